From an optimization exercise on the open Yosys and OpenROAD flow, aimed at small area, a short achievable clock period and few clock cycles per item; shortcuts taken in it are not production practice.
In this exercise RTL edits were held to simulation tests only and were not proved equivalent to the original.
The runs stand in the order in which they began. Some may have run side by side, so a run need not build on the results above it, and the first need not be the original design.
Not every run is shown, and edits may drop behaviour that the tests do not exercise.
Power and IR drop assume default switching activity.

File: config.mk
export PLATFORM = sky130hd
export DESIGN_NAME = alu_seq_responder
export DESIGN_NICKNAME = alu_seq_responder
export VERILOG_FILES = /design/flow/design.v
export SDC_FILE = /design/flow/constraint.sdc
export NUM_CORES = 4
export LEC_CHECK = 0
export CAP_MARGIN = 20
export CORE_MARGIN = 2
export CORE_UTILIZATION = 40
export SLEW_MARGIN = 20
File: constraint.sdc
create_clock -name core_clock -period 6.0 [get_ports {clock}]
set_input_delay 1.2000 -clock core_clock [delete_from_list [all_inputs] [get_ports {clock}]]
set_output_delay 1.2000 -clock core_clock [all_outputs]
set_load 0.01 [all_outputs]
File: design.v
package alu_pkg;
  localparam int DATA_W = 32;
  localparam int CNT_W  = 6;
  localparam logic [3:0] OP_AND  = 4'd0;
  localparam logic [3:0] OP_OR   = 4'd1;
  localparam logic [3:0] OP_ADD  = 4'd2;
  localparam logic [3:0] OP_SUB  = 4'd3;
  localparam logic [3:0] OP_MUL  = 4'd4;
  localparam logic [3:0] OP_DIV  = 4'd5;
  localparam logic [3:0] OP_SHR  = 4'd6;
  localparam logic [3:0] OP_SHRA = 4'd7;
  localparam logic [3:0] OP_SHL  = 4'd8;
  localparam logic [3:0] OP_ROR  = 4'd9;
  localparam logic [3:0] OP_ROL  = 4'd10;
  localparam logic [3:0] OP_NEG  = 4'd11;
  localparam logic [3:0] OP_NOT  = 4'd12;
  typedef enum logic [1:0] {
    IDLE,
    ITER,
    FIX,
    DONE
  } state_t;
  typedef enum logic [1:0] {
    MD_IDLE,
    MD_ITER,
    MD_FIX
  } md_phase_t;
endpackage
import alu_pkg::*;
module alu_seq_muldiv (
  input  logic                clock,
  input  logic                clear,
  input  logic                start,
  input  logic                is_div,
  input  logic [DATA_W-1:0]   a,
  input  logic [DATA_W-1:0]   b,
  output logic                last,
  output logic                done,
  output logic [2*DATA_W-1:0] result,
  output logic                div_by_zero
);
  alu_pkg::md_phase_t phase, phase_n;
  logic [CNT_W-1:0]  cnt;
  logic [DATA_W:0]   acc, acc_n, m;
  logic [DATA_W-1:0] q, q_n;
  logic              q1, q1_n;
  logic              div_q, neg_a, neg_b, dz;
  logic [DATA_W-1:0] sa;
  logic [DATA_W-1:0] a_mag, b_mag;
  logic [DATA_W:0]   bsum, shifted;
  logic [DATA_W+1:0] diff;
  logic [DATA_W-1:0] quo, rem;
  assign a_mag = a[DATA_W-1] ? -a : a;
  assign b_mag = b[DATA_W-1] ? -b : b;
  always_comb begin
    acc_n   = acc;
    q_n     = q;
    q1_n    = q1;
    bsum    = acc;
    shifted = '0;
    diff    = '0;
    if (div_q) begin
      shifted = {acc[DATA_W-1:0], q[DATA_W-1]};
      diff    = {1'b0, shifted} - {1'b0, m};
      if (!diff[DATA_W+1]) begin
        acc_n = diff[DATA_W:0];
        q_n   = {q[DATA_W-2:0], 1'b1};
      end else begin
        acc_n = shifted;
        q_n   = {q[DATA_W-2:0], 1'b0};
      end
    end else begin
      case ({q[0], q1})
        2'b01:   bsum = acc + m;
        2'b10:   bsum = acc - m;
        default: bsum = acc;
      endcase
      acc_n = {bsum[DATA_W], bsum[DATA_W:1]};
      q_n   = {bsum[0], q[DATA_W-1:1]};
      q1_n  = q[0];
    end
  end
  always_comb begin
    quo = (neg_a ^ neg_b) ? -q : q;
    rem = neg_a ? -acc[DATA_W-1:0] : acc[DATA_W-1:0];
    if (!div_q)
      result = {acc[DATA_W-1:0], q};
    else if (dz)
      result = {sa, {DATA_W{1'b1}}};
    else
      result = {rem, quo};
  end
  always_comb begin
    phase_n = phase;
    case (phase)
      MD_IDLE: if (start) phase_n = MD_ITER;
      MD_ITER: if (last) phase_n = MD_FIX;
      MD_FIX:  phase_n = MD_IDLE;
      default: phase_n = MD_IDLE;
    endcase
  end
  always_ff @(posedge clock or negedge clear) begin
    if (!clear) phase <= MD_IDLE;
    else        phase <= phase_n;
  end
  always_ff @(posedge clock or negedge clear) begin
    if (!clear) begin
      cnt   <= '0;
      acc   <= '0;
      m     <= '0;
      q     <= '0;
      q1    <= 1'b0;
      div_q <= 1'b0;
      neg_a <= 1'b0;
      neg_b <= 1'b0;
      dz    <= 1'b0;
      sa    <= '0;
    end else begin
      case (phase)
        MD_IDLE: if (start) begin
          div_q <= is_div;
          sa    <= a;
          neg_a <= a[DATA_W-1];
          neg_b <= b[DATA_W-1];
          dz    <= (b == '0);
          cnt   <= '0;
          acc   <= '0;
          q1    <= 1'b0;
          if (is_div) begin
            q <= a_mag;
            m <= {1'b0, b_mag};
          end else begin
            q <= b;
            m <= {a[DATA_W-1], a};
          end
        end
        MD_ITER: begin
          acc <= acc_n;
          q   <= q_n;
          q1  <= q1_n;
          cnt <= cnt + 1'b1;
        end
        default: cnt <= '0;
      endcase
    end
  end
  assign last = (phase == MD_ITER) && (cnt == CNT_W'(DATA_W - 1));
  assign done = (phase == MD_FIX);
  assign div_by_zero = div_q && dz;
endmodule
import alu_pkg::*;
module alu_seq_responder (
  input  logic                clock,
  input  logic                clear,
  input  logic                in_valid,
  output logic                in_ready,
  input  logic [DATA_W-1:0]   a,
  input  logic [DATA_W-1:0]   b,
  input  logic [3:0]          op,
  output logic                out_valid,
  input  logic                out_ready,
  output logic [2*DATA_W-1:0] result,
  output logic                div_by_zero,
  output logic                illegal_op
);
  alu_pkg::state_t state, state_n;
  logic                accept, is_md;
  logic                md_last, md_done, md_dz;
  logic [2*DATA_W-1:0] md_result;
  logic [DATA_W-1:0]   simple;
  logic                bad;
  logic [4:0]          sh;
  logic [2*DATA_W-1:0] rot_r, rot_l;
  logic [2*DATA_W-1:0] result_q;
  logic                dz_q, ill_q;
  assign in_ready  = (state == IDLE);
  assign out_valid = (state == DONE);
  assign accept    = in_valid && in_ready;
  assign is_md     = (op == OP_MUL) || (op == OP_DIV);
  alu_seq_muldiv u_muldiv (
    .clock       (clock),
    .clear       (clear),
    .start       (accept && is_md),
    .is_div      (op == OP_DIV),
    .a           (a),
    .b           (b),
    .last        (md_last),
    .done        (md_done),
    .result      (md_result),
    .div_by_zero (md_dz)
  );
  always_comb begin
    simple = '0;
    bad    = 1'b0;
    sh     = b[4:0];
    rot_r  = {a, a} >> sh;
    rot_l  = {a, a} << sh;
    case (op)
      OP_AND:  simple = a & b;
      OP_OR:   simple = a | b;
      OP_ADD:  simple = a + b;
      OP_SUB:  simple = a - b;
      OP_SHR:  simple = a >> sh;
      OP_SHRA: simple = $signed(a) >>> sh;
      OP_SHL:  simple = a << sh;
      OP_ROR:  simple = rot_r[DATA_W-1:0];
      OP_ROL:  simple = rot_l[2*DATA_W-1:DATA_W];
      OP_NEG:  simple = -a;
      OP_NOT:  simple = ~a;
      OP_MUL,
      OP_DIV:  simple = '0;
      default: bad = 1'b1;
    endcase
  end
  always_comb begin
    state_n = state;
    case (state)
      IDLE: if (accept) state_n = is_md ? ITER : DONE;
      ITER: if (md_last) state_n = FIX;
      FIX:  if (md_done) state_n = DONE;
      DONE: if (out_ready) state_n = IDLE;
      default: state_n = IDLE;
    endcase
  end
  always_ff @(posedge clock or negedge clear) begin
    if (!clear) state <= IDLE;
    else        state <= state_n;
  end
  always_ff @(posedge clock or negedge clear) begin
    if (!clear) begin
      result_q <= '0;
      dz_q     <= 1'b0;
      ill_q    <= 1'b0;
    end else if (accept && !is_md) begin
      result_q <= {{DATA_W{1'b0}}, simple};
      dz_q     <= 1'b0;
      ill_q    <= bad;
    end else if (state == FIX && md_done) begin
      result_q <= md_result;
      dz_q     <= md_dz;
      ill_q    <= 1'b0;
    end
  end
  assign result      = result_q;
  assign div_by_zero = dz_q;
  assign illegal_op  = ill_q;
endmodule
File: run.sh
#!/bin/bash
# synth_recipe.tcl (not shown) runs the flow's synth.tcl, then flattens the netlist and writes it again
# the make line also repeats each setting of config.mk as NAME=value (left out here)
make -C /OpenROAD-flow-scripts/flow DESIGN_CONFIG=/design/flow/config.mk WORK_HOME=/design/flow/orfs CLKGATE_MAP_FILE= SYNTH_SCRIPT=/design/flow/synth_recipe.tcl finish
==> results of run 1 <==
==> routing by layer <==
metal | wire (um) | GRT usage, % | vias to the layer above | share of wire, %
met5 | 12 | 0 | - | 0.0099
met2 | 53400 | 55.7 | 1636 | 44
met1 | 47700 | 46.1 | 13400 | 39
li1 | - | - | 12800 | -
met3 | 10700 | 4.50 | 376 | 8.8
met4 | 9170 | 23.1 | 2 | 7.6
==> through the flow <==
| stage | cell area [um^2] | power, W |
|---|---|---|
| 3_5_place_dp | 28100 | 0.00856 |
| 6_report | 29000 | 0.0104 |
| 5_1_grt | 29000 | 0.0111 |
| 2_1_floorplan | 25500 | 0.00656 |
| 3_3_place_gp | 28100 | 0.00857 |
| 4_1_cts | 29000 | 0.0103 |
==> worst min path at each step <==
stage / startpoint / endpoint / cells after the start
after floorplan: u_muldiv.sa[12] / u_muldiv.sa[12] / 2
after global placement: u_muldiv.sa[13] / u_muldiv.sa[13] / 2
after detailed placement: u_muldiv.sa[28] / u_muldiv.sa[28] / 2
after CTS: u_muldiv.sa[28] / u_muldiv.sa[28] / 2
after global routing: result_q[62] / result_q[62] / 2
final: u_muldiv.sa[28] / u_muldiv.sa[28] / 2
==> synth_stat cells (41+ instances only) <==
master	instances	area, um^2
mux4_2	41	923
a221oi_1	65	569
nand3_1	57	285
nand2_1	375	1410
nor3_1	72	360
a31oi_1	49	307
a21o_1	45	338
ha_1	112	1400
a21oi_1	389	1950
mux2_2	43	484
o31ai_1	46	345
clkbuf_1	248	931
o21ai_0	275	1380
dfrtp_1	210	5260
o22ai_1	53	332
nor2_1	341	1280
mux2i_1	101	1010
a211oi_1	64	480
xnor2_1	136	1190
inv_1	97	364
xor2_1	109	955
==> cells by family after synthesis <==
logic type / after synthesis / synth area share [%]
mux: 185 / 9.48
compound gates: 1239 / 30.7
flops: 210 / 20.6
simple gates: 1058 / 18.9
fa+ha+maj: 117 / 5.80
xor+xnor: 245 / 8.41
buf+inv: 404 / 6.16
==> worst max-delay path, cell delays in order <==
cell and delay (ns):
clkdlybuf4s50_1 0.56, or3_1 0.52, or3_1 0.40, o31ai_1 0.25
xor2_1 0.20, ha_1 0.31, nand3_1 0.11, o211ai_1 0.14
or3_1 0.33, o221ai_1 0.28, a21oi_1 0.19, o21ai_1 0.35
nor3b_1 0.11, or4b_1 0.50, a21boi_0 0.13, o21ai_1 0.12
==> sequential cells by signal (all words and copies together) (netlist names), 2 cells and up <==
signal	flops
result_q	64
state	2
u_muldiv.acc	33
u_muldiv.cnt	6
u_muldiv.m	33
u_muldiv.phase	2
u_muldiv.q	32
u_muldiv.sa	31
==> power groups by stage <==
stage | registers [W] | logic (W) | clock network (W)
3_5_place_dp | 0.00259 | 0.00597 | 0
2_1_floorplan | 0.00227 | 0.00428 | 0
4_1_cts | 0.00257 | 0.00601 | 0.00172
3_3_place_gp | 0.00260 | 0.00597 | 0
5_1_grt | 0.00265 | 0.00666 | 0.00178
6_report | 0.00260 | 0.00612 | 0.00169
==> final cells by class <==
cell class	count	area (um^2)
diodes	1	2.50
clock buffers	36	759
clock inverters	14	148
fillers	6656	34100
inverters	99	372
multi-input cells	2844	18800
flip-flops and latches	210	5260
well taps	846	1060
repair buffers	305	2620
==> run_results.csv, run 1 <==
group,metric,value,unit
run_status,status,"timing/DRC/antenna clean",
die,dieArea,65800,um^2
route,detail_route.wl_per_cell,27.8,um
grt,antenna_found_initial,2,
clock_network,cts-buffers-inserted,27,
synth,syn-cell-area,25500,um^2
grt,grt_max_degree,89,
sta,hold_ws,0.480,ns
die,die_x,257,um
critical_path,worstPathRequired,6.53,ns
grt,grt_pass1_wl,178000,um
route,drt_wl_total,121000,um
critical_path,critPathCapture,"result_q[24]",
synth,ys_ff_latch,210,
route,ant_nets,0,
die,core-area,63100,um^2
die,num_rows,92,
critical_path,r2r_start,"u_muldiv.m[1]",
sta,worst_pin_slew,1.09,ns
critical_path,r2r_end,"u_muldiv.acc[20]",
clock_network,cts_buffer_depth,3,
synth,synth.avg_cell_area,7.38,um^2
synth,synth_edf_count,0,
critical_path,critical_path_class,"in2reg",
sta,finalHoldViolCount,0,
clock_network,post_cts_resized,0,
clock_network,clock-root-buffer,"clkbuf_16",
sta,skew,0.0547,ns
synth,synth_nets,3645,
synth,ys_warn_count,2,
place,gp_congestion,1.08,
synth,ys_types,93,
sta,fmax,193,MHz
pwr,sw_frac_of_total,48.7,%
critical_path,crit_path_start_kind,"input pin",
critical_path,rrSetupSlack,0.99,ns
pwr,p_leak,12.1,nW
clock_network,post_cts_buffers,0,
finish,layout.cells.non_filler,4355,
sta,rsz0062_at_grt,"no",
finish,final_cell_mix,"a21oi_1 (388), nand2_1 (373), nor2_1 (340)",
route,num_vias,28200,
route,vias_per_cell,6.48,
pwr,power.share.clock,16.3,%
synth,async_reset_ff_share,100,%
clock_network,clk_latency,0.60,ns
sta,finalSetupViolCount,0,
clock_network,clock-sinks,210,
critical_path,worst_r2r_path_depth,17,
pwr,pwr-share-seq,25.0,%
finish,fin_nets,3674,
place,dp_slack,0.269,ns
die,pin_count,140,
finish,fin_util,45.9,%
place,io_buffer_count,139,
clock_network,hold_buffers,0,
synth,syn_inst,3458,
sta,layout_setup_ws,0.828,ns
synth,synth_ff_type,"dfrtp_1",
route,drcViolationCount,0,
place,dp.cells,4304,
clock_network,clkTransAtPathRegs,0.07,ns
synth,ys_seq_area_share,20.6,%
critical_path,startpoint,"b[5]",
pwr,intPower,0.00534,W
route,drt_iter0_markers,3409,
sta,final.min_clock_period,5.17,ns
critical_path,cp.arrival,5.70,ns
clock_network,cts_tree,"done",
pwr,p_switching,0.00507,W
place,hpwl,91300,um
pwr,combPwrFrac,58.7,%
grt,grt_overflow,0,
sta,drv_slew,0,
pwr,ir_drop,0.000324,V
sta,finalCritPeriodShare,86.2,%
grt,track_usage,35.5,%
grt,grt_pass1_vias,26200,
critical_path,cp-end-kind,"flop",
finish,drive_gt1_share,10.0,%
min_path,hold_class,"reg2reg",
route,drt_pre_antenna_iters,5,
die,initial_core_util,40.5,%
finish,area_growth_syn_to_layout,13.6,%
flow_run,maxCapViolCount,0,
critical_path,crit_fanout,6,
sta,slew_headroom,27.1,%
sta,tns,0,ns
clock_network,cts.htree.levels,1,
finish,layout_commonest_cell,"a21oi_1",
die,die-height,257,um
pwr,power_density,359,nW/um^2
Testbench counts, summed over its fixed seeds: cycles 46,099, items 3,200.
==> run 2: changes to the inputs <==
==> design.v (replaced) <==
package alu_pkg;
  localparam int DATA_W = 32;
  localparam logic [3:0] OP_AND  = 4'd0;
  localparam logic [3:0] OP_OR   = 4'd1;
  localparam logic [3:0] OP_ADD  = 4'd2;
  localparam logic [3:0] OP_SUB  = 4'd3;
  localparam logic [3:0] OP_MUL  = 4'd4;
  localparam logic [3:0] OP_DIV  = 4'd5;
  localparam logic [3:0] OP_SHR  = 4'd6;
  localparam logic [3:0] OP_SHRA = 4'd7;
  localparam logic [3:0] OP_SHL  = 4'd8;
  localparam logic [3:0] OP_ROR  = 4'd9;
  localparam logic [3:0] OP_ROL  = 4'd10;
  localparam logic [3:0] OP_NEG  = 4'd11;
  localparam logic [3:0] OP_NOT  = 4'd12;
  localparam int U_SIMPLE = 0;   
  localparam int U_MUL    = 1;   
  localparam int U_NEGA   = 2;   
  localparam int U_NEGB   = 3;   
  localparam int U_CLZ    = 4;   
  localparam int U_NORM   = 5;   
  localparam int U_DITER  = 6;   
  localparam int U_FIXQ   = 7;   
  localparam int U_FIXR   = 8;   
  localparam int U_DZ     = 9;   
  localparam int NU       = 10;
endpackage
import alu_pkg::*;
module alu_booth_pp (
  input  logic [2:0]        sel,
  input  logic [DATA_W-1:0] m,
  input  logic              msigned,
  output logic [35:0]       pp,
  output logic              neg
);
  logic one, two;
  logic [35:0] m1, m2, mag;
  assign one = sel[1] ^ sel[0];
  assign two = (sel[2] & ~sel[1] & ~sel[0]) | (~sel[2] & sel[1] & sel[0]);
  assign neg = sel[2];
  logic s;
  assign s   = msigned & m[DATA_W-1];
  assign m1  = {{4{s}}, m};
  assign m2  = {{3{s}}, m, 1'b0};
  assign mag = ({36{one}} & m1) | ({36{two}} & m2);
  assign pp  = mag ^ {36{neg}};
endmodule
module alu_clz32 (
  input  logic [DATA_W-1:0] x,
  output logic [5:0]        n
);
  logic [7:0]      z4;      
  logic [1:0]      c4 [8];  
  logic [3:0]      z16;     
  logic [2:0]      c8 [4];
  logic [1:0]      z32;
  logic [3:0]      c16 [2];
  always_comb begin
    for (int g = 0; g < 8; g++) begin
      logic [3:0] v;
      v = x[4*g +: 4];
      z4[g] = (v == 4'b0);
      c4[g] = v[3] ? 2'd0 : v[2] ? 2'd1 : v[1] ? 2'd2 : 2'd3;
    end
    for (int g = 0; g < 4; g++) begin
      z16[g] = z4[2*g+1] & z4[2*g];
      c8[g]  = z4[2*g+1] ? {1'b1, c4[2*g]} : {1'b0, c4[2*g+1]};
    end
    for (int g = 0; g < 2; g++) begin
      z32[g]  = z16[2*g+1] & z16[2*g];
      c16[g]  = z16[2*g+1] ? {1'b1, c8[2*g]} : {1'b0, c8[2*g+1]};
    end
    if (z32[1] & z32[0]) n = 6'd32;
    else if (z32[1])     n = {2'b01, c16[0]};
    else                 n = {2'b00, c16[1]};
  end
endmodule
import alu_pkg::*;
module alu_seq_responder (
  input  logic                clock,
  input  logic                clear,
  input  logic                in_valid,
  output logic                in_ready,
  input  logic [DATA_W-1:0]   a,
  input  logic [DATA_W-1:0]   b,
  input  logic [3:0]          op,
  output logic                out_valid,
  input  logic                out_ready,
  output logic [2*DATA_W-1:0] result,
  output logic                div_by_zero,
  output logic                illegal_op
);
  typedef struct packed {
    logic          first;    
    logic          fin;      
    logic          x1_ra, x1_nra, x1_hi, x1_nlo, x1_nhi, x1_hs, x1_rs;
    logic          d0_one, d0_two, d0_neg, msigned;
    logic          d1_one, d1_two, d1_neg;
    logic          cin, cin2;   
    logic          r_and, r_or, r_add, r_sh, ill;
    logic          sh_sign, sh_rot, sh_left, sh_rol;
  } ctl_t;
  ctl_t          c, cn;
  logic [NU-1:0] u, un;       
  logic       ev;              
  logic       ov;              
  logic [DATA_W-1:0] ra, rb, hi, lo;
  logic              hs;       
  logic [4:0]        cnt;
  logic              neg_a, neg_q, negb_p, dz_r, ill_r;
  logic slot, go, free, accept, last;
  assign slot      = !ov || out_ready;
  assign go        = ev && (!c.first || slot);
  assign free      = !ev || (go && c.fin);
  assign in_ready  = free;
  assign accept    = in_valid && free;
  assign out_valid = ov;
  assign last      = (cnt == 5'd0);
  function automatic logic [2:0] booth(input logic [2:0] s);
    booth[0] = s[1] ^ s[0];
    booth[1] = (s[2] & ~s[1] & ~s[0]) | (~s[2] & s[1] & s[0]);
    booth[2] = s[2];
  endfunction
  always_comb begin : first_decode
    logic [2:0] g0, g1;
    ctl_t k;
    logic [NU-1:0] ku;
    k  = '0;
    ku = '0;
    k.first = 1'b1;
    k.fin   = 1'b1;
    g0 = booth({a[1], a[0], 1'b0});
    g1 = booth({a[3], a[2], a[1]});
    case (op)
      OP_AND: begin ku[U_SIMPLE] = 1'b1; k.r_and = 1'b1; end
      OP_OR:  begin ku[U_SIMPLE] = 1'b1; k.r_or  = 1'b1; end
      OP_ADD: begin
        ku[U_SIMPLE] = 1'b1; k.r_add = 1'b1;
        k.x1_ra = 1'b1; k.d0_one = 1'b1;
      end
      OP_SUB: begin
        ku[U_SIMPLE] = 1'b1; k.r_add = 1'b1;
        k.x1_ra = 1'b1; k.d0_one = 1'b1; k.d0_neg = 1'b1; k.cin = 1'b1;
      end
      OP_NEG: begin
        ku[U_SIMPLE] = 1'b1; k.r_add = 1'b1;
        k.x1_nra = 1'b1; k.cin = 1'b1;
      end
      OP_NOT: begin
        ku[U_SIMPLE] = 1'b1; k.r_add = 1'b1;
        k.x1_nra = 1'b1;
      end
      OP_SHR:  begin ku[U_SIMPLE] = 1'b1; k.r_sh = 1'b1; end
      OP_SHRA: begin ku[U_SIMPLE] = 1'b1; k.r_sh = 1'b1; k.sh_sign = 1'b1; end
      OP_ROR:  begin ku[U_SIMPLE] = 1'b1; k.r_sh = 1'b1; k.sh_rot  = 1'b1; end
      OP_SHL:  begin ku[U_SIMPLE] = 1'b1; k.r_sh = 1'b1; k.sh_left = 1'b1; end
      OP_ROL:  begin ku[U_SIMPLE] = 1'b1; k.r_sh = 1'b1; k.sh_rol  = 1'b1; end
      OP_MUL: begin
        ku[U_MUL] = 1'b1;
        k.fin     = 1'b0;
        k.msigned = 1'b1;
        {k.d0_neg, k.d0_two, k.d0_one} = g0;
        {k.d1_neg, k.d1_two, k.d1_one} = g1;
        k.cin     = g0[2];
      end
      OP_DIV: begin
        k.fin = 1'b0;
        if (b == '0) begin
          ku[U_DZ] = 1'b1;
          k.fin    = 1'b1;
          k.x1_ra  = 1'b1;
        end else if (a[DATA_W-1]) begin
          ku[U_NEGA] = 1'b1;
          k.x1_nra = 1'b1; k.cin = 1'b1;
        end else if (b[DATA_W-1]) begin
          ku[U_NEGB] = 1'b1;
          k.d0_one = 1'b1; k.d0_neg = 1'b1; k.cin = 1'b1;
        end else begin
          ku[U_CLZ] = 1'b1;
          k.x1_ra = 1'b1;
        end
      end
      default: begin ku[U_SIMPLE] = 1'b1; k.ill = 1'b1; end
    endcase
    fc  = k;
    fcu = ku;
  end
  ctl_t          fc;
  logic [NU-1:0] fcu;
  logic [35:0] pp0, pp1, x1, sum;
  logic        ms;
  assign ms   = c.msigned & rb[DATA_W-1];
  assign pp0  = (({36{c.d0_one}} & {{4{ms}}, rb}) |
                 ({36{c.d0_two}} & {{3{ms}}, rb, 1'b0})) ^ {36{c.d0_neg}};
  assign pp1  = (({36{c.d1_one}} & {{4{rb[DATA_W-1]}}, rb}) |
                 ({36{c.d1_two}} & {{3{rb[DATA_W-1]}}, rb, 1'b0})) ^ {36{c.d1_neg}};
  assign x1[DATA_W-1:0] = ({DATA_W{c.x1_ra}}  & ra)  |
                          ({DATA_W{c.x1_nra}} & ~ra) |
                          ({DATA_W{c.x1_hi}}  & hi)  |
                          ({DATA_W{c.x1_nlo}} & ~lo) |
                          ({DATA_W{c.x1_nhi}} & ~hi);
  assign x1[35:DATA_W]  = {4{(c.x1_hs & hi[DATA_W-1]) | (c.x1_rs & hs)}};
  logic [35:0] x3, cs_s, cs_c;
  logic        k1;
  assign x3   = {pp1[33:0], c.cin2 | c.d1_neg, c.cin};
  assign cs_s = x1 ^ pp0 ^ x3;
  assign cs_c = (x1 & pp0) | (x1 & x3) | (pp0 & x3);
  assign k1   = c.d1_neg;
  assign sum  = cs_s + {cs_c[34:0], k1} + {35'b0, k1};
  logic [DATA_W-1:0] src, fx, fy, fsh;
  logic [4:0]        fk;
  logic [5:0]        la, lb, sdiff;
  logic              qzero, norm;
  assign norm = u[U_NORM];
  alu_clz32 u_clz_a (.x(ra), .n(la));
  alu_clz32 u_clz_b (.x(rb), .n(lb));
  assign sdiff = lb - la;
  assign qzero = (lb < la);
  always_comb begin
    src = norm ? rb : ra;
    fx  = '0;
    fy  = src;
    fk  = rb[4:0];
    if (norm || c.sh_left) begin
      fx = {1'b0, src[DATA_W-1:1]};
      fy = {src[0], {(DATA_W-1){1'b0}}};
      fk = norm ? ~cnt : ~rb[4:0];
    end else if (c.sh_rol) begin
      fx = {src[0], src[DATA_W-1:1]};
      fy = {src[0], src[DATA_W-1:1]};
      fk = ~rb[4:0];
    end else if (c.sh_rot) begin
      fx = src;
    end else if (c.sh_sign) begin
      fx = {DATA_W{src[DATA_W-1]}};
    end
  end
  logic [47:0] f1;
  logic [39:0] f2;
  logic [35:0] f3;
  logic [33:0] f4;
  assign f1  = fk[4] ? {fx, fy[31:16]}  : {fx[15:0], fy};
  assign f2  = fk[3] ? f1[47:8] : f1[39:0];
  assign f3  = fk[2] ? f2[39:4] : f2[35:0];
  assign f4  = fk[1] ? f3[35:2] : f3[33:0];
  assign fsh = fk[0] ? f4[32:1] : f4[31:0];
  logic [2:0] ng0, ng1;
  logic       rneg;       
  assign ng0  = booth({ra[5], ra[4], ra[3]});
  assign ng1  = booth({ra[7], ra[6], ra[5]});
  assign rneg = sum[35];
  always_comb begin
    cn = '0;
    un = '0;
    if (accept) begin
      cn = fc;
      un = fcu;
    end else if (ev && !(go && c.fin)) begin
      cn = c;
      un = u;
      if (go) begin
        cn = '0;
        un = '0;
        if (u[U_MUL]) begin
          un[U_MUL]  = 1'b1;
          cn.fin     = (cnt == 5'd1);
          cn.x1_hi   = 1'b1;
          cn.x1_hs   = 1'b1;
          cn.msigned = 1'b1;
          {cn.d0_neg, cn.d0_two, cn.d0_one} = ng0;
          {cn.d1_neg, cn.d1_two, cn.d1_one} = ng1;
          cn.cin     = ng0[2];
        end else if (u[U_NEGA] && negb_p) begin
          un[U_NEGB] = 1'b1;
          cn.d0_one = 1'b1; cn.d0_neg = 1'b1; cn.cin = 1'b1;
        end else if (u[U_NEGA] || u[U_NEGB]) begin
          un[U_CLZ] = 1'b1;
          cn.x1_ra  = 1'b1;
        end else if (u[U_CLZ]) begin
          if (qzero) begin
            un[U_FIXR] = 1'b1;
            cn.fin     = 1'b1;
            cn.x1_hi   = !neg_a;
            cn.x1_nhi  = neg_a;
            cn.cin     = neg_a;
          end else begin
            un[U_NORM]  = (sdiff[4:0] != 5'd0);
            un[U_DITER] = (sdiff[4:0] == 5'd0);
            cn.x1_hi  = 1'b1; cn.x1_rs = 1'b1;
            cn.d0_one = 1'b1; cn.d0_neg = 1'b1; cn.cin = 1'b1;
          end
        end else if (u[U_NORM]) begin
          un[U_DITER] = 1'b1;
          cn.x1_hi  = 1'b1; cn.x1_rs = 1'b1;
          cn.d0_one = 1'b1; cn.d0_neg = 1'b1; cn.cin = 1'b1;
        end else if (u[U_DITER] && !last) begin
          un[U_DITER] = 1'b1;
          cn.x1_hi  = 1'b1; cn.x1_rs = 1'b1;
          cn.d0_one = 1'b1; cn.d0_neg = !rneg; cn.cin = !rneg;
        end else if (u[U_DITER] && neg_q) begin
          un[U_FIXQ] = 1'b1;
          cn.x1_nlo  = 1'b1; cn.cin = 1'b1;
        end else if (u[U_DITER] || u[U_FIXQ]) begin
          logic corr;
          corr = u[U_DITER] ? rneg : hs;
          un[U_FIXR] = 1'b1;
          cn.fin     = 1'b1;
          cn.x1_hi   = !neg_a;
          cn.x1_nhi  = neg_a;
          cn.d0_one  = corr;
          cn.d0_neg  = neg_a & corr;
          cn.cin     = neg_a & !corr;
          cn.cin2    = neg_a & corr;
        end
      end
    end
  end
  logic [DATA_W-1:0] simple;
  assign simple = ({DATA_W{c.r_and}} & (ra & rb)) |
                  ({DATA_W{c.r_or}}  & (ra | rb)) |
                  ({DATA_W{c.r_add}} & sum[DATA_W-1:0]) |
                  ({DATA_W{c.r_sh}}  & fsh);
  always_ff @(posedge clock or negedge clear) begin
    if (!clear) begin
      ev <= 1'b0;
      ov <= 1'b0;
      u  <= '0;
    end else begin
      ev <= accept || (ev && !free);
      ov <= (go && c.fin) || (ov && !out_ready);
      u  <= un;
    end
  end
  always_ff @(posedge clock) begin
    c <= cn;
    if (accept) begin
      ra     <= a;
      rb     <= b;
      neg_a  <= a[DATA_W-1];
      neg_q  <= a[DATA_W-1] ^ b[DATA_W-1];
      negb_p <= b[DATA_W-1];
      cnt    <= 5'd7;
    end else if (go) begin
      if (u[U_NEGA])  ra <= sum[DATA_W-1:0];
      if (u[U_NEGB])  rb <= sum[DATA_W-1:0];
      if (u[U_MUL])   ra <= {4'b0, ra[DATA_W-1:4]};
      if (u[U_NORM])  rb <= fsh;
      if (u[U_DITER] && !last) rb <= {1'b0, rb[DATA_W-1:1]};
      if (u[U_CLZ])   cnt <= sdiff[4:0];
      if (u[U_MUL] || u[U_DITER]) cnt <= cnt - 5'd1;
    end
    if (go) begin
      if (u[U_SIMPLE]) begin
        hi <= '0;
        lo <= simple;
      end
      if (u[U_MUL]) begin
        hi <= sum[35:4];
        lo <= {sum[3:0], lo[DATA_W-1:4]};
      end
      if (u[U_CLZ] || u[U_DZ]) hi <= sum[DATA_W-1:0];
      if (u[U_CLZ]) begin
        lo <= '0;
        hs <= 1'b0;
      end
      if (u[U_DZ])   lo <= '1;
      if (u[U_DITER]) begin
        hi <= sum[DATA_W-1:0];
        hs <= rneg;
        lo <= {lo[DATA_W-2:0], !rneg};
      end
      if (u[U_FIXQ]) lo <= sum[DATA_W-1:0];
      if (u[U_FIXR]) hi <= sum[DATA_W-1:0];
      if (c.first) begin
        dz_r  <= u[U_DZ];
        ill_r <= c.ill;
      end
    end
  end
  assign result      = {hi, lo};
  assign div_by_zero = dz_r;
  assign illegal_op  = ill_r;
endmodule
==> run 2 against run 1 <==
Clock skew fell by 0.038 ns. Die area fell by 20%. Non-clock buffer count fell by 50. Worst setup slack got worse by 0.30 ns. Hold slack got worse by 0.055 ns. Final cell count fell by 25%. Largest cell class unchanged. Routed wire length fell by 14%. Global-route usage rose by 3.1 points.
==> run_results.csv, run 2 <==
group,metric,value,unit
synth,synth_nets,2729,
place,io_buffer_count,139,
min_path,hold_class,"reg2reg",
synth,synth_edf_count,154,
sta,final.min_clock_period,5.47,ns
sta,finalSetupViolCount,0,
critical_path,critPathTopFamily,"compound AO/OA/AOI/OAI gates",
sta,skew,0.0163,ns
grt,grt_pass1_vias,21100,
route,num_vias,22700,
critical_path,cp.arrival,5.66,ns
sta,finalCritPeriodShare,91.2,%
synth,synth.area.top_cells,"edfxtp_1 (23%), a21oi_1 (5.6%), mux2i_1 (5.4%)",
clock_network,cts_buffer_depth,2,
critical_path,path_buf_inv,4,
critical_path,rrSetupSlack,0.53,ns
finish,fin_area,23100,um^2
route,detail_route.wl_per_cell,31.9,um
grt,grt_overflow,0,
grt,track_usage,38.6,%
die,core-area,50300,um^2
finish,seq_area,5170,um^2
critical_path,worstPathCellList,"clkinv_1, buf_4, o221ai_1, a21oi_1, fa_1, inv_1, ha_1, nand3_1, a211oi_1, o21ai_0, a41oi_1, a21o_1, xnor2_1, buf_4, nor2_1, a21oi_1, o21ai_0",
critical_path,crit_path_start_kind,"flop",
finish,multi_input_area,13800,um^2
critical_path,worstPathRequired,6.19,ns
synth,syn-cell-area,20400,um^2
finish,layout_commonest_cell,"a21oi_1",
die,pin_count,140,
clock_network,hold_buffers,0,
die,num_rows,82,
route,drt_wl_total,104000,um
clock_network,clock-sinks,178,
grt,grt_max_degree,68,
sta,drv_slew,0,
clock_network,cts-buffers-inserted,17,
synth,ys_warn_count,5,
synth,async_reset_ff_share,6.74,%
synth,synth.avg_cell_area,7.94,um^2
die,die-height,230,um
critical_path,r2r_start,"c[23]",
synth,ys_seq_area_share,25.3,%
finish,final_cell_mix,"a21oi_1 (228), nor2_1 (193), nand2_1 (191)",
critical_path,r2r_end,"ra[25]",
critical_path,slowest_delay,0.66,ns
synth,synth.most_common_cell,"a21oi_1",
clock_network,clock-root-buffer,"clkbuf_16",
finish,nFillCells,5014,
route,drt_pre_antenna_iters,7,
critical_path,crit_cells,17,
grt,grt_pass1_wl,150000,um
synth,syn_inst,2573,
critical_path,critPathCapture,"ra[25]",
route,drt_iter0_markers,3691,
finish,fin_util,45.9,%
critical_path,cp-end-kind,"flop",
critical_path,crit_fanout,26,
route,vias_per_cell,6.95,
die,dieArea,52900,um^2
route,ant_nets,0,
die,initial_core_util,40.7,%
synth,synth_top_area_cell,"edfxtp_1",
die,die_x,230,um
synth,synth_top_area_share,22.6,%
clock_network,cts.htree.levels,4,
sta,rsz0062_at_grt,"no",
sta,finalHoldViolCount,0,
finish,drive_gt1_share,9.37,%
sta,slew_headroom,22.8,%
critical_path,worst_r2r_path_depth,17,
place,hpwl,78700,um
synth,ys_types,90,
critical_path,slowest_stage,"a41oi_1",
clock_network,post_cts_buffers,0,
place,place_area,22500,um^2
synth,synth_ff_type,"edfxtp_1",
finish,area_growth_syn_to_layout,13.0,%
synth,ys_ff_latch,178,
place,gp_congestion,1.05,
grt,antenna_found_initial,3,
sta,worst_pin_slew,1.15,ns
clock_network,clk_latency,0.48,ns
synth,synthTopCellsByCount,"a21oi_1 (230), nor2_1 (193), clkbuf_1 (192), nand2_1 (192), o21ai_0 (174)",
sta,fmax,183,MHz
flow_run,maxCapViolCount,0,
clock_network,cts_tree,"done",
clock_network,clkTransAtPathRegs,0.08,ns
sta,tns,0,ns
critical_path,startpoint,"c[23]",
critical_path,critical_path_class,"reg2reg",
run_status,status,"timing/DRC/antenna clean",
sta,hold_ws,0.425,ns
route,drcViolationCount,0,
finish,fin_nets,2736,
clock_network,post_cts_resized,0,
[run 2: cell types whose count changed after synthesis, moves of 37 or more]
cell      change
a21oi_1     -159
mux4_2       -37
a221oi_1     -42
clkbuf_1     -56
xor2_1       -47
dfrtp_1     -198
nand2_1     -183
a22oi_1      +60
o21ai_0     -101
nor2_1      -148
xnor2_1      -90
edfxtp_1    +154
ha_1         -65
[run 2: layout make-up]
class                   count  area share, %
clock inverters            11          0.385
inverters                 109           1.77
multi-input cells        2019           59.9
diodes                      1         0.0108
repair buffers            255           9.85
flip-flops and latches    178           22.4
clock buffers              21           2.09
well taps                 672           3.64
[run 2: metrics by stage]
| step | instances | setup WS (ns) |
|---|---|---|
| 2_1_floorplan | 2573 | 1.37 |
| 6_report | 3266 | 0.525 |
| 4_1_cts | 3265 | 0.611 |
| 3_3_place_gp | 3233 | 0.797 |
| 5_1_grt | 3265 | 0.0237 |
| 3_5_place_dp | 3233 | 0.654 |
[run 2: cell families (layout without fill, tap and decap cells)]
| logic type | count (synthesis) | after routing | synth area share [%] |
|---|---|---|---|
| adder cells (fa/ha/maj) | 84 | 84 | 6.50 |
| multiplexers | 149 | 149 | 7.77 |
| AO/OA/AOI/OAI | 976 | 976 | 32.1 |
| other | 0 | 1 | 0 |
| flip-flops | 178 | 178 | 25.3 |
| AND/OR/NAND/NOR | 702 | 702 | 16.2 |
| buffers and inverters | 376 | 396 | 7.50 |
| XOR/XNOR | 108 | 108 | 4.63 |
[run 2: worst register-to-register path, stage by stage, from the launching register on]
cell	delay (ns)
edfxtp_1	0.57
clkinv_1	0.11
buf_4	0.25
o221ai_1	0.25
a21oi_1	0.08
fa_1	0.50
inv_1	0.05
ha_1	0.41
nand3_1	0.14
a211oi_1	0.36
o21ai_0	0.25
a41oi_1	0.66
a21o_1	0.29
xnor2_1	0.13
buf_4	0.21
nor2_1	0.06
a21oi_1	0.64
o21ai_0	0.21
[run 2: worst min path at each step]
| stage | depth (start not counted) | startpoint | slack [ns] | to |
|---|---|---|---|---|
| floorplan | 0 | c[4] | 0.40 | ill_r |
| global placement | 0 | c[4] | 0.40 | ill_r |
| detailed placement | 0 | c[4] | 0.41 | ill_r |
| CTS | 0 | c[4] | 0.42 | ill_r |
| global route | 0 | c[4] | 0.45 | ill_r |
| finish | 0 | c[4] | 0.42 | ill_r |
[run 2: routing by layer]
layer / vias up / global-route usage (%) / wire, um
li1: 9682 / - / -
met1: 11000 / 52.5 / 40800
met2: 1692 / 55.3 / 42600
met3: 336 / 9.10 / 13400
met4: 4 / 23.1 / 7390
met5: - / 0 / 28
Testbench counts for the RTL of run 2, summed over its fixed seeds: cycles 12,033, items 3,200.
Power of run 2 is not shown: the default activity estimate is doubtful for this run.
==> run 3: changes to the inputs <==
--- a/config.mk
+++ b/config.mk
@@ -9,3 +9,4 @@
 export CORE_MARGIN = 2
 export CORE_UTILIZATION = 40
+export SETUP_SLACK_MARGIN = 1.5
 export SLEW_MARGIN = 20
==> run 3 against run 2 <==
Sequential share of layout area is 1.3 points lower. Non-clock buffer count is 85 higher. Routed wire length is 9.4% higher. Maximum frequency is 20% higher. Final cell count is 2.6% higher. Via count is 5.1% higher. Hold slack better by 0.0081 ns. Register-to-register slack better by 0.92 ns. Cell area is 6.1% higher.
==> run_results.csv, run 3 <==
group,metric,value,unit
run_status,status,"timing/DRC/antenna clean",
sta,tns,0,ns
synth,ys_warn_count,5,
synth,synth.avg_cell_area,7.94,um^2
synth,synth.most_common_cell,"a21oi_1",
sta,rsz0062_at_grt,"yes",
critical_path,r2r_start,"ra[17]",
sta,worst_pin_slew,1.15,ns
route,drt_pre_antenna_iters,9,
grt,grt_overflow,0,
die,die-height,230,um
critical_path,critical_path_class,"reg2reg",
route,drt_iter0_markers,3817,
die,dieArea,52900,um^2
critical_path,worstPathRequired,6.26,ns
sta,hold_ws,0.433,ns
clock_network,clkTransAtPathRegs,0.08,ns
place,io_buffer_count,139,
die,core-area,50300,um^2
critical_path,crit_path_start_kind,"flop",
clock_network,cts_tree,"done",
sta,finalCritPeriodShare,76.0,%
die,num_rows,82,
critical_path,cp-end-kind,"flop",
synth,synth_top_area_cell,"edfxtp_1",
synth,syn-cell-area,20400,um^2
sta,finalSetupViolCount,0,
clock_network,cts_buffer_depth,2,
finish,drive_gt1_share,15.6,%
finish,area_growth_syn_to_layout,19.9,%
synth,synth_top_area_share,22.6,%
finish,seq_area,5170,um^2
route,vias_per_cell,7.11,
synth,synth_nets,2729,
clock_network,hold_buffers,0,
finish,fin_nets,2821,
route,drt_wl_total,114000,um
finish,nFillCells,4988,
sta,final.min_clock_period,4.56,ns
die,die_x,230,um
clock_network,clock-sinks,178,
die,initial_core_util,40.7,%
clock_network,clk_latency,0.52,ns
flow_run,maxCapViolCount,0,
finish,fin_util,48.8,%
route,detail_route.wl_per_cell,34.0,um
critical_path,rrSetupSlack,1.44,ns
grt,grt_max_degree,63,
route,num_vias,23800,
critical_path,r2r_end,"c[10]",
synth,synth_ff_type,"edfxtp_1",
sta,slew_headroom,23.5,%
grt,grt_pass1_wl,162000,um
clock_network,cts.htree.levels,4,
sta,skew,0.0169,ns
sta,finalHoldViolCount,0,
route,drcViolationCount,0,
min_path,hold_class,"reg2reg",
die,pin_count,140,
sta,fmax,219,MHz
critical_path,startpoint,"ra[17]",
finish,fin_area,24500,um^2
synth,ys_types,90,
place,place_area,22500,um^2
clock_network,clock-root-buffer,"clkbuf_16",
critical_path,critPathCapture,"c[10]",
critical_path,worst_r2r_path_depth,19,
finish,multi_input_area,14400,um^2
finish,final_cell_mix,"a21oi_1 (218), nor2_1 (188), nand2_1 (187)",
grt,antenna_found_initial,2,
grt,track_usage,42.2,%
synth,async_reset_ff_share,6.74,%
synth,ys_ff_latch,178,
grt,grt_pass1_vias,22600,
synth,ys_seq_area_share,25.3,%
clock_network,cts-buffers-inserted,17,
synth,synth.area.top_cells,"edfxtp_1 (23%), a21oi_1 (5.6%), mux2i_1 (5.4%)",
place,gp_congestion,1.04,
place,hpwl,84300,um
synth,synth_edf_count,154,
finish,layout_commonest_cell,"a21oi_1",
synth,syn_inst,2573,
critical_path,cp.arrival,4.82,ns
sta,drv_slew,0,
route,ant_nets,0,
critical_path,crit_fanout,11,
synth,synthTopCellsByCount,"a21oi_1 (230), nor2_1 (193), clkbuf_1 (192), nand2_1 (192), o21ai_0 (174)",
run 3: worst max-delay path: stages (launching register included):
cell and delay, ns:
edfxtp_1 0.81, nor2b_1 0.30, o21ai_0 0.18, a21oi_1 0.09
o21bai_1 0.13, a21oi_1 0.11, nor2_1 0.12, nor2_1 0.05
o31ai_1 0.24, ha_1 0.19, inv_1 0.06, fa_1 0.45
a21o_1 0.20, a21oi_2 0.17, o21bai_1 0.10, a21oi_2 0.27
nand2_2 0.15, o21ai_0 0.19, a211oi_1 0.09, or3_1 0.37
run 3: worst min-delay path by stage:
stage / slack (ns) / end / cells past startpoint / from
2_1_floorplan: 0.40 / ill_r / 0 / c[4]
6_report: 0.43 / ill_r / 0 / c[4]
3_5_place_dp: 0.42 / ill_r / 0 / c[4]
4_1_cts: 0.43 / ill_r / 0 / c[4]
3_3_place_gp: 0.41 / ill_r / 0 / c[4]
5_1_grt: 0.44 / ill_r / 0 / c[4]
run 3: routing by layer:
layer | track usage (%) | wire [um] | vias to the layer above
met5 | 0 | 8 | -
met4 | 29.5 | 9790 | 2
met3 | 12.5 | 15500 | 513
met2 | 60.3 | 46100 | 2050
met1 | 54.2 | 42600 | 11400
li1 | - | - | 9862
run 3: final cells by class:
type / count / share of cell area (%)
tap: 672 / 3.43
antenna: 2 / 0.0204
clock inverter: 12 / 0.633
timing repair buffer: 340 / 12.5
inverter: 109 / 1.67
multi-input combinational: 2019 / 58.9
clock buffer: 20 / 1.78
sequential: 178 / 21.1
run 3: timing repair:
item | 4_1_cts | 5_1_grt
gates resized for setup | 59 | 98
setup buffers | 62 | 31
setup endpoints to repair | 87 | 84
hold endpoints to repair | 0 | 0
pin swaps | 13 | 32
run 3: logic make-up after synthesis:
logic type      count (synthesis)  share of synthesized area [%]
compound gates                976                           32.1
simple gates                  702                           16.2
buf+inv                       376                           7.50
flops                         178                           25.3
mux                           149                           7.77
xor+xnor                      108                           4.63
fa+ha+maj                      84                           6.50
run 3: through the flow:
stage	setup slack, ns	cells
2_1_floorplan	1.50	2573
3_3_place_gp	0.606	3225
3_5_place_dp	0.584	3225
4_1_cts	1.48	3319
5_1_grt	1.13	3350
6_report	1.44	3352
Power of run 3 is not shown: the default activity estimate is doubtful for this run.
==> run 4: changes to the inputs <==
--- a/config.mk
+++ b/config.mk
@@ -6,7 +6,8 @@
 export NUM_CORES = 4
 export LEC_CHECK = 0
+export ABC_AREA = 1
 export CAP_MARGIN = 20
 export CORE_MARGIN = 2
 export CORE_UTILIZATION = 40
-export SETUP_SLACK_MARGIN = 1.5
+export SETUP_SLACK_MARGIN = 2.5
 export SLEW_MARGIN = 20
==> run 4 against run 3 <==
Count of clock-buffer cells in the layout down 3. Clock skew up 0.0029 ns. Sequential share of layout area down 2.2 points. Via count up 6.2%. Flip-flop and latch count unchanged. Cell area up 12%. Critical path depth up 8. Synthesized cell count up 17%. First-iteration DRC count up 5.0%.
==> run_results.csv, run 4 <==
group,metric,value,unit
place,io_buffer_count,139,
min_path,hold_class,"reg2reg",
synth,synth_edf_count,154,
sta,finalHoldViolCount,0,
synth,syn_inst,3000,
synth,synth.most_common_cell,"nand2_1",
critical_path,crit_fanout,4,
sta,worst_pin_slew,1.16,ns
route,drt_pre_antenna_iters,9,
die,pin_count,140,
synth,synth.area.top_cells,"edfxtp_1 (23%), nand2_1 (12%), nand3_1 (12%)",
place,gp_congestion,1.06,
grt,grt_overflow,0,
clock_network,cts.htree.levels,4,
die,num_rows,81,
clock_network,cts_tree,"done",
place,hpwl,77800,um
sta,rsz0062_at_grt,"yes",
flow_run,maxCapViolCount,0,
clock_network,clk_latency,0.52,ns
finish,final_cell_mix,"nand2_1 (539), nand3_1 (445), inv_1 (248)",
grt,grt_pass1_vias,22700,
sta,skew,0.0197,ns
grt,grt_pass1_wl,152000,um
die,die-height,226,um
finish,nFillCells,4606,
clock_network,cts_buffer_depth,2,
clock_network,clkTransAtPathRegs,0.08,ns
die,core-area,48700,um^2
sta,layout_setup_ws,1.89,ns
clock_network,cts-buffers-inserted,17,
clock_network,clock-sinks,178,
sta,slew_headroom,22.0,%
die,initial_core_util,40.4,%
clock_network,hold_buffers,0,
synth,syn-cell-area,19700,um^2
finish,num_antenna_cells,0,
grt,grt_max_degree,62,
route,vias_per_cell,6.39,
synth,ys_warn_count,5,
route,drcViolationCount,0,
clock_network,clock-root-buffer,"clkbuf_16",
run_status,status,"timing/DRC/antenna clean",
sta,finalCritPeriodShare,68.5,%
sta,drv_slew,0,
route,ant_nets,0,
route,drt_iter0_markers,4008,
synth,ys_ff_latch,178,
sta,fmax,243,MHz
sta,tns,0,ns
synth,synth_ff_type,"edfxtp_1",
route,detail_route.wl_per_cell,27.4,um
critical_path,cp-end-kind,"flop",
critical_path,worstPathRequired,6.28,ns
die,dieArea,51100,um^2
synth,synth_top_area_share,23.5,%
route,drt_wl_total,109000,um
critical_path,critical_path_class,"reg2reg",
critical_path,crit_path_start_kind,"flop",
synth,synthTopCellsByCount,"nand2_1 (653), nand3_1 (472), inv_1 (327)",
sta,hold_ws,0.456,ns
finish,area_growth_syn_to_layout,39.1,%
sta,final.min_clock_period,4.11,ns
critical_path,cp.arrival,4.39,ns
finish,drive_gt1_share,26.1,%
place,dp_slack,1.07,ns
route,num_vias,25300,
synth,synth.avg_cell_area,6.57,um^2
grt,antenna_found_initial,2,
die,die_x,226,um
synth,ys_seq_area_share,26.2,%
grt,track_usage,41.0,%
sta,finalSetupViolCount,0,
synth,ys_types,60,
synth,async_reset_ff_share,6.74,%
finish,layout_commonest_cell,"nand2_1",
synth,synth_nets,3156,
finish,fin_nets,3443,
synth,synth_top_area_cell,"edfxtp_1",
-- run 4: changes by cell type after synthesis, sizes merged, moves of 50 or more --
cell,before,now
mux2i,110,0
nand2,192,661
a22oi,77,5
nand3,89,472
o21ai,185,130
inv,108,341
clkbuf,192,95
o22ai,59,109
-- run 4: stage by stage --
stage	utilization, %	cell area (um^2)	std cells
3_5_place_dp	44.3	21600	3679
4_1_cts	52.4	25600	3877
5_1_grt	56.2	27400	3964
3_3_place_gp	44.3	21600	3679
2_1_floorplan	-	19800	3000
6_report	56.2	27400	3964
-- run 4: layout make-up --
class	count	area, um^2	area share, %
Multi-Input combinational cell	2305	15200	55.4
Tap cell	664	831	3.03
Clock inverter	15	161	0.589
Inverter	344	1400	5.11
Sequential cell	178	5180	18.9
Timing Repair Buffer	436	4190	15.3
Timing Repair inverter	5	37.5	0.137
Clock buffer	17	425	1.55
-- run 4: final timing paths --
check | from | to | slack, ns | cells past startpoint
worst max-delay path | c[23] | rb[28] | 1.89 | 27
worst min-delay path | c[4] | ill_r | 0.46 | 0
worst max register to register | c[23] | rb[28] | 1.89 | 27
worst min register to register | c[4] | ill_r | 0.46 | 0
max in group asynchronous | clear | u[5] | 4.45 | 1
min in group asynchronous | clear | asynchronous set/reset pin | 1.09 | 1
-- run 4: kinds of logic after synthesis --
group | count (synthesis) | share of synthesized area (%)
buf+inv | 517 | 10.7
flops | 178 | 26.2
fa+ha+maj | 84 | 6.74
xor+xnor | 88 | 3.91
simple gates | 1447 | 31.8
compound gates | 686 | 20.7
-- run 4: what timing repair did --
item                                    CTS  global route
cloned                                    7             0
endpoints found under the setup margin  180           135
resized for setup                       493           285
pin swaps                                90           124
setup buffers                           159            86
-- run 4: critical path, stage by stage (launching register included) --
cell and delay, ns:
edfxtp_1 0.52, buf_6 0.18, buf_8 0.13, nand2_4 0.06, o2111ai_4 0.09, fa_1 0.51, inv_1 0.08, ha_2 0.17
inv_2 0.04, nand2_2 0.07, inv_2 0.04, fa_2 0.38, nand3b_1 0.23, nand2_2 0.14, nand2_4 0.07, nand2_4 0.10
nand2_4 0.06, nand2_4 0.13, nand2_4 0.08, nand2_4 0.09, nand2_2 0.04, nand2_2 0.08, nand2_2 0.08, and2_4 0.22
nand2_2 0.08, nand3_2 0.07, o21ai_1 0.09, inv_1 0.05
-- run 4: routing by layer --
metal	vias to the layer above	wire length, um	track usage, %
li1	10900	-	-
met1	11900	40900	53.7
met2	2003	46400	61.7
met3	472	13200	9.42
met4	2	8110	24.2
met5	-	10	0
Power of run 4 is not shown: default switching activity piles up to over one toggle a cycle in this logic, so the estimate is an artifact.
==> run 5: changes to the inputs <==
--- a/design.v
+++ b/design.v
@@ -98,5 +98,5 @@
     logic          d1_one, d1_two, d1_neg;
     logic          cin, cin2;   
-    logic          r_and, r_or, r_add, r_sh, ill;
+    logic          r_and, r_or, r_add, r_sh, r_ones, ill;
     logic          sh_sign, sh_rot, sh_left, sh_rol;
   } ctl_t;
@@ -170,4 +170,5 @@
           k.fin    = 1'b1;
           k.x1_ra  = 1'b1;
+          k.r_ones = 1'b1;
         end else if (a[DATA_W-1]) begin
           ku[U_NEGA] = 1'b1;
@@ -300,5 +301,5 @@
         end else if (u[U_DITER] && neg_q) begin
           un[U_FIXQ] = 1'b1;
-          cn.x1_nlo  = 1'b1; cn.cin = 1'b1;
+          cn.x1_nlo  = 1'b1; cn.cin = 1'b1; cn.r_add = 1'b1;
         end else if (u[U_DITER] || u[U_FIXQ]) begin
           logic corr;
@@ -320,5 +321,6 @@
                   ({DATA_W{c.r_or}}  & (ra | rb)) |
                   ({DATA_W{c.r_add}} & sum[DATA_W-1:0]) |
-                  ({DATA_W{c.r_sh}}  & fsh);
+                  ({DATA_W{c.r_sh}}  & fsh) |
+                  {DATA_W{c.r_ones}};
   always_ff @(posedge clock or negedge clear) begin
     if (!clear) begin
@@ -351,8 +353,6 @@
     end
     if (go) begin
-      if (u[U_SIMPLE]) begin
-        hi <= '0;
-        lo <= simple;
-      end
+      if (u[U_SIMPLE] || u[U_CLZ] || u[U_DZ] || u[U_FIXQ]) lo <= simple;
+      if (u[U_SIMPLE]) hi <= '0;
       if (u[U_MUL]) begin
         hi <= sum[35:4];
@@ -360,9 +360,5 @@
       end
       if (u[U_CLZ] || u[U_DZ]) hi <= sum[DATA_W-1:0];
-      if (u[U_CLZ]) begin
-        lo <= '0;
-        hs <= 1'b0;
-      end
-      if (u[U_DZ])   lo <= '1;
+      if (u[U_CLZ]) hs <= 1'b0;
       if (u[U_DITER]) begin
         hi <= sum[DATA_W-1:0];
@@ -370,5 +366,4 @@
         lo <= {lo[DATA_W-2:0], !rneg};
       end
-      if (u[U_FIXQ]) lo <= sum[DATA_W-1:0];
       if (u[U_FIXR]) hi <= sum[DATA_W-1:0];
       if (c.first) begin
--- a/config.mk
+++ b/config.mk
@@ -6,8 +6,7 @@
 export NUM_CORES = 4
 export LEC_CHECK = 0
-export ABC_AREA = 1
 export CAP_MARGIN = 20
 export CORE_MARGIN = 2
 export CORE_UTILIZATION = 40
-export SETUP_SLACK_MARGIN = 2.5
+export SETUP_SLACK_MARGIN = 1.5
 export SLEW_MARGIN = 20
==> run 5 against run 4 <==
Still clean. Count of clock-buffer cells in the layout rose by 3. Via count decreased by 16%. Worst setup slack lost 0.42 ns.
==> run_results.csv, run 5 <==
group,metric,value,unit
critical_path,cp.arrival,4.75,ns
critical_path,r2r_end,"rb[28]",
critical_path,worstPathCellList,"mux2i_1, o221ai_1, a21o_1, fa_2, ha_4, nor2_4, fa_2, nor2b_2, o21ai_2, a2111oi_2, and4bb_2, o21ai_4, a41oi_2, xor2_2, o211ai_1, o21ai_1, nand2_1",
die,pin_count,140,
sta,final.min_clock_period,4.53,ns
die,core-area,47600,um^2
min_path,hold_class,"reg2reg",
run_status,status,"timing/DRC/antenna clean",
synth,synthTopCellsByCount,"nor2_1 (230), nand2_1 (185), a21oi_1 (178)",
synth,synth_ff_type,"edfxtp_1",
clock_network,cts.htree.levels,4,
critical_path,startpoint,"c[24]",
critical_path,worst_r2r_path_depth,17,
clock_network,clock-root-buffer,"clkbuf_16",
synth,syn_inst,2340,
clock_network,cts_tree,"done",
critical_path,slowest_delay,0.59,ns
grt,grt_max_degree,71,
sta,worst_pin_slew,1.08,ns
critical_path,crit_fanout,5,
synth,synth.most_common_cell,"nor2_1",
finish,fin_nets,2623,
place,io_buffer_count,139,
grt,antenna_found_initial,5,
synth,syn-cell-area,19300,um^2
clock_network,clock-sinks,179,
clock_network,hold_buffers,0,
critical_path,crit_path_frequent_cell,"fa_2",
finish,multi_input_area,13400,um^2
route,drt_iter0_markers,3403,
finish,nFillCells,4578,
route,drcViolationCount,0,
grt,grt_pass1_vias,19400,
sta,rsz0062_at_grt,"yes",
sta,finalSetupViolCount,0,
finish,layout_commonest_cell,"nor2_1",
die,die-height,224,um
grt,track_usage,37.8,%
critical_path,crit_path_start_kind,"flop",
finish,final_cell_mix,"nor2_1 (229), buf_4 (194), nand2_1 (183)",
place,gp_congestion,1.01,
synth,synth.avg_cell_area,8.25,um^2
critical_path,rrSetupSlack,1.47,ns
grt,grt_pass1_wl,137000,um
route,ant_nets,0,
sta,slew_headroom,27.5,%
synth,ys_seq_area_share,26.9,%
clock_network,clkTransAtPathRegs,0.08,ns
sta,tns,0,ns
route,vias_per_cell,6.88,
synth,synth_nets,2496,
critical_path,critPathCapture,"rb[28]",
route,detail_route.wl_per_cell,31.9,um
die,dieArea,50000,um^2
synth,ys_types,89,
critical_path,worstPathRequired,6.22,ns
sta,skew,0.0152,ns
critical_path,critical_path_class,"reg2reg",
flow_run,maxCapViolCount,0,
sta,finalHoldViolCount,0,
critical_path,slowest_stage,"fa_2",
die,die_x,224,um
place,hpwl,72900,um
clock_network,clk_latency,0.48,ns
synth,synth_edf_count,155,
die,num_rows,80,
synth,synth.area.top_cells,"edfxtp_1 (24%), mux2i_1 (7.5%), a21oi_1 (4.6%)",
route,num_vias,21300,
clock_network,cts_buffer_depth,2,
sta,finalCritPeriodShare,75.5,%
sta,drv_slew,0,
critical_path,cp-end-kind,"flop",
grt,grt_overflow,0,
finish,seq_area,5200,um^2
synth,async_reset_ff_share,6.70,%
route,drt_wl_total,98700,um
die,initial_core_util,40.5,%
finish,area_growth_syn_to_layout,21.1,%
synth,synth_top_area_cell,"edfxtp_1",
clock_network,cts-buffers-inserted,17,
finish,drive_gt1_share,16.7,%
synth,ys_ff_latch,179,
critical_path,r2r_start,"c[24]",
route,drt_pre_antenna_iters,7,
sta,fmax,221,MHz
synth,synth_top_area_share,24.1,%
synth,ys_warn_count,5,
## run 5: cell type report
class	count	share of cell area, %
multi-input combinational	1829	57.3
sequential	179	22.3
tap	615	3.29
timing repair buffer	346	13.1
inverter	94	1.55
clock buffer	20	2.09
clock inverter	12	0.434
antenna	1	0.0107
## run 5: cells by family (layout without fill, tap and decap cells)
| family | count (synthesis) | count (layout) | synth area share [%] |
|---|---|---|---|
| buffers and inverters | 332 | 472 | 7.23 |
| adder cells (fa/ha/maj) | 84 | 84 | 6.89 |
| flip-flops | 179 | 179 | 26.9 |
| multiplexers | 187 | 187 | 10.4 |
| AND/OR/NAND/NOR | 618 | 618 | 14.6 |
| AO/OA/AOI/OAI | 824 | 824 | 28.7 |
| other | 0 | 1 | 0 |
| XOR/XNOR | 116 | 116 | 5.26 |
## run 5: repair_timing
action	CTS	global route
setup endpoints to repair	80	84
setup buffers	53	54
resized for setup	34	104
gates cloned	0	0
pin swaps	4	36
## run 5: worst min-delay path by stage
stage / endpoint / slack, ns / from / cells past startpoint
floorplan: ill_r / 0.40 / c[4] / 0
global placement: ill_r / 0.41 / c[4] / 0
detailed placement: ill_r / 0.41 / c[4] / 0
CTS: ill_r / 0.43 / c[4] / 0
global route: ill_r / 0.43 / c[4] / 0
finish: ill_r / 0.43 / c[4] / 0
## run 5: through the flow
stage                     setup slack, ns  cell area [um^2]  util, %  std cells  hold WS, ns
after floorplan                      1.55             19300        -       2340        0.400
after global placement              0.891             21200     44.5       2955        0.408
after global routing                 1.32             23400     49.0       3095        0.432
after CTS                            1.37             22500     47.1       3041        0.432
final                                1.47             23400     49.0       3096        0.434
after detailed placement            0.820             21200     44.6       2956        0.412
## run 5: worst max-delay path: cells and delay by family (launching register included)
family | cells | cell delay [ns]
multiplexers | 1 | 0.19
flip-flops | 1 | 0.48
adder cells (fa/ha/maj) | 3 | 1.12
XOR/XNOR | 1 | 0.34
AND/OR/NAND/NOR | 4 | 0.61
AO/OA/AOI/OAI | 8 | 1.50
## run 5: metal layers
layer	vias up	GRT usage (%)	part of all wire (%)	routed length, um
li1	8969	-	-	-
met1	10300	49.7	38	37000
met2	1682	54.7	41	40700
met3	342	9.39	13	13100
met4	0	25.8	7.9	7840
met5	-	0	0	0
Testbench counts for the RTL of run 5, summed over its fixed seeds: cycles 12,033, items 3,200.
Power of run 5 is left out for the same reason.
==> run 6: changes to the inputs <==
--- a/config.mk
+++ b/config.mk
@@ -6,7 +6,8 @@
 export NUM_CORES = 4
 export LEC_CHECK = 0
+export ABC_AREA = 1
 export CAP_MARGIN = 20
 export CORE_MARGIN = 2
 export CORE_UTILIZATION = 40
-export SETUP_SLACK_MARGIN = 1.5
+export SETUP_SLACK_MARGIN = 2.0
 export SLEW_MARGIN = 20
==> run 6 against run 5 <==
Worst setup slack better by 0.43 ns. Critical endpoint is now lo[28]. Highest routed layer unchanged. Non-clock buffer count down 46. Global-route usage is 2.9 points higher. Critical path type unchanged.
==> run_results.csv, run 6 <==
group,metric,value,unit
sta,rsz0062_at_grt,"yes",
clock_network,cts_buffer_depth,2,
synth,synth_edf_count,155,
sta,fmax,244,MHz
synth,synth_nets,3046,
min_path,hold_class,"reg2reg",
route,num_vias,23800,
synth,ys_warn_count,5,
die,pin_count,140,
clock_network,clock-root-buffer,"clkbuf_16",
place,io_buffer_count,139,
sta,tns,0,ns
finish,layout_commonest_cell,"nand2_1",
synth,syn_inst,2890,
sta,final.min_clock_period,4.10,ns
grt,antenna_found_initial,1,
route,drt_wl_total,106000,um
die,dieArea,50100,um^2
synth,synth.most_common_cell,"nand2_1",
grt,grt_pass1_wl,148000,um
die,die-height,224,um
sta,finalCritPeriodShare,68.3,%
synth,synth_top_area_share,24.1,%
synth,synth_top_area_cell,"edfxtp_1",
clock_network,cts_tree,"done",
route,drt_iter0_markers,3986,
route,drt_pre_antenna_iters,6,
route,top_layer,"met4",
route,detail_route.wl_per_cell,28.6,um
grt,grt_pass1_vias,22000,
finish,area_growth_syn_to_layout,28.6,%
flow_run,maxCapViolCount,0,
place,gp_congestion,1.05,
clock_network,cts.htree.levels,4,
clock_network,clock-sinks,179,
clock_network,clkTransAtPathRegs,0.08,ns
critical_path,worstPathRequired,6.27,ns
finish,nFillCells,4740,
sta,worst_pin_slew,1.04,ns
route,dr_wl_met2,43900,um
synth,synth.area.top_cells,"edfxtp_1 (24%), nand3_1 (12%), nand2_1 (12%)",
synth,ys_types,60,
critical_path,crit_fanout,5,
sta,finalHoldViolCount,0,
synth,ys_ff_latch,179,
sta,skew,0.0202,ns
finish,fin_nets,3214,
clock_network,clk_latency,0.52,ns
die,die_x,224,um
run_status,status,"timing/DRC/antenna clean",
synth,synthTopCellsByCount,"nand2_1 (613), nand3_1 (473), inv_1 (334)",
finish,final_cell_mix,"nand2_1 (564), nand3_1 (455), inv_1 (306)",
critical_path,cp.arrival,4.37,ns
route,drt-met1-wl,42000,um
critical_path,critical_path_class,"reg2reg",
synth,syn-cell-area,19300,um^2
finish,drive_gt1_share,17.7,%
synth,synth.avg_cell_area,6.69,um^2
clock_network,cts-buffers-inserted,17,
die,num_rows,80,
sta,finalSetupViolCount,0,
grt,grt_overflow,0,
synth,synth_ff_type,"edfxtp_1",
route,ant_nets,0,
critical_path,crit_path_start_kind,"flop",
die,core-area,47700,um^2
grt,track_usage,40.8,%
sta,drv_slew,0,
synth,ys_seq_area_share,26.9,%
sta,slew_headroom,30.3,%
route,vias_per_cell,6.45,
route,drcViolationCount,0,
die,initial_core_util,40.5,%
grt,grt_max_degree,68,
synth,async_reset_ff_share,6.70,%
route,met3_length,14000,um
critical_path,cp-end-kind,"flop",
finish,num_antenna_cells,0,
place,hpwl,80500,um
## run 6: changes by cell type in the layout (fill, tap and decap cells not counted), moves of 61 or more
cell,previous run,this run
nor2_1,229,160
nand2_1,183,564
buf_4,194,133
inv_1,87,306
mux2i_1,141,0
nand3_1,21,455
## run 6: critical path, stage by stage, from the launching register on
cell and delay (ns):
edfxtp_1 0.51, buf_6 0.18, clkinvlp_4 0.22, o22ai_2 0.22, xor2_2 0.10, fa_1 0.55
inv_1 0.05, ha_2 0.33, a21oi_2 0.22, o21ai_0 0.17, a21oi_2 0.18, nand3_4 0.12
a21o_4 0.24, nand2_2 0.11, nand3b_1 0.22, nand3_2 0.21, nand3_1 0.09, nand2_1 0.08
nand2_1 0.06
## run 6: per-layer routing
layer	vias to the layer above	track usage (%)
li1	10400	-
met1	11400	55.7
met2	1745	59.3
met3	287	12.1
met4	0	18.3
met5	-	0
## run 6: repair_timing
item,4_1_cts,5_1_grt
setup buffers,51,54
endpoints found under the setup margin,214,178
hold buffers,0,0
resized for setup,134,289
hold endpoints to repair,0,0
pin swaps,17,65
cloned,9,2
## run 6: metrics by stage
stage	utilization, %	std cells	area [um^2]	worst slack [ns]	hold WS, ns
floorplan	-	2890	19300	2.08	0.400
global placement	44.5	3536	21300	0.517	0.402
detailed placement	44.6	3538	21300	0.960	0.406
CTS	48.1	3630	22900	1.94	0.424
global route	52.1	3686	24900	1.74	0.432
finish	52.1	3686	24900	1.90	0.424
## run 6: area by class of cell
| class | instances | area (um^2) | area share, % |
|---|---|---|---|
| multi-input cells | 2203 | 14000 | 56.2 |
| flip-flops and latches | 179 | 5200 | 20.9 |
| repair buffers | 300 | 2900 | 11.6 |
| inverters | 351 | 1380 | 5.57 |
| well taps | 615 | 769 | 3.09 |
| clock buffers | 19 | 454 | 1.83 |
| clock inverters | 13 | 138 | 0.554 |
| repair inverters | 6 | 45.0 | 0.181 |
## run 6: cell families (layout without fill, tap and decap cells)
group | count (synthesis) | count (layout) | synth area share (%)
XOR/XNOR | 86 | 86 | 3.90
AND/OR/NAND/NOR | 1369 | 1370 | 30.9
AO/OA/AOI/OAI | 662 | 663 | 21.1
adder cells (fa/ha/maj) | 84 | 84 | 6.88
flip-flops | 179 | 179 | 26.9
buffers and inverters | 510 | 689 | 10.4
## run 6: path summary, 6_finish.rpt
kind | start | to | slack, ns | depth (start not counted)
min reg2reg | c[4] | ill_r | 0.42 | 0
max reg2reg | c[14] | lo[28] | 1.90 | 18
min in group asynchronous | clear | u[6] | 1.09 | 1
max | c[14] | lo[28] | 1.90 | 18
max in group asynchronous | clear | u[5] | 4.43 | 1
min | c[4] | ill_r | 0.42 | 0
Power of run 6 is left out for the same reason.
==> run 7: changes to the inputs <==
--- a/config.mk
+++ b/config.mk
@@ -10,4 +10,4 @@
 export CORE_MARGIN = 2
 export CORE_UTILIZATION = 40
-export SETUP_SLACK_MARGIN = 2.0
+export SETUP_SLACK_MARGIN = 2.5
 export SLEW_MARGIN = 20
==> run 7 against run 6 <==
Routed wire length is 5.6% higher. Synthesized area unchanged. Via count is 5.6% higher. Clock skew down 0.00083 ns. Maximum frequency up 0.61%. Global-route usage grew 1.2 points. Sequential share of layout area fell by 1.7 points. Final cell count up 2.6%. Critical endpoint is now lo[27]. Worst setup slack improved by 0.025 ns. Critical path depth rose by 6. Cell area increased by 9.1%. Critical path type unchanged. Count of clock-buffer cells in the layout is 1 lower.
==> run_results.csv, run 7 <==
group,metric,value,unit
run_status,status,"timing/DRC/antenna clean",
synth,ys_ff_latch,179,
clock_network,clock-root-buffer,"clkbuf_16",
grt,grt_pass1_vias,22500,
sta,drv_slew,0,
place,gp_congestion,1.01,
finish,drive_gt1_share,26.2,%
min_path,hold_class,"reg2reg",
grt,grt_overflow,0,
clock_network,cts-buffers-inserted,17,
clock_network,hold_buffers,0,
die,die_x,224,um
synth,syn-cell-area,19300,um^2
grt,grt_pass1_wl,153000,um
finish,final_cell_mix,"nand2_1 (508), nand3_1 (426), inv_1 (269)",
synth,synth_edf_count,155,
die,die-height,224,um
critical_path,crit_fanout,5,
route,ant_nets,0,
clock_network,clk_latency,0.51,ns
finish,fin_util,56.8,%
synth,synthTopCellsByCount,"nand2_1 (613), nand3_1 (473), inv_1 (334)",
clock_network,cts_buffer_depth,2,
critical_path,cp-end-kind,"flop",
sta,rsz0062_at_grt,"yes",
sta,layout_setup_ws,1.93,ns
synth,synth_ff_type,"edfxtp_1",
critical_path,critical_path_class,"reg2reg",
critical_path,crit_path_start_kind,"flop",
route,drt_pre_antenna_iters,9,
sta,skew,0.0194,ns
critical_path,slowest_stage,"fa_1",
synth,synth_top_area_share,24.1,%
grt,track_usage,42.0,%
sta,finalCritPeriodShare,67.9,%
synth,ys_warn_count,5,
sta,final.min_clock_period,4.07,ns
route,detail_route.wl_per_cell,29.5,um
critical_path,worstPathRequired,6.23,ns
finish,area_growth_syn_to_layout,40.4,%
synth,syn_inst,2890,
place,dp_slack,1.01,ns
route,num_vias,25100,
route,drcViolationCount,0,
critical_path,slowest_delay,0.61,ns
synth,synth_nets,3046,
sta,worst_pin_slew,1.14,ns
clock_network,clkTransAtPathRegs,0.09,ns
finish,nFillCells,4345,
finish,fin_nets,3309,
critical_path,cp.arrival,4.30,ns
route,drt_iter0_markers,4243,
die,num_rows,80,
flow_run,maxCapViolCount,0,
sta,fmax,245,MHz
clock_network,clock-sinks,179,
place,place_area,21200,um^2
die,dieArea,50100,um^2
sta,finalHoldViolCount,0,
synth,synth.area.top_cells,"edfxtp_1 (24%), nand3_1 (12%), nand2_1 (12%)",
sta,tns,0,ns
sta,finalSetupViolCount,0,
clock_network,cts_tree,"done",
sta,slew_headroom,22.9,%
finish,layout_commonest_cell,"nand2_1",
finish,multi_input_area,15200,um^2
synth,ys_seq_area_share,26.9,%
die,initial_core_util,40.5,%
place,io_buffer_count,139,
grt,grt_max_degree,61,
synth,async_reset_ff_share,6.70,%
synth,synth_top_area_cell,"edfxtp_1",
critical_path,crit_path_frequent_cell,"nand2_1",
clock_network,cts.htree.levels,4,
synth,synth.most_common_cell,"nand2_1",
die,core-area,47700,um^2
critical_path,worstPathCellList,"inv_4, buf_8, buf_12, o22ai_1, xor2_1, fa_1, inv_2, ha_4, nand2_4, nor2_4, nand2_2, nor2_1, nand2_1, nand3_4, buf_6, a21oi_4, xnor2_1, buf_4, nand2_2, nand4_1, inv_1, nand2_1, nand2_1, o21ai_1",
place,hpwl,79000,um
finish,fin_area,27100,um^2
synth,ys_types,60,
finish,seq_area,5210,um^2
route,drt_wl_total,111000,um
synth,synth.avg_cell_area,6.69,um^2
route,vias_per_cell,6.64,
grt,antenna_found_initial,1,
die,pin_count,140,
run 7: cell counts after synthesis:
No cell type changed its count.
run 7: final cells by class:
class                      instances  share of cell area, %
timing repair buffer             400                   14.8
sequential                       179                   19.2
clock inverter                    14                  0.503
multi-input combinational       2203                   55.9
clock buffer                      18                   1.58
antenna                            1                0.00922
tap                              615                   2.84
inverter                         351                   5.19
timing repair inverter             1                 0.0277
run 7: path summary, 6_finish.rpt:
path | startpoint | to | slack, ns | cells after the start
worst min-delay path | c[4] | ill_r | 0.43 | 0
worst max-delay path | c[18] | lo[27] | 1.93 | 24
worst min register to register | c[4] | ill_r | 0.43 | 0
min in group asynchronous | clear | u[5] | 1.04 | 1
worst max register to register | c[18] | lo[27] | 1.93 | 24
max in group asynchronous | clear | u[5] | 4.54 | 1
run 7: kinds of logic (layout without fill, tap and decap cells):
| logic type | count (synthesis) | in the layout | share of synthesized area, % |
|---|---|---|---|
| simple gates | 1369 | 1370 | 30.9 |
| compound gates | 662 | 663 | 21.1 |
| buf+inv | 510 | 784 | 10.4 |
| flops | 179 | 179 | 26.9 |
| xor+xnor | 86 | 86 | 3.90 |
| fa+ha+maj | 84 | 84 | 6.88 |
| other cells | 0 | 1 | 0 |
run 7: routing by layer:
metal  wire, um  track usage [%]  vias up  share of wire, %
met5          9                0        -            0.0081
met4       7710             21.0        2               6.9
met3      15500             12.2      455                14
met2      46500             62.1     2033                42
met1      41700             55.8    12000                37
li1           -                -    10600                 -
run 7: critical path: cells and delay by family, from the launching register on:
family,cells,cell delay (ns)
buf+inv,7,0.85
simple gates,10,0.97
fa+ha+maj,2,0.93
xor+xnor,2,0.30
flops,1,0.52
compound gates,3,0.19
run 7: stage by stage:
step                      hold slack, ns  cells
after floorplan                    0.400   2890
after global placement             0.406   3532
after detailed placement           0.413   3532
after CTS                          0.433   3698
after global routing               0.448   3781
final                              0.431   3782
run 7: repair_timing:
action | in CTS | in global routing
pin swaps | 75 | 150
hold endpoints to repair | 0 | 0
gates cloned | 12 | 2
setup endpoints to repair | 228 | 169
resized for setup | 472 | 315
setup buffers | 122 | 80
Power of run 7 is left out for the same reason.
==> run 8: changes to the inputs <==
--- a/config.mk
+++ b/config.mk
@@ -9,5 +9,5 @@
 export CAP_MARGIN = 20
 export CORE_MARGIN = 2
-export CORE_UTILIZATION = 40
-export SETUP_SLACK_MARGIN = 2.5
+export CORE_UTILIZATION = 50
+export SETUP_SLACK_MARGIN = 2.0
 export SLEW_MARGIN = 20
==> run 8 against run 7 <==
Core utilization grew 6.2 points. Non-clock buffer count shrank 135. Synthesized cell count is the same. Hold slack gained 0.018 ns. Still clean. Critical endpoint is now lo[30]. Critical path type unchanged. Synthesized area is the same. Cell area shrank 11%.
==> run_results.csv, run 8 <==
group,metric,value,unit
synth,synth_nets,3046,
die,pin_count,140,
critical_path,cp-end-kind,"flop",
finish,area_growth_syn_to_layout,25.2,%
synth,syn_inst,2890,
sta,drv_slew,0,
place,dp_slack,1.03,ns
die,core-area,38400,um^2
min_path,hold_class,"reg2reg",
clock_network,cts.htree.levels,4,
place,gp_congestion,1.07,
clock_network,cts_tree,"done",
route,ant_nets,0,
clock_network,cts_buffer_depth,2,
critical_path,cp.arrival,4.51,ns
synth,ys_ff_latch,179,
clock_network,cts-buffers-inserted,17,
route,detail_route.wl_per_cell,28.3,um
grt,grt_pass1_vias,22300,
sta,finalSetupViolCount,0,
sta,rsz0062_at_grt,"yes",
die,num_rows,72,
route,drcViolationCount,0,
synth,ys_types,60,
synth,synth_xor_area_share,3.90,%
synth,synth.most_common_cell,"nand2_1",
synth,syn-cell-area,19300,um^2
route,vias_per_cell,6.85,
grt,track_usage,47.5,%
grt,grt_max_degree,68,
die,die_x,201,um
finish,final_cell_mix,"nand2_1 (560), nand3_1 (458), inv_1 (310)",
sta,worst_pin_slew,1.13,ns
sta,layout_setup_ws,1.86,ns
place,hpwl,73700,um
clock_network,clock-sinks,179,
synth,ys_seq_area_share,26.9,%
sta,finalCritPeriodShare,69.1,%
run_status,status,"timing/DRC/antenna clean",
synth,synth_ff_type,"edfxtp_1",
critical_path,crit_fanout,11,
synth,synth_top_area_share,24.1,%
route,drt_wl_total,101000,um
synth,synthSimpleGateAreaFrac,30.9,%
grt,antenna_found_initial,2,
die,die-height,201,um
clock_network,clkTransAtPathRegs,0.08,ns
critical_path,crit_path_start_kind,"flop",
synth,synth-compound-area-share,21.1,%
finish,layout.cells.non_filler,3555,
grt,grt_overflow,0,
synth,synthAdderAreaFrac,6.88,%
clock_network,clock-root-buffer,"clkbuf_16",
route,num_vias,24400,
finish,drive_gt1_share,16.0,%
place,io_buffer_count,139,
critical_path,worstPathRequired,6.37,ns
route,drt_pre_antenna_iters,17,
grt,grt_pass1_wl,142000,um
sta,skew,0.0140,ns
sta,slew_headroom,24.1,%
synth,synthMuxAreaShare,0,%
critical_path,slowest_stage,"xnor2_1",
sta,fmax,241,MHz
synth,async_reset_ff_share,6.70,%
synth,synth_top_area_cell,"edfxtp_1",
synth,synth_comb_area_leader,"simple AND/OR/NAND/NOR gates",
critical_path,slowest_delay,0.65,ns
die,initial_core_util,50.4,%
finish,layout_commonest_cell,"nand2_1",
synth,synthTopCellsByCount,"nand2_1 (613), nand3_1 (473), inv_1 (334)",
critical_path,critical_path_class,"reg2reg",
place,dp.cells,3426,
sta,final.min_clock_period,4.14,ns
flow_run,maxCapViolCount,0,
synth,synth.avg_cell_area,6.69,um^2
route,drt_iter0_markers,4179,
clock_network,hold_buffers,0,
clock_network,clk_latency,0.50,ns
synth,synth.area.top_cells,"edfxtp_1 (24%), nand3_1 (12%), nand2_1 (12%)",
synth,synth_edf_count,155,
sta,finalHoldViolCount,0,
critical_path,crit_path_frequent_cell,"inv_1",
die,dieArea,40200,um^2
synth,ys_warn_count,5,
sta,tns,0,ns
finish,fin_nets,3178,
critical_path,worstPathCellList,"buf_12, clkinvlp_4, buf_12, o2111ai_4, fa_1, inv_1, ha_1, inv_1, nand2_1, inv_1, fa_2, buf_4, xnor2_1, inv_1, a21oi_1, nand2_1, nand2_1",
run 8: changes by cell type in the layout (fill, tap and decap cells not counted), sizes merged:
cell           previous run  this run
dlygate4sd2               0         1
clkinvlp                 12        17
bufbuf                    3         1
inv                     345       341
diode                     1         2
dlymetal6s2s              1         0
buf                     257       123
clkbuf                   20        19
clkinv                    9        14
a21oi                   178       177
clkdlybuf4s50           137       138
run 8: area by class of cell:
cell class	count	area (um^2)
diodes	2	5.00
repair buffers	265	2600
fillers	3421	14200
multi-input cells	2202	13700
clock inverters	15	145
inverters	351	1380
clock buffers	17	425
repair inverters	6	45.0
well taps	518	648
flip-flops and latches	179	5210
run 8: worst paths after layout:
path	to	cells after the start	startpoint	slack (ns)
max	lo[30]	17	c[22]	1.86
min	c[20]	2	c[20]	0.45
max reg2reg	lo[30]	17	c[22]	1.86
min reg2reg	c[20]	2	c[20]	0.45
max in group asynchronous	u[5]	1	clear	4.48
min in group asynchronous	ov	1	clear	1.08
run 8: repair_timing:
| action | 4_1_cts | 5_1_grt |
|---|---|---|
| endpoints found under the hold margin | 0 | 0 |
| cloned | 6 | 4 |
| gates resized for setup | 121 | 267 |
| endpoints found under the setup margin | 152 | 135 |
| setup buffers | 45 | 39 |
| pin swaps | 17 | 51 |
run 8: through the flow:
step / hold WS, ns / area, um^2 / utilization (%)
floorplan: 0.400 / 19300 / -
global placement: 0.429 / 21000 / 54.8
detailed placement: 0.409 / 21000 / 54.8
CTS: 0.452 / 22500 / 58.7
global route: 0.463 / 24200 / 63.0
finish: 0.449 / 24200 / 63.0
run 8: cell families after synthesis:
| family | after synthesis |
|---|---|
| compound gates | 662 |
| xor+xnor | 86 |
| fa+ha+maj | 84 |
| buf+inv | 510 |
| flops | 179 |
| simple gates | 1369 |
run 8: metal layers:
layer / track usage (%) / wire length (um) / vias up
met4: 28.0 / 8260 / 2
li1: - / - / 10300
met5: 0 / 13 / -
met3: 18.6 / 16400 / 579
met1: 59.8 / 35100 / 11200
met2: 68.8 / 40900 / 2283
run 8: worst max-delay path: cells and delay by family, from the launching register on:
family / cells / cell delay, ns
fa+ha+maj: 3 / 0.99
flops: 1 / 0.37
compound gates: 2 / 0.69
simple gates: 3 / 0.29
xor+xnor: 1 / 0.65
buf+inv: 8 / 1.02
Power of run 8 is left out for the same reason.
==> run 9: changes to the inputs <==
--- a/design.v
+++ b/design.v
@@ -94,5 +94,5 @@
     logic          first;    
     logic          fin;      
-    logic          x1_ra, x1_nra, x1_hi, x1_nlo, x1_nhi, x1_hs, x1_rs;
+    logic          x1_ra, x1_hi, x1_lo, x1_inv, x1_hs, x1_rs;
     logic          d0_one, d0_two, d0_neg, msigned;
     logic          d1_one, d1_two, d1_neg;
@@ -133,6 +133,12 @@
     g1 = booth({a[3], a[2], a[1]});
     case (op)
-      OP_AND: begin ku[U_SIMPLE] = 1'b1; k.r_and = 1'b1; end
-      OP_OR:  begin ku[U_SIMPLE] = 1'b1; k.r_or  = 1'b1; end
+      OP_AND: begin
+        ku[U_SIMPLE] = 1'b1; k.r_and = 1'b1;
+        k.x1_ra = 1'b1; k.d0_one = 1'b1;
+      end
+      OP_OR: begin
+        ku[U_SIMPLE] = 1'b1; k.r_or = 1'b1;
+        k.x1_ra = 1'b1; k.d0_one = 1'b1;
+      end
       OP_ADD: begin
         ku[U_SIMPLE] = 1'b1; k.r_add = 1'b1;
@@ -145,9 +151,9 @@
       OP_NEG: begin
         ku[U_SIMPLE] = 1'b1; k.r_add = 1'b1;
-        k.x1_nra = 1'b1; k.cin = 1'b1;
+        k.x1_ra = 1'b1; k.x1_inv = 1'b1; k.cin = 1'b1;
       end
       OP_NOT: begin
         ku[U_SIMPLE] = 1'b1; k.r_add = 1'b1;
-        k.x1_nra = 1'b1;
+        k.x1_ra = 1'b1; k.x1_inv = 1'b1;
       end
       OP_SHR:  begin ku[U_SIMPLE] = 1'b1; k.r_sh = 1'b1; end
@@ -173,5 +179,5 @@
         end else if (a[DATA_W-1]) begin
           ku[U_NEGA] = 1'b1;
-          k.x1_nra = 1'b1; k.cin = 1'b1;
+          k.x1_ra = 1'b1; k.x1_inv = 1'b1; k.cin = 1'b1;
         end else if (b[DATA_W-1]) begin
           ku[U_NEGB] = 1'b1;
@@ -196,9 +202,7 @@
   assign pp1  = (({36{c.d1_one}} & {{4{rb[DATA_W-1]}}, rb}) |
                  ({36{c.d1_two}} & {{3{rb[DATA_W-1]}}, rb, 1'b0})) ^ {36{c.d1_neg}};
-  assign x1[DATA_W-1:0] = ({DATA_W{c.x1_ra}}  & ra)  |
-                          ({DATA_W{c.x1_nra}} & ~ra) |
-                          ({DATA_W{c.x1_hi}}  & hi)  |
-                          ({DATA_W{c.x1_nlo}} & ~lo) |
-                          ({DATA_W{c.x1_nhi}} & ~hi);
+  assign x1[DATA_W-1:0] = (({DATA_W{c.x1_ra}} & ra) |
+                           ({DATA_W{c.x1_hi}} & hi) |
+                           ({DATA_W{c.x1_lo}} & lo)) ^ {DATA_W{c.x1_inv}};
   assign x1[35:DATA_W]  = {4{(c.x1_hs & hi[DATA_W-1]) | (c.x1_rs & hs)}};
   logic [35:0] x3, cs_s, cs_c;
@@ -282,6 +286,6 @@
             un[U_FIXR] = 1'b1;
             cn.fin     = 1'b1;
-            cn.x1_hi   = !neg_a;
-            cn.x1_nhi  = neg_a;
+            cn.x1_hi   = 1'b1;
+            cn.x1_inv  = neg_a;
             cn.cin     = neg_a;
           end else begin
@@ -301,5 +305,5 @@
         end else if (u[U_DITER] && neg_q) begin
           un[U_FIXQ] = 1'b1;
-          cn.x1_nlo  = 1'b1; cn.cin = 1'b1; cn.r_add = 1'b1;
+          cn.x1_lo = 1'b1; cn.x1_inv = 1'b1; cn.cin = 1'b1; cn.r_add = 1'b1;
         end else if (u[U_DITER] || u[U_FIXQ]) begin
           logic corr;
@@ -307,6 +311,6 @@
           un[U_FIXR] = 1'b1;
           cn.fin     = 1'b1;
-          cn.x1_hi   = !neg_a;
-          cn.x1_nhi  = neg_a;
+          cn.x1_hi   = 1'b1;
+          cn.x1_inv  = neg_a;
           cn.d0_one  = corr;
           cn.d0_neg  = neg_a & corr;
@@ -318,6 +322,6 @@
   end
   logic [DATA_W-1:0] simple;
-  assign simple = ({DATA_W{c.r_and}} & (ra & rb)) |
-                  ({DATA_W{c.r_or}}  & (ra | rb)) |
+  assign simple = ({DATA_W{c.r_and | c.r_or}} & cs_c[DATA_W-1:0]) |
+                  ({DATA_W{c.r_or}}  & cs_s[DATA_W-1:0]) |
                   ({DATA_W{c.r_add}} & sum[DATA_W-1:0]) |
                   ({DATA_W{c.r_sh}}  & fsh) |
--- a/config.mk
+++ b/config.mk
@@ -9,5 +9,5 @@
 export CAP_MARGIN = 20
 export CORE_MARGIN = 2
-export CORE_UTILIZATION = 50
+export CORE_UTILIZATION = 40
 export SETUP_SLACK_MARGIN = 2.0
 export SLEW_MARGIN = 20
==> run 9 against run 8 <==
Still clean. Sequential share of layout area shrank 0.69 points. Non-clock buffer count up 35. Worst setup slack better by 0.036 ns. Clock skew rose by 0.0036 ns. Flip-flop and latch count decreased by 1. Hold slack worse by 0.023 ns. Critical path depth stayed put. Global-route usage fell by 6.6 points. Maximum frequency rose by 0.87%. Synthesized area shrank 1.3%. Cell area is 2.8% higher. Critical path type unchanged. Critical endpoint is now hi[9].
==> run_results.csv, run 9 <==
group,metric,value,unit
run_status,status,"timing/DRC/antenna clean",
critical_path,cp-end-kind,"flop",
grt,grt_overflow,0,
finish,area_growth_syn_to_layout,30.4,%
sta,tns,0,ns
critical_path,worstPathRequired,6.35,ns
grt,grt_pass1_vias,21700,
synth,synthAdderAreaFrac,6.97,%
synth,syn_inst,2867,
min_path,hp-start,"c[4]",
critical_path,rrSetupSlack,1.89,ns
synth,async_reset_ff_share,6.74,%
sta,finalCritPeriodShare,68.5,%
synth,synth_edf_count,155,
route,vias_per_cell,6.31,
synth,syn-cell-area,19100,um^2
synth,synth_top_area_cell,"edfxtp_1",
place,io_buffer_count,139,
sta,layout_setup_ws,1.89,ns
sta,worst_pin_slew,1.09,ns
critical_path,crit_fanout,5,
synth,synthSimpleGateAreaFrac,31.5,%
route,drcViolationCount,0,
flow_run,maxCapViolCount,0,
finish,layout.cells.non_filler,3670,
critical_path,cp.arrival,4.45,ns
place,gp_congestion,1.03,
sta,finalHoldViolCount,0,
synth,synthTopCellsByCount,"nand2_1 (662), nand3_1 (467), inv_1 (326)",
route,ant_nets,0,
die,core-area,47400,um^2
finish,fin_nets,3195,
sta,finalSetupViolCount,0,
clock_network,cts.htree.levels,4,
critical_path,crit_path_start_kind,"flop",
synth,synth_xor_area_share,5.42,%
min_path,hold_depth,0,
critical_path,r2r_start,"c[24]",
die,initial_core_util,40.2,%
clock_network,clock-root-buffer,"clkbuf_16",
sta,slew_headroom,26.4,%
synth,ys_ff_latch,178,
synth,synth_comb_area_leader,"simple AND/OR/NAND/NOR gates",
die,num_rows,80,
min_path,whs_endpoint,"ill_r",
route,detail_route.wl_per_cell,28.5,um
place,dp_slack,0.523,ns
clock_network,clock-sinks,178,
grt,grt_pass1_wl,147000,um
grt,grt_max_degree,84,
route,num_vias,23100,
clock_network,cts-buffers-inserted,17,
finish,multi_input_area,14100,um^2
critical_path,critical_path_class,"reg2reg",
clock_network,cts_buffer_depth,2,
critical_path,r2r_end,"hi[9]",
finish,layout_commonest_cell,"nand2_1",
clock_network,cts_tree,"done",
finish,drive_gt1_share,19.9,%
place,dp.cells,3514,
grt,antenna_found_initial,5,
synth,synth.avg_cell_area,6.65,um^2
clock_network,clk_latency,0.51,ns
synth,synth.most_common_cell,"nand2_1",
synth,synth_nets,3023,
clock_network,hold_buffers,0,
sta,final.min_clock_period,4.11,ns
place,hpwl,80000,um
synth,synth_top_area_share,24.4,%
synth,synth-compound-area-share,18.9,%
route,drt_pre_antenna_iters,7,
die,dieArea,49400,um^2
finish,seq_area,5180,um^2
sta,rsz0062_at_grt,"yes",
synth,synth_ff_type,"edfxtp_1",
min_path,hold_class,"reg2reg",
grt,track_usage,40.9,%
finish,final_cell_mix,"nand2_1 (587), nand3_1 (447), inv_1 (283)",
die,pin_count,140,
synth,synthMuxAreaShare,0,%
finish,nFillCells,4771,
die,die_x,222,um
sta,fmax,243,MHz
place,place_area,21000,um^2
critical_path,worst_r2r_path_depth,17,
die,die-height,222,um
finish,fin_area,24900,um^2
synth,ys_warn_count,5,
synth,synth.area.top_cells,"edfxtp_1 (24%), nand2_1 (13%), nand3_1 (12%)",
route,drt_wl_total,105000,um
sta,skew,0.0176,ns
clock_network,clkTransAtPathRegs,0.09,ns
synth,ys_seq_area_share,27.1,%
synth,ys_types,55,
route,drt_iter0_markers,3165,
sta,drv_slew,0,
run 9: final cells by class:
type | count | area share (%)
Clock buffer | 17 | 1.71
Tap cell | 615 | 3.09
Antenna cell | 3 | 0.0302
Timing Repair inverter | 4 | 0.116
Multi-Input combinational cell | 2197 | 56.8
Timing Repair Buffer | 300 | 11.2
Clock inverter | 15 | 0.599
Inverter | 341 | 5.57
Sequential cell | 178 | 20.8
run 9: per-stage QoR:
stage          util [%]  hold slack [ns]
2_1_floorplan         -            0.400
3_5_place_dp       44.3            0.409
6_report           52.4            0.426
4_1_cts            48.6            0.428
3_3_place_gp       44.2            0.405
5_1_grt            52.4            0.443
run 9: layer usage:
layer	routed length (um)	vias to the layer above	share of wire (%)	global-route usage, %
met3	11800	334	11	10.1
met1	40500	11100	39	53.0
li1	-	10100	-	-
met2	45000	1549	43	62.0
met5	35	-	0.033	0
met4	7310	6	7.0	23.6
run 9: worst max path at each step:
| stage | cells after the start | startpoint | slack [ns] | endpoint |
|---|---|---|---|---|
| after floorplan | 12 | out_ready | 1.95 | ra[0] |
| after global placement | 21 | c[21] | 0.52 | hi[26] |
| after detailed placement | 21 | c[21] | 0.52 | hi[26] |
| after CTS | 22 | c[14] | 1.95 | c[18] |
| after global routing | 23 | c[14] | 1.76 | c[18] |
| final | 17 | c[24] | 1.89 | hi[9] |
run 9: logic make-up (layout without fill, tap and decap cells):
logic type	after synthesis	in the layout
XOR/XNOR	118	118
adder cells (fa/ha/maj)	84	84
buffers and inverters	492	677
flip-flops	178	178
other	0	3
AO/OA/AOI/OAI	610	610
AND/OR/NAND/NOR	1385	1385
run 9: critical path, cell delays in order (launching register included):
cell	delay [ns]
edfxtp_1	0.51
buf_4	0.19
buf_4	0.13
buf_6	0.12
nand2_1	0.06
nand3_1	0.12
xor2_1	0.19
fa_1	0.50
inv_1	0.09
ha_4	0.32
nand2_2	0.08
nor2_2	0.16
buf_4	0.13
a21oi_2	0.06
o21bai_1	0.29
xor2_1	0.67
inv_1	0.15
o22ai_1	0.17
run 9: what timing repair did:
| item | 4_1_cts | 5_1_grt |
|---|---|---|
| setup endpoints to repair | 136 | 151 |
| gates resized for setup | 204 | 307 |
| pin swaps | 41 | 134 |
| cloned | 4 | 1 |
| setup buffers | 54 | 62 |
Testbench counts for the RTL of run 9, summed over its fixed seeds: cycles 12,033, items 3,200.
Power of run 9 is left out for the same reason.
==> run 10: changes to the inputs <==
--- a/config.mk
+++ b/config.mk
@@ -9,5 +9,5 @@
 export CAP_MARGIN = 20
 export CORE_MARGIN = 2
-export CORE_UTILIZATION = 40
-export SETUP_SLACK_MARGIN = 2.0
+export CORE_UTILIZATION = 50
+export SETUP_SLACK_MARGIN = 1.75
 export SLEW_MARGIN = 20
==> run 10 against run 9 <==
Register-to-register slack worse by 0.26 ns. Global-route usage up 6.6 points. First-iteration DRC count up 35%. Via count up 1.4%. Critical path type unchanged. Critical endpoint is now lo[20].
==> run_results.csv, run 10 <==
group,metric,value,unit
clock_network,clk_latency,0.50,ns
sta,worst_pin_slew,1.16,ns
critical_path,worstPathRequired,6.21,ns
critical_path,critPathTopFamily,"compound AO/OA/AOI/OAI gates",
synth,synth_nets,3023,
clock_network,clock-sinks,178,
critical_path,crit_path_start_kind,"flop",
die,dieArea,39700,um^2
synth,synth.most_common_cell,"nand2_1",
synth,synth.avg_cell_area,6.65,um^2
clock_network,cts_tree,"done",
place,gp_congestion,1.10,
route,ant_nets,0,
synth,ys_seq_area_share,27.1,%
finish,multi_input_area,13000,um^2
critical_path,cp-end-kind,"flop",
synth,synth_ff_type,"edfxtp_1",
flow_run,maxCapViolCount,0,
route,num_vias,23500,
finish,final_cell_mix,"nand2_1 (626), nand3_1 (456), inv_1 (313)",
route,drcViolationCount,0,
run_status,status,"timing/DRC/antenna clean",
grt,antenna_found_initial,5,
sta,slew_headroom,22.2,%
grt,grt_pass1_wl,137000,um
synth,ys_ff_latch,178,
critical_path,crit_fanout,7,
grt,grt_overflow,0,
route,detail_route.wl_per_cell,27.5,um
clock_network,cts_buffer_depth,2,
clock_network,clkTransAtPathRegs,0.08,ns
die,die_x,199,um
route,drt_pre_antenna_iters,9,
clock_network,hold_buffers,0,
clock_network,clock-root-buffer,"clkbuf_16",
grt,grt_pass1_vias,21300,
synth,synthTopCellsByCount,"nand2_1 (662), nand3_1 (467), inv_1 (326)",
route,drt_wl_total,96600,um
clock_network,cts-buffers-inserted,17,
synth,synth_top_area_cell,"edfxtp_1",
synth,syn_inst,2867,
die,initial_core_util,50.8,%
critical_path,path_buf_inv,4,
critical_path,slowest_stage,"fa_1",
critical_path,worstPathCellList,"clkinvlp_4, buf_8, o22ai_2, xor2_2, fa_1, inv_1, ha_4, a21oi_1, nand2_1, a21oi_1, nand3_2, xnor2_2, o21ai_0, inv_1, nand2_1, nand2_1, o21ai_1",
clock_network,cts.htree.levels,4,
die,core-area,37600,um^2
finish,seq_area,5180,um^2
sta,drv_slew,0,
synth,syn-cell-area,19100,um^2
min_path,hold_class,"reg2reg",
sta,finalHoldViolCount,0,
synth,synth.area.top_cells,"edfxtp_1 (24%), nand2_1 (13%), nand3_1 (12%)",
die,num_rows,71,
route,drt_iter0_markers,4271,
die,pin_count,140,
critical_path,crit_path_frequent_cell,"nand2_1",
sta,rsz0062_at_grt,"yes",
finish,nFillCells,3585,
synth,synth_top_area_share,24.4,%
sta,finalSetupViolCount,0,
place,place_area,20800,um^2
synth,ys_types,55,
synth,async_reset_ff_share,6.74,%
finish,area_growth_syn_to_layout,21.3,%
route,vias_per_cell,6.69,
critical_path,r2r_start,"c[14]",
critical_path,slowest_delay,0.60,ns
sta,final.min_clock_period,4.37,ns
critical_path,critical_path_class,"reg2reg",
die,die-height,199,um
sta,skew,0.0189,ns
grt,track_usage,47.5,%
synth,ys_warn_count,5,
finish,fin_area,23100,um^2
finish,drive_gt1_share,12.7,%
sta,fmax,229,MHz
critical_path,cp.arrival,4.58,ns
finish,fin_nets,3141,
finish,layout_commonest_cell,"nand2_1",
sta,tns,0,ns
critical_path,startpoint,"c[14]",
place,hpwl,71000,um
place,io_buffer_count,139,
sta,finalCritPeriodShare,72.9,%
synth,synth_edf_count,155,
grt,grt_max_degree,64,
min_path,hp-start,"c[4]",
run 10: cell types whose count changed in the layout (fill, tap and decap cells not counted), moves of 12 or more:
cell / previous run / this run
nand2_2: 54 / 34
inv_1: 283 / 313
o22ai_1: 68 / 89
nand2_1: 587 / 626
o22ai_2: 33 / 17
xor2_2: 29 / 17
inv_2: 33 / 12
xor2_1: 80 / 93
nand2_4: 25 / 8
ha_4: 32 / 15
buf_4: 135 / 88
run 10: kinds of logic (layout without fill, tap and decap cells):
family | Yosys count | in the layout | share of synthesized area (%)
AO/OA/AOI/OAI | 610 | 610 | 18.9
XOR/XNOR | 118 | 118 | 5.42
adder cells (fa/ha/maj) | 84 | 84 | 6.97
buffers and inverters | 492 | 623 | 10.1
flip-flops | 178 | 178 | 27.1
other | 0 | 1 | 0
AND/OR/NAND/NOR | 1385 | 1385 | 31.5
run 10: final timing paths:
path	endpoint	slack (ns)	depth (start not counted)
setup / recovery	lo[20]	1.63	17
hold / removal	ill_r	0.44	0
setup reg to reg	lo[20]	1.63	17
hold reg to reg	ill_r	0.44	0
max in group asynchronous	u[6]	4.52	1
min in group asynchronous	u[7]	1.07	1
run 10: stage by stage:
step	cells	hold WS [ns]	setup WS (ns)	utilization (%)
after floorplan	2867	0.400	1.69	-
after global placement	3401	0.406	0.777	55.3
after detailed placement	3402	0.419	0.719	55.4
after CTS	3468	0.440	1.72	58.2
after global routing	3509	0.449	1.58	61.5
final	3510	0.437	1.63	61.5
run 10: layer usage:
layer | track usage [%] | vias to the layer above | part of all wire (%)
met4 | 32.6 | 6 | 8.4
met5 | 0 | - | 0.034
met1 | 61.7 | 10800 | 36
met3 | 14.7 | 483 | 15
li1 | - | 10000 | -
met2 | 67.0 | 2118 | 40
run 10: cell type report:
type                    instances  area share (%)
repair inverters                8           0.260
clock buffers                  17            1.84
well taps                     511            2.76
flip-flops and latches        178            22.4
multi-input cells            2197            56.2
inverters                     341            5.73
diodes                          1          0.0108
clock inverters                15           0.714
repair buffers                242            10.1
run 10: repair_timing:
| item | 4_1_cts | 5_1_grt |
|---|---|---|
| gates resized for setup | 51 | 200 |
| gates cloned | 7 | 3 |
| setup endpoints to repair | 120 | 116 |
| pin swaps | 5 | 28 |
| setup buffers | 27 | 38 |
Power of run 10 is left out for the same reason.
==> run 11: changes to the inputs <==
--- a/config.mk
+++ b/config.mk
@@ -9,5 +9,5 @@
 export CAP_MARGIN = 20
 export CORE_MARGIN = 2
-export CORE_UTILIZATION = 50
-export SETUP_SLACK_MARGIN = 1.75
+export CORE_UTILIZATION = 55
+export SETUP_SLACK_MARGIN = 2.0
 export SLEW_MARGIN = 20
==> run 11 against run 10 <==
Worst setup slack got worse by 0.032 ns. Still clean. Highest routed layer unchanged. Critical endpoint unchanged. Maximum frequency decreased by 0.74%. Die area decreased by 8.9%. Clock skew about the same. First-iteration DRC count increased by 20%. Hold slack got worse by 0.016 ns. Synthesized area unchanged. Global-route usage increased by 4.0 points. Core utilization increased by 8.9 points. Register-to-register slack got worse by 0.03 ns. Final cell count decreased by 0.43%.
==> run_results.csv, run 11 <==
group,metric,value,unit
synth,ys_ff_latch,178,
grt,track_usage,51.4,%
sta,finalSetupViolCount,0,
sta,finalHoldViolCount,0,
synth,synth_top_area_share,24.4,%
synth,syn-cell-area,19100,um^2
finish,drive_gt1_share,18.0,%
die,num_rows,68,
die,dieArea,36200,um^2
synth,synth_edf_count,155,
sta,slew_headroom,8.13,%
die,die_x,190,um
clock_network,cts_tree,"done",
critical_path,worst_r2r_path_depth,19,
route,drt_iter0_markers,5126,
min_path,hold_class,"reg2reg",
flow_run,maxCapViolCount,0,
synth,synthTopCellsByCount,"nand2_1 (662), nand3_1 (467), inv_1 (326)",
route,vias_per_cell,7.04,
synth,async_reset_ff_share,6.74,%
sta,hold_ws,0.421,ns
synth,ys_types,55,
die,initial_core_util,55.5,%
sta,worst_pin_slew,1.38,ns
synth,synth.area.top_cells,"edfxtp_1 (24%), nand2_1 (13%), nand3_1 (12%)",
critical_path,cp-end-kind,"flop",
synth,synth_ff_type,"edfxtp_1",
finish,fin_nets,3181,
finish,final_cell_mix,"nand2_1 (593), nand3_1 (450), inv_1 (290)",
clock_network,cts-buffers-inserted,17,
sta,tns,0,ns
critical_path,crit_path_start_kind,"flop",
sta,drv_slew,0,
min_path,hold_depth,0,
finish,layout_commonest_cell,"nand2_1",
critical_path,cp.arrival,4.59,ns
finish,area_growth_syn_to_layout,27.0,%
clock_network,cts.htree.levels,4,
die,pin_count,140,
grt,grt_overflow,0,
die,die-height,190,um
place,gp_congestion,1.12,
grt,grt_max_degree,84,
route,drt_wl_total,99200,um
route,ant_nets,0,
place,hpwl,69100,um
sta,final.min_clock_period,4.40,ns
critical_path,r2r_start,"c[18]",
route,num_vias,24600,
grt,antenna_found_initial,4,
synth,synth_nets,3023,
sta,skew,0.0189,ns
clock_network,clock-sinks,178,
sta,fmax,227,MHz
sta,finalCritPeriodShare,73.4,%
grt,grt_pass1_wl,137000,um
critical_path,r2r_end,"lo[20]",
critical_path,startpoint,"c[18]",
clock_network,clk_latency,0.47,ns
grt,grt_pass1_vias,21700,
route,detail_route.wl_per_cell,28.4,um
clock_network,clkTransAtPathRegs,0.08,ns
critical_path,critical_path_class,"reg2reg",
sta,rsz0062_at_grt,"yes",
synth,synth_top_area_cell,"edfxtp_1",
route,drt_pre_antenna_iters,15,
run_status,status,"timing/DRC/antenna clean",
clock_network,clock-root-buffer,"clkbuf_16",
synth,syn_inst,2867,
die,core-area,34400,um^2
critical_path,critPathCapture,"lo[20]",
synth,ys_seq_area_share,27.1,%
place,io_buffer_count,139,
critical_path,crit_fanout,6,
clock_network,cts_buffer_depth,2,
synth,synth.avg_cell_area,6.65,um^2
synth,synth.most_common_cell,"nand2_1",
critical_path,rrSetupSlack,1.60,ns
critical_path,worstPathRequired,6.18,ns
synth,ys_warn_count,5,
route,drcViolationCount,0,
run 11: changes by cell type in the layout (fill, tap and decap cells not counted), sizes merged:
cell	change
clkdlybuf4s50	-1
inv	-1
bufinv	-1
clkinv	-4
clkbuf	+3
buf	+42
dlygate4sd2	+1
diode	+1
nand2	+1
run 11: timing repair:
item | in CTS | in global routing
gates resized for setup | 129 | 321
endpoints found under the setup margin | 169 | 181
gates cloned | 6 | 2
setup buffers | 56 | 51
pin swaps | 20 | 73
hold buffers | 0 | 0
run 11: worst min-delay path by stage:
stage                       end  from
after global routing      ill_r  c[4]
after floorplan           ill_r  c[4]
after global placement    ill_r  c[4]
after detailed placement  ill_r  c[4]
after CTS                 ill_r  c[4]
final                     ill_r  c[4]
run 11: cell type report:
cell class	instances	area, um^2
antenna	2	5.00
clock buffer	22	487
clock inverter	10	82.6
fill	2770	10200
inverter	341	1350
multi-input combinational	2198	13800
sequential	178	5190
tap	455	569
timing repair buffer	282	2650
timing repair inverter	7	52.6
run 11: per-layer routing:
layer | global-route usage, % | vias to the layer above | wire length, um
li1 | - | 10100 | -
met1 | 66.4 | 11100 | 33700
met2 | 71.7 | 2591 | 38300
met3 | 16.3 | 746 | 16500
met4 | 38.1 | 4 | 10500
met5 | 2.06 | - | 111
run 11: critical path: stages, from the launching register on:
cell        delay [ns]
edfxtp_1          0.39
buf_12            0.13
buf_12            0.11
clkinvlp_4        0.19
o22ai_1           0.30
xor2_1            0.26
fa_1              0.50
inv_1             0.19
ha_4              0.27
a21oi_2           0.20
o21ai_1           0.12
a21oi_2           0.20
nand3_2           0.14
buf_4             0.20
xnor2_4           0.36
o21ai_0           0.16
inv_1             0.13
nand2_1           0.09
nand2_1           0.09
o21ai_1           0.07
run 11: metrics by stage:
| step | instances | utilization, % | setup WS [ns] | area, um^2 |
|---|---|---|---|---|
| 2_1_floorplan | 2867 | - | 1.95 | 19100 |
| 3_3_place_gp | 3345 | 60.3 | 0.503 | 20700 |
| 3_5_place_dp | 3345 | 60.3 | 0.575 | 20700 |
| 4_1_cts | 3439 | 65.0 | 2.00 | 22300 |
| 5_1_grt | 3493 | 70.4 | 1.66 | 24200 |
| 6_report | 3495 | 70.5 | 1.60 | 24200 |
run 11: logic make-up after synthesis:
family,after synthesis,synth area share [%]
xor gates and xnor gates,118,5.42
buffers and inverters,492,10.1
AOI/OAI and AO/OA,610,18.9
and+or+nand+nor,1385,31.5
DFF,178,27.1
adders and majority gates,84,6.97
Power of run 11 is left out for the same reason.
==> run 12: changes to the inputs <==
==> design.v: back to that of run 5 <==
--- a/config.mk
+++ b/config.mk
@@ -9,5 +9,6 @@
 export CAP_MARGIN = 20
 export CORE_MARGIN = 2
-export CORE_UTILIZATION = 55
+export CORE_UTILIZATION = 50
 export SETUP_SLACK_MARGIN = 2.0
 export SLEW_MARGIN = 20
+export TNS_END_PERCENT = 10
==> run 12 against run 11 <==
First-iteration DRC count up 2.3%. Via count rose by 0.95%. Still clean on timing, DRC and antenna. Flip-flop and latch count up 1. Largest cell class unchanged. Clock skew shrank 0.00061 ns. Critical path type unchanged.
==> run_results.csv, run 12 <==
group,metric,value,unit
die,dieArea,40200,um^2
route,vias_per_cell,6.93,
finish,layout.cells.non_filler,3583,
clock_network,clock-root-buffer,"clkbuf_16",
sta,rsz0062_at_grt,"yes",
grt,track_usage,47.9,%
critical_path,crit_fanout,5,
sta,tns,0,ns
route,num_vias,24800,
route,drt_iter0_markers,5246,
critical_path,cp.arrival,4.71,ns
clock_network,cts_tree,"done",
synth,ys_warn_count,5,
finish,layout_commonest_cell,"nand2_1",
synth,synth.avg_cell_area,6.69,um^2
route,ant_nets,0,
place,dp.cells,3428,
clock_network,cts_buffer_depth,2,
synth,synth_edf_count,155,
synth,synthSimpleGateAreaFrac,30.9,%
synth,synthAdderAreaFrac,6.88,%
clock_network,cts-buffers-inserted,17,
finish,fin_area,24200,um^2
finish,fin_nets,3206,
critical_path,cp-end-kind,"flop",
place,place_area,21100,um^2
synth,ys_types,60,
sta,layout_setup_ws,1.61,ns
finish,drive_gt1_share,15.7,%
place,hpwl,74200,um
finish,nFillCells,3494,
clock_network,clk_latency,0.50,ns
die,initial_core_util,50.4,%
route,drt_wl_total,103000,um
critical_path,worstPathRequired,6.32,ns
flow_run,maxCapViolCount,0,
sta,drv_slew,0,
finish,final_cell_mix,"nand2_1 (572), nand3_1 (458), inv_1 (308)",
place,io_buffer_count,139,
clock_network,hold_buffers,0,
grt,grt_pass1_wl,143000,um
synth,synth_comb_area_leader,"simple AND/OR/NAND/NOR gates",
synth,synth_ff_type,"edfxtp_1",
die,num_rows,72,
finish,multi_input_area,13600,um^2
finish,seq_area,5210,um^2
synth,synth_top_area_cell,"edfxtp_1",
sta,fmax,228,MHz
critical_path,crit_path_start_kind,"flop",
grt,grt_overflow,0,
sta,final.min_clock_period,4.39,ns
synth,synth_xor_area_share,3.90,%
synth,ys_ff_latch,179,
sta,finalSetupViolCount,0,
route,drt_pre_antenna_iters,20,
synth,synthTopCellsByCount,"nand2_1 (613), nand3_1 (473), inv_1 (334)",
finish,area_growth_syn_to_layout,25.1,%
grt,grt_max_degree,84,
die,core-area,38400,um^2
run_status,status,"timing/DRC/antenna clean",
synth,ys_seq_area_share,26.9,%
synth,async_reset_ff_share,6.70,%
synth,syn_inst,2890,
place,dp_slack,1.10,ns
synth,synth_top_area_share,24.1,%
sta,skew,0.0183,ns
route,detail_route.wl_per_cell,28.8,um
synth,synth_nets,3046,
sta,slew_headroom,16.3,%
min_path,hold_class,"reg2reg",
route,drcViolationCount,0,
critical_path,critical_path_class,"reg2reg",
synth,synth.most_common_cell,"nand2_1",
sta,finalHoldViolCount,0,
grt,grt_pass1_vias,22600,
die,pin_count,140,
die,die-height,201,um
clock_network,cts.htree.levels,4,
grt,antenna_found_initial,3,
sta,worst_pin_slew,1.24,ns
synth,synth.area.top_cells,"edfxtp_1 (24%), nand3_1 (12%), nand2_1 (12%)",
place,gp_congestion,1.08,
clock_network,clkTransAtPathRegs,0.08,ns
synth,synth-compound-area-share,21.1,%
sta,finalCritPeriodShare,73.2,%
synth,synthMuxAreaShare,0,%
clock_network,clock-sinks,179,
die,die_x,201,um
synth,syn-cell-area,19300,um^2
## run 12: cell count changes in the layout (fill, tap and decap cells not counted), moves of 21 or more
| cell | delta |
|---|---|
| nor2_1 | +27 |
| nand2_2 | -26 |
| xor2_1 | -23 |
| nand2_1 | -21 |
## run 12: cell families after synthesis
kind of cell             count (synthesis)
flip-flops                             179
adder cells (fa/ha/maj)                 84
XOR/XNOR                                86
AND/OR/NAND/NOR                       1369
buffers and inverters                  510
AO/OA/AOI/OAI                          662
## run 12: path summary, 6_finish.rpt
check,cells after the start,slack (ns),from,endpoint
min in group asynchronous,1,1.06,clear,u[7]
min reg2reg,2,0.45,c[20],c[20]
max in group asynchronous,1,4.54,clear,u[1]
max,18,1.61,c[14],hi[13]
min,2,0.45,c[20],c[20]
max reg2reg,18,1.61,c[14],hi[13]
## run 12: cell type report
cell class                      count  area share [%]
Antenna cell                        2          0.0207
Clock buffer                       19            1.83
Clock inverter                     13           0.580
Inverter                          351            5.76
Multi-Input combinational cell   2201            56.1
Sequential cell                   179            21.5
Tap cell                          518            2.68
Timing Repair Buffer              293            11.3
Timing Repair inverter              7           0.207
## run 12: metrics by stage
step                      utilization, %  hold WS, ns
after global routing                63.0        0.466
after global placement              54.9        0.432
after detailed placement            54.9        0.424
after CTS                           58.5        0.454
final                               63.0        0.454
after floorplan                        -        0.400
## run 12: worst max-delay path, stage by stage, from the launching register on
cell        delay, ns
edfxtp_1         0.44
buf_6            0.13
buf_12           0.11
clkinvlp_4       0.17
buf_6            0.17
buf_4            0.13
o22ai_4          0.13
xor2_2           0.10
fa_1             0.57
inv_2            0.06
ha_4             0.29
nand2_2          0.07
nor2_1           0.13
inv_1            0.10
nor3_1           0.37
a21oi_1          0.17
xor2_1           0.69
inv_1            0.16
o22ai_1          0.21
## run 12: per-layer routing
metal / global-route usage [%] / up-vias / wire length [um]
li1: - / 10300 / -
met1: 58.6 / 11300 / 34800
met2: 70.0 / 2431 / 41900
met3: 19.2 / 721 / 16900
met4: 31.0 / 12 / 9230
met5: 0 / - / 138
## run 12: what timing repair did
item | CTS | global route
setup endpoints to repair | 133 | 114
gates cloned | 6 | 3
gates resized for setup | 94 | 237
pin swaps | 8 | 62
setup buffers | 45 | 66
Testbench counts for the RTL of run 12, summed over its fixed seeds: cycles 12,033, items 3,200.
Power of run 12 is left out for the same reason.
==> run 13: changes to the inputs <==
==> design.v: back to that of run 9 <==
==> run 13 against run 12 <==
Non-clock buffer count down 30. Via count down 3.4%. Routed wire length down 3.4%. Global-route usage up 0.55 points. First-iteration DRC count down 23%. Maximum frequency up 4.4%. Core utilization up 0.75 points. Synthesized area down 1.3%. Critical path type unchanged. Critical endpoint is now hi[26].
==> run_results.csv, run 13 <==
group,metric,value,unit
finish,layout_commonest_cell,"nand2_1",
clock_network,cts_tree,"done",
synth,syn-cell-area,19100,um^2
grt,grt_pass1_wl,140000,um
synth,synth.most_common_cell,"nand2_1",
clock_network,cts.htree.levels,4,
place,gp_congestion,1.07,
sta,fmax,238,MHz
sta,finalCritPeriodShare,70.1,%
sta,finalSetupViolCount,0,
sta,skew,0.0152,ns
critical_path,crit_fanout,13,
grt,grt_pass1_vias,21700,
synth,synth_top_area_share,24.4,%
sta,drv_slew,0,
die,die-height,199,um
route,vias_per_cell,6.81,
critical_path,startpoint,"c[18]",
place,dp.cells,3401,
critical_path,slowest_stage,"fa_1",
die,die_x,199,um
synth,synthTopCellsByCount,"nand2_1 (662), nand3_1 (467), inv_1 (326)",
sta,rsz0062_at_grt,"yes",
sta,slew_headroom,14.4,%
sta,worst_pin_slew,1.28,ns
grt,grt_overflow,0,
critical_path,slowest_delay,0.77,ns
sta,tns,0,ns
synth,syn_inst,2867,
route,num_vias,24000,
finish,fin_area,23900,um^2
finish,area_growth_syn_to_layout,25.6,%
place,hpwl,73200,um
critical_path,cp.arrival,4.42,ns
sta,layout_setup_ws,1.80,ns
clock_network,clock-sinks,178,
synth,synth_nets,3023,
place,io_buffer_count,139,
run_status,status,"timing/DRC/antenna clean",
min_path,hp-start,"c[4]",
finish,final_cell_mix,"nand2_1 (609), nand3_1 (452), inv_1 (302)",
critical_path,crit_path_start_kind,"flop",
critical_path,cp-end-kind,"flop",
finish,drive_gt1_share,15.9,%
clock_network,clk_latency,0.48,ns
synth,synth_top_area_cell,"edfxtp_1",
synth,synth_edf_count,155,
critical_path,r2r_start,"c[18]",
route,detail_route.wl_per_cell,28.2,um
clock_network,cts_buffer_depth,2,
die,num_rows,71,
sta,finalHoldViolCount,0,
route,drcViolationCount,0,
finish,fin_nets,3159,
synth,ys_ff_latch,178,
clock_network,cts-buffers-inserted,17,
flow_run,maxCapViolCount,0,
finish,layout.cells.non_filler,3527,
synth,ys_seq_area_share,27.1,%
synth,ys_warn_count,5,
critical_path,rrSetupSlack,1.80,ns
place,place_area,20800,um^2
critical_path,worstPathRequired,6.22,ns
route,drt_iter0_markers,4064,
die,core-area,37600,um^2
finish,num_antenna_cells,0,
die,pin_count,140,
clock_network,clkTransAtPathRegs,0.09,ns
route,ant_nets,0,
die,dieArea,39700,um^2
place,dp_slack,0.832,ns
synth,synth.avg_cell_area,6.65,um^2
synth,async_reset_ff_share,6.74,%
synth,ys_types,55,
grt,antenna_found_initial,2,
min_path,hold_class,"reg2reg",
synth,synth_ff_type,"edfxtp_1",
route,drt_wl_total,99600,um
grt,track_usage,48.5,%
die,initial_core_util,50.8,%
clock_network,clock-root-buffer,"clkbuf_16",
grt,grt_max_degree,84,
sta,final.min_clock_period,4.20,ns
synth,synth.area.top_cells,"edfxtp_1 (24%), nand2_1 (13%), nand3_1 (12%)",
critical_path,worstPathCellList,"buf_12, clkinvlp_4, buf_4, buf_8, o22ai_1, xor2_1, fa_1, ha_4, a21oi_2, o21ai_0, o21bai_2, a21oi_2, nand2_2, a21oi_1, nand2_1, and2_1, nand2_1, o21ai_0",
route,drt_pre_antenna_iters,9,
critical_path,critical_path_class,"reg2reg",
-- run 13: cell types whose count changed after synthesis, sizes merged, moves of 10 or more --
cell | before | now
o211ai | 25 | 43
o21ai | 183 | 168
o221ai | 25 | 15
nand2 | 614 | 668
a21oi | 177 | 187
xor2 | 80 | 110
buf | 67 | 54
a221oi | 26 | 8
nor3 | 32 | 22
nor2 | 184 | 162
a311oi | 11 | 1
-- run 13: repair_timing --
item                                   in CTS  in global routing
cloned                                      4                  2
setup endpoints to repair                 151                129
gates resized for setup                   163                219
pin swaps                                  28                 63
hold buffers                                0                  0
endpoints found under the hold margin       0                  0
setup buffers                              42                 44
-- run 13: per-stage QoR --
step                      hold WS (ns)  utilization, %
final                            0.438            63.7
after global routing             0.461            63.7
after CTS                        0.441            59.9
after detailed placement         0.410            55.4
after global placement           0.407            55.3
after floorplan                  0.400               -
-- run 13: cells by family after synthesis --
family          share of synthesized area (%)
simple gates                             31.5
xor+xnor                                 5.42
compound gates                           18.9
buf+inv                                  10.1
fa+ha+maj                                6.97
flops                                    27.1
-- run 13: routing by layer --
metal	track usage [%]	share of wire, %	vias up
met2	70.6	40	2313
met5	0	0.012	-
met3	13.8	15	581
li1	-	-	10100
met1	61.7	35	11000
met4	34.2	9.3	2
-- run 13: layout make-up --
type / instances / area [um^2]
fill: 3365 / 13600
timing repair buffer: 263 / 2560
clock buffer: 18 / 429
sequential: 178 / 5180
timing repair inverter: 5 / 38.8
multi-input combinational: 2197 / 13600
tap: 511 / 639
inverter: 341 / 1350
clock inverter: 14 / 160
-- run 13: worst paths after layout --
path | endpoint | depth (start not counted)
worst max-delay path | hi[26] | 18
worst min-delay path | ill_r | 0
worst max register to register | hi[26] | 18
worst min register to register | ill_r | 0
max in group asynchronous | u[6] | 1
min in group asynchronous | u[4] | 1
-- run 13: critical path: cells and delay by family, from the launching register on --
family	cells	cell delay, ns
xor+xnor	1	0.19
flops	1	0.42
simple gates	4	0.52
fa+ha+maj	2	1.06
compound gates	7	1.11
buf+inv	4	0.62
Testbench counts for the RTL of run 13, summed over its fixed seeds: cycles 12,033, items 3,200.
Power of run 13 is left out for the same reason.
==> run 14: changes to the inputs <==
==> design.v: back to that of run 5 <==
--- a/config.mk
+++ b/config.mk
@@ -9,6 +9,5 @@
 export CAP_MARGIN = 20
 export CORE_MARGIN = 2
-export CORE_UTILIZATION = 50
+export CORE_UTILIZATION = 45
 export SETUP_SLACK_MARGIN = 2.0
 export SLEW_MARGIN = 20
-export TNS_END_PERCENT = 10
==> run 14 against run 13 <==
Worst setup slack better by 0.17 ns. Flip-flop and latch count is 1 higher. Via count is 0.41% lower. Synthesized cell count is 0.80% higher. Largest cell class unchanged. Core utilization is 6.5 points lower. Hold slack worse by 0.0053 ns. First-iteration DRC count hardly changed. Non-clock buffer count is 11 higher. Critical path depth is 5 higher.
==> run_results.csv, run 14 <==
group,metric,value,unit
clock_network,clock-sinks,179,
place,dp.cells,3452,
sta,rsz0062_at_grt,"yes",
synth,synth_edf_count,155,
run_status,status,"timing/DRC/antenna clean",
sta,hold_ws,0.432,ns
critical_path,crit_path_start_kind,"flop",
clock_network,cts.htree.levels,4,
synth,synthSimpleGateAreaFrac,30.9,%
synth,syn-cell-area,19300,um^2
finish,layout_commonest_cell,"nand2_1",
route,num_vias,23900,
die,dieArea,44600,um^2
synth,synth_comb_area_leader,"simple AND/OR/NAND/NOR gates",
finish,nFillCells,3985,
critical_path,startpoint,"c[17]",
route,drcViolationCount,0,
critical_path,crit_fanout,17,
synth,ys_types,60,
route,ant_nets,0,
synth,synthMuxAreaShare,0,%
finish,fin_nets,3187,
clock_network,clk_latency,0.51,ns
sta,tns,0,ns
die,initial_core_util,45.9,%
route,vias_per_cell,6.67,
grt,grt_pass1_wl,144000,um
sta,finalCritPeriodShare,67.3,%
die,core-area,42100,um^2
synth,synth.most_common_cell,"nand2_1",
sta,final.min_clock_period,4.04,ns
finish,area_growth_syn_to_layout,24.7,%
die,pin_count,140,
place,place_area,21100,um^2
sta,worst_pin_slew,1.12,ns
finish,seq_area,5210,um^2
clock_network,hold_buffers,0,
min_path,hold_class,"reg2reg",
critical_path,critical_path_class,"reg2reg",
sta,skew,0.0194,ns
critical_path,r2r_start,"c[17]",
finish,drive_gt1_share,15.7,%
finish,num_antenna_cells,0,
synth,synth_ff_type,"edfxtp_1",
route,drt_iter0_markers,4060,
synth,ys_seq_area_share,26.9,%
die,die_x,211,um
sta,finalSetupViolCount,0,
synth,synth_xor_area_share,3.90,%
grt,antenna_found_initial,1,
synth,synth_top_area_cell,"edfxtp_1",
route,detail_route.wl_per_cell,28.5,um
critical_path,cp-end-kind,"flop",
finish,layout.cells.non_filler,3583,
sta,finalHoldViolCount,0,
sta,drv_slew,0,
synth,synth-compound-area-share,21.1,%
synth,synth_nets,3046,
flow_run,maxCapViolCount,0,
critical_path,worstPathRequired,6.26,ns
synth,ys_warn_count,5,
synth,synth.avg_cell_area,6.69,um^2
grt,track_usage,44.4,%
min_path,hp-start,"c[4]",
clock_network,cts_buffer_depth,2,
critical_path,cp.arrival,4.29,ns
finish,multi_input_area,13600,um^2
synth,synth.area.top_cells,"edfxtp_1 (24%), nand3_1 (12%), nand2_1 (12%)",
grt,grt_pass1_vias,21800,
clock_network,clock-root-buffer,"clkbuf_16",
clock_network,cts_tree,"done",
synth,synth_top_area_share,24.1,%
route,drt_wl_total,102000,um
route,drt_pre_antenna_iters,8,
synth,synthAdderAreaFrac,6.88,%
grt,grt_overflow,0,
place,io_buffer_count,139,
die,die-height,211,um
synth,synthTopCellsByCount,"nand2_1 (613), nand3_1 (473), inv_1 (334)",
finish,final_cell_mix,"nand2_1 (569), nand3_1 (457), inv_1 (309)",
synth,async_reset_ff_share,6.70,%
clock_network,cts-buffers-inserted,17,
die,num_rows,75,
grt,grt_max_degree,61,
sta,fmax,248,MHz
sta,slew_headroom,25.1,%
synth,ys_ff_latch,179,
finish,fin_area,24100,um^2
place,hpwl,75900,um
clock_network,clkTransAtPathRegs,0.09,ns
place,gp_congestion,1.07,
synth,syn_inst,2890,
[run 14: worst max-delay path, stage by stage (launching register included)]
cell and delay (ns):
edfxtp_1 0.40, buf_12 0.14, clkinvlp_4 0.09, buf_12 0.16, o22ai_1 0.20, xor2_1 0.31
fa_1 0.50, inv_1 0.11, ha_4 0.23, nand2_1 0.09, inv_1 0.07, nand2_1 0.10
o21bai_1 0.12, nand2_1 0.12, nand2_1 0.09, nand3_2 0.11, a21o_1 0.23, buf_4 0.16
nor2_4 0.14, inv_2 0.07, nand3_2 0.11, nand3_1 0.09, o21ai_1 0.08, inv_1 0.05
[run 14: per-layer routing]
metal,GRT usage (%),vias to the layer above,wire length (um)
met2,65.2,2046,42100
met3,14.4,379,15700
met4,23.7,2,7170
met5,0,-,32
li1,-,10300,-
met1,57.8,11200,37000
[run 14: cells by family (layout without fill, tap and decap cells)]
group	count (synthesis)	in the layout
AND/OR/NAND/NOR	1369	1370
AO/OA/AOI/OAI	662	662
flip-flops	179	179
XOR/XNOR	86	86
buffers and inverters	510	663
adder cells (fa/ha/maj)	84	84
[run 14: through the flow]
| stage | utilization, % | setup WS [ns] |
|---|---|---|
| after floorplan | - | 2.08 |
| final | 57.2 | 1.96 |
| after CTS | 53.7 | 1.96 |
| after global routing | 57.2 | 1.81 |
| after global placement | 50.1 | 1.06 |
| after detailed placement | 50.2 | 1.07 |
[run 14: timing repair]
| action | CTS | global route |
|---|---|---|
| endpoints found under the hold margin | 0 | 0 |
| resized for setup | 112 | 232 |
| cloned | 6 | 2 |
| endpoints found under the setup margin | 179 | 147 |
| setup buffers | 41 | 50 |
| pin swaps | 7 | 61 |
[run 14: worst paths after layout]
path,endpoint,cells after the start,slack [ns]
max in group asynchronous,u[1],1,4.47
max,rb[24],23,1.96
min,ill_r,0,0.43
min in group asynchronous,u[4],1,1.08
min reg2reg,ill_r,0,0.43
max reg2reg,rb[24],23,1.96
[run 14: final cells by class]
class	instances	share of cell area, %
clock buffer	18	1.82
clock inverter	14	0.659
inverter	351	5.73
multi-input combinational	2202	56.2
sequential	179	21.6
tap	539	2.80
timing repair buffer	274	11.0
timing repair inverter	6	0.187
Testbench counts for the RTL of run 14, summed over its fixed seeds: cycles 12,033, items 3,200.
Power of run 14 is left out for the same reason.
==> run 15: changes to the inputs <==
==> design.v: back to that of run 9 <==
==> run 15 against run 14 <==
Worst setup slack got worse by 0.10 ns. Maximum frequency decreased by 2.5%. Core utilization grew 1.7 points. Non-clock buffer count up 35. Clock skew fell by 0.0024 ns. Sequential share of layout area decreased by 0.60 points. Final cell count rose by 0.64%. Routed wire length rose by 4.7%. Global-route usage up 2.6 points. Synthesized area fell by 1.3%. Die area is 1.3% lower. Critical endpoint is now c[16].
==> run_results.csv, run 15 <==
group,metric,value,unit
synth,synthSimpleGateAreaFrac,31.5,%
synth,synth.area.top_cells,"edfxtp_1 (24%), nand2_1 (13%), nand3_1 (12%)",
synth,synth_xor_area_share,5.42,%
critical_path,startpoint,"b[31]",
critical_path,worstPathCellList,"clkdlybuf4s50_1, nor4_1, nand4_1, nor2_1, inv_1, nand2_1, nor2_1, a21oi_1, nand2_1",
die,initial_core_util,45.6,%
route,detail_route.wl_per_cell,29.6,um
critical_path,worstPathRequired,6.27,ns
clock_network,cts.htree.levels,4,
route,drt_wl_total,107000,um
place,io_buffer_count,139,
finish,final_cell_mix,"nand2_1 (581), nand3_1 (440), inv_1 (292)",
run_status,status,"timing/DRC/antenna clean",
route,drt_iter0_markers,3821,
synth,syn-cell-area,19100,um^2
critical_path,crit_path_start_kind,"input pin",
critical_path,slowest_stage,"nor4_1",
critical_path,r2r_start,"rb[16]",
min_path,hold_class,"reg2reg",
clock_network,clkTransAtPathRegs,0.09,ns
grt,antenna_found_initial,4,
clock_network,clock-sinks,178,
place,gp_congestion,1.05,
clock_network,cts_buffer_depth,2,
flow_run,maxCapViolCount,0,
place,hpwl,78800,um
critical_path,path_buf_inv,2,
sta,final.min_clock_period,4.14,ns
route,drcViolationCount,0,
grt,grt_pass1_vias,22100,
route,drt_pre_antenna_iters,13,
critical_path,critical_path_class,"in2reg",
synth,ys_ff_latch,178,
route,num_vias,24000,
synth,synthTopCellsByCount,"nand2_1 (662), nand3_1 (467), inv_1 (326)",
die,die-height,210,um
finish,fin_nets,3207,
die,pin_count,140,
grt,grt_pass1_wl,149000,um
synth,synth.most_common_cell,"nand2_1",
place,dp.cells,3438,
sta,finalCritPeriodShare,69.0,%
die,core-area,41900,um^2
synth,synth_top_area_cell,"edfxtp_1",
clock_network,cts-buffers-inserted,17,
clock_network,hold_buffers,0,
synth,synth_nets,3023,
sta,fmax,241,MHz
sta,worst_pin_slew,1.32,ns
finish,layout_commonest_cell,"nand2_1",
sta,drv_slew,0,
finish,layout.cells.non_filler,3606,
grt,grt_overflow,0,
synth,ys_types,55,
clock_network,clock-root-buffer,"clkbuf_16",
synth,ys_seq_area_share,27.1,%
critical_path,cp-end-kind,"flop",
die,die_x,210,um
finish,nFillCells,3912,
synth,synth_top_area_share,24.4,%
sta,finalSetupViolCount,0,
critical_path,crit_fanout,4,
die,num_rows,75,
critical_path,critPathTopFamily,"simple AND/OR/NAND/NOR gates",
critical_path,cp.arrival,4.41,ns
grt,grt_max_degree,84,
sta,slew_headroom,11.3,%
critical_path,slowest_delay,0.77,ns
sta,tns,0,ns
grt,track_usage,47.0,%
synth,async_reset_ff_share,6.74,%
synth,synthMuxAreaShare,0,%
synth,synth-compound-area-share,18.9,%
finish,drive_gt1_share,19.1,%
die,dieArea,44000,um^2
route,vias_per_cell,6.64,
clock_network,cts_tree,"done",
sta,skew,0.0169,ns
sta,finalHoldViolCount,0,
route,ant_nets,0,
synth,synth.avg_cell_area,6.65,um^2
synth,ys_warn_count,5,
clock_network,clk_latency,0.51,ns
synth,synthAdderAreaFrac,6.97,%
sta,rsz0062_at_grt,"yes",
synth,syn_inst,2867,
synth,synth_edf_count,155,
finish,area_growth_syn_to_layout,29.4,%
min_path,hp-start,"c[4]",
synth,synth_comb_area_leader,"simple AND/OR/NAND/NOR gates",
synth,synth_ff_type,"edfxtp_1",
finish,fin_util,59.0,%
## run 15: cell types whose count changed after synthesis, moves of 8 or more
| cell | change |
|---|---|
| a311oi_1 | -10 |
| nand2_1 | +49 |
| inv_1 | -8 |
| a221oi_1 | -18 |
| nor3_1 | -10 |
| o21ai_0 | -9 |
| a21oi_1 | +11 |
| o221ai_1 | -10 |
| xor2_1 | +30 |
| nor2_1 | -22 |
| o211ai_1 | +18 |
| o2111ai_1 | -8 |
## run 15: logic make-up (layout without fill, tap and decap cells)
family,after synthesis,in the layout
flip-flops,178,178
buffers and inverters,492,689
other,0,3
adder cells (fa/ha/maj),84,84
AND/OR/NAND/NOR,1385,1385
AO/OA/AOI/OAI,610,610
XOR/XNOR,118,118
## run 15: layout make-up
cell class | count | area, um^2 | share of cell area (%)
multi-input cells | 2197 | 13900 | 56.2
well taps | 539 | 674 | 2.73
repair inverters | 7 | 52.6 | 0.213
inverters | 341 | 1360 | 5.49
diodes | 3 | 7.51 | 0.0304
repair buffers | 309 | 2920 | 11.8
clock buffers | 18 | 450 | 1.83
flip-flops and latches | 178 | 5180 | 21.0
clock inverters | 14 | 170 | 0.689
## run 15: timing repair
| item | in CTS | in global routing |
|---|---|---|
| setup buffers | 67 | 55 |
| endpoints found under the setup margin | 138 | 120 |
| gates cloned | 7 | 3 |
| pin swaps | 22 | 93 |
| gates resized for setup | 174 | 301 |
## run 15: final timing paths
check	slack, ns	endpoint	cells after the start
min reg2reg	0.42	ill_r	0
max	1.86	c[16]	9
min in group asynchronous	1.05	u[2]	1
min	0.42	ill_r	0
max reg2reg	1.88	lo[29]	19
max in group asynchronous	4.53	u[1]	1
## run 15: metrics by stage
stage	area, um^2	setup slack (ns)	hold WS (ns)
finish	24700	1.86	0.422
global route	24700	1.80	0.431
CTS	22900	1.94	0.429
detailed placement	20900	0.934	0.423
global placement	20900	0.895	0.406
floorplan	19100	1.95	0.400
## run 15: routing by layer
layer | part of all wire, % | global-route usage (%)
met5 | 0.023 | 0
met4 | 9.5 | 34.0
met3 | 14 | 15.8
met2 | 42 | 70.4
met1 | 34 | 56.4
Testbench counts for the RTL of run 15, summed over its fixed seeds: cycles 12,033, items 3,200.
Power of run 15 is left out for the same reason.

## re-timing with driven ports
The results above use ideal ports. As a check the final layouts listed here were re-extracted and re-timed, cells and wires unchanged. Step 1: set_driving_cell puts a clkbuf_16 on clock and a buf_2 on each other input, an assumption about the parent block. Step 2 adds t to the input delays and takes it off the output delays; t is the mean of the earliest and latest rising clock arrival at the registers after step 1. Input paths then give back, and output paths get back, about the clock's delay inside the block. Three values: no drivers, after step 1, after step 2; two values: the first two.
| run | t (ns) | setup slack, ns | latest minus earliest clock arrival (ns) |
|---|---|---|---|
| run 1 | 0.634 | 0.828 / 0.852 / 0.218 | 0.058 / 0.058 |
| run 2 | 0.526 | 0.525 / 0.525 / 0.525 | 0.016 / 0.016 |
| run 3 | 0.567 | 1.442 / 1.442 / 1.053 | 0.017 / 0.017 |
| run 4 | 0.562 | 1.890 / 1.890 / 1.890 | 0.020 / 0.019 |
| run 5 | 0.524 | 1.473 / 1.473 / 1.446 | 0.015 / 0.015 |
| run 6 | 0.567 | 1.901 / 1.901 / 1.578 | 0.020 / 0.021 |
| run 7 | 0.561 | 1.926 / 1.926 / 1.790 | 0.020 / 0.019 |
| run 8 | 0.556 | 1.856 / 1.856 / 1.544 | 0.014 / 0.014 |
| run 9 | 0.555 | 1.892 / 1.892 / 1.632 | 0.017 / 0.018 |
| run 10 | 0.546 | 1.628 / 1.628 / 1.452 | 0.019 / 0.018 |
| run 11 | 0.518 | 1.596 / 1.596 / 1.565 | 0.019 / 0.019 |
| run 12 | 0.558 | 1.610 / 1.610 / 1.401 | 0.019 / 0.018 |
| run 13 | 0.536 | 1.797 / 1.797 / 1.547 | 0.015 / 0.016 |
| run 14 | 0.550 | 1.962 / 1.962 / 1.623 | 0.019 / 0.019 |
| run 15 | 0.565 | 1.857 / 1.876 / 1.333 | 0.017 / 0.017 |
After both steps every run listed still meets setup and hold. The setup slack of run 1, which loses most, moves by +0.024 ns with the drivers and by -0.610 ns with both steps.
